What follows belongs to an exercise in optimizing a design on an open flow for small area, a short achievable clock period and few clock cycles; a production flow would make more cautious choices.
Function was checked by simulation only, so behaviour that the tests miss may differ from the original.
The runs stand in the order in which they began. Some may have run side by side, so a run need not build on the results above it, and the first need not be the original design.
The series may have gaps, and a smaller design here may also do less where the tests do not look.
Power figures rest on the tool's default switching activity, not on a simulated workload.

[run.sh]
#!/bin/bash
# synth_recipe.tcl (not shown) runs the flow's synth.tcl, then flattens the netlist and writes it again
# the make line also repeats each setting of config.mk as NAME=value (left out here)
make -C /OpenROAD-flow-scripts/flow DESIGN_CONFIG=/design/flow/config.mk WORK_HOME=/design/flow/orfs CLKGATE_MAP_FILE= SYNTH_SCRIPT=/design/flow/synth_recipe.tcl finish
[config.mk]
export PLATFORM = sky130hd
export DESIGN_NAME = dcache_controller
export DESIGN_NICKNAME = dcache_controller
export VERILOG_FILES = /design/flow/design.v
export SDC_FILE = /design/flow/constraint.sdc
export NUM_CORES = 4
export LEC_CHECK = 0
export CAP_MARGIN = 20
export CORE_MARGIN = 2
export CORE_UTILIZATION = 35
export SLEW_MARGIN = 20
[constraint.sdc]
create_clock -name core_clock -period 7.0 [get_ports {clk_i}]
set_input_delay 1.4000 -clock core_clock [delete_from_list [all_inputs] [get_ports {clk_i}]]
set_output_delay 1.4000 -clock core_clock [all_outputs]
set_load 0.01 [all_outputs]
[design.v]
package dcache_pkg;
  localparam int LINE_BITS = 128;
  localparam int OFF_W     = 4;
  localparam int IDX_W     = 4;
  localparam int TAG_W     = 32 - IDX_W - OFF_W;
  typedef enum logic [1:0] {
    IDLE      = 2'd0,
    WRITEBACK = 2'd1,
    ALLOCATE  = 2'd2
  } state_e;
endpackage
module dcache_sram #(
  parameter int NUM_LINES = 16,
  parameter int DATA_W    = 128,
  parameter int IW        = 4,
  parameter int TW        = 24
) (
  input  logic              clk_i,
  input  logic              clr_valid_i,
  input  logic [IW-1:0]     rd_idx_i,
  output logic [TW-1:0]     rd_tag_o,
  output logic              rd_valid_o,
  output logic              rd_dirty_o,
  output logic [DATA_W-1:0] rd_data_o,
  input  logic              wr_en_i,
  input  logic [IW-1:0]     wr_idx_i,
  input  logic [TW-1:0]     wr_tag_i,
  input  logic [DATA_W-1:0] wr_data_i,
  input  logic              wr_dirty_i
);
  logic [NUM_LINES-1:0] valid_q, valid_d;
  logic [NUM_LINES-1:0] dirty_q, dirty_d;
  logic [TW-1:0]        tag_q  [NUM_LINES];
  logic [DATA_W-1:0]    data_q [NUM_LINES];
  assign rd_tag_o   = tag_q[rd_idx_i];
  assign rd_valid_o = valid_q[rd_idx_i];
  assign rd_dirty_o = dirty_q[rd_idx_i];
  assign rd_data_o  = data_q[rd_idx_i];
  always_comb begin
    valid_d = valid_q;
    dirty_d = dirty_q;
    if (clr_valid_i) begin
      valid_d = '0;
      dirty_d = '0;
    end else if (wr_en_i) begin
      valid_d[wr_idx_i] = 1'b1;
      dirty_d[wr_idx_i] = wr_dirty_i;
    end
  end
  always_ff @(posedge clk_i) begin
    valid_q <= valid_d;
    dirty_q <= dirty_d;
    if (wr_en_i && !clr_valid_i) begin
      tag_q[wr_idx_i]  <= wr_tag_i;
      data_q[wr_idx_i] <= wr_data_i;
    end
  end
endmodule
module dcache_controller #(
  parameter int NUM_LINES = 16,
  parameter int LINE_BITS = dcache_pkg::LINE_BITS
) (
  input  logic                 clk_i,
  input  logic                 rst_i,
  input  logic                 cpu_req_i,
  input  logic                 cpu_we_i,
  input  logic [31:0]          cpu_addr_i,
  input  logic [31:0]          cpu_data_i,
  output logic [31:0]          cpu_data_o,
  output logic                 cpu_stall_o,
  output logic                 mem_req_o,
  output logic                 mem_we_o,
  output logic [31:0]          mem_addr_o,
  output logic [LINE_BITS-1:0] mem_data_o,
  input  logic [LINE_BITS-1:0] mem_data_i,
  input  logic                 mem_ack_i
);
  localparam int IW = $clog2(NUM_LINES);
  localparam int TW = 32 - IW - dcache_pkg::OFF_W;
  logic [IW-1:0]        req_idx;
  logic [TW-1:0]        req_tag;
  logic [1:0]           word_sel;
  logic                 unused_byte_bits;
  logic [TW-1:0]        rd_tag;
  logic                 rd_valid;
  logic                 rd_dirty;
  logic [LINE_BITS-1:0] rd_data;
  logic                 lookup_en;
  logic                 hit;
  logic                 miss;
  logic                 fill;
  logic                 wr_en;
  logic                 wr_dirty;
  logic [LINE_BITS-1:0] wr_data;
  logic [LINE_BITS-1:0] merged;
  logic [31:0]          rd_word;
  dcache_pkg::state_e               state_q, state_d;
  logic                 mem_req_q, mem_req_d;
  logic                 mem_we_q, mem_we_d;
  logic [31:0]          mem_addr_q, mem_addr_d;
  logic [LINE_BITS-1:0] mem_data_q, mem_data_d;
  assign req_idx          = cpu_addr_i[dcache_pkg::OFF_W +: IW];
  assign req_tag          = cpu_addr_i[31 -: TW];
  assign word_sel         = cpu_addr_i[3:2];
  assign unused_byte_bits = ^cpu_addr_i[1:0];
  dcache_sram #(
    .NUM_LINES (NUM_LINES),
    .DATA_W    (LINE_BITS),
    .IW        (IW),
    .TW        (TW)
  ) u_sram (
    .clk_i       (clk_i),
    .clr_valid_i (~rst_i),
    .rd_idx_i    (req_idx),
    .rd_tag_o    (rd_tag),
    .rd_valid_o  (rd_valid),
    .rd_dirty_o  (rd_dirty),
    .rd_data_o   (rd_data),
    .wr_en_i     (wr_en),
    .wr_idx_i    (req_idx),
    .wr_tag_i    (req_tag),
    .wr_data_i   (wr_data),
    .wr_dirty_i  (wr_dirty)
  );
  always_comb begin
    lookup_en = rst_i & (state_q == dcache_pkg::IDLE);
    hit       = cpu_req_i & rd_valid & (rd_tag == req_tag);
    miss      = lookup_en & cpu_req_i & ~hit;
    rd_word   = rd_data[{word_sel, 5'b0} +: 32];
    merged    = rd_data;
    merged[{word_sel, 5'b0} +: 32] = cpu_data_i;
    fill      = rst_i & (state_q == dcache_pkg::ALLOCATE) & mem_ack_i;
    wr_en     = (lookup_en & hit & cpu_we_i) | fill;
    wr_data   = fill ? mem_data_i : merged;
    wr_dirty  = ~fill;
  end
  assign cpu_stall_o = rst_i & ((state_q != dcache_pkg::IDLE) | miss);
  assign cpu_data_o  = (lookup_en & hit & ~cpu_we_i) ? rd_word : 32'h0;
  assign mem_req_o   = mem_req_q & rst_i;
  assign mem_we_o    = mem_we_q & rst_i;
  assign mem_addr_o  = mem_addr_q;
  assign mem_data_o  = mem_data_q;
  always_comb begin
    state_d    = state_q;
    mem_req_d  = mem_req_q;
    mem_we_d   = mem_we_q;
    mem_addr_d = mem_addr_q;
    mem_data_d = mem_data_q;
    case (state_q)
      dcache_pkg::IDLE: begin
        if (miss) begin
          mem_req_d = 1'b1;
          if (rd_valid && rd_dirty) begin
            state_d    = dcache_pkg::WRITEBACK;
            mem_we_d   = 1'b1;
            mem_addr_d = {rd_tag, req_idx, {dcache_pkg::OFF_W{1'b0}}};
            mem_data_d = rd_data;
          end else begin
            state_d    = dcache_pkg::ALLOCATE;
            mem_we_d   = 1'b0;
            mem_addr_d = {req_tag, req_idx, {dcache_pkg::OFF_W{1'b0}}};
          end
        end
      end
      dcache_pkg::WRITEBACK: begin
        if (mem_ack_i) begin
          state_d    = dcache_pkg::ALLOCATE;
          mem_we_d   = 1'b0;
          mem_addr_d = {req_tag, req_idx, {dcache_pkg::OFF_W{1'b0}}};
        end
      end
      dcache_pkg::ALLOCATE: begin
        if (mem_ack_i) begin
          state_d   = dcache_pkg::IDLE;
          mem_req_d = 1'b0;
          mem_we_d  = 1'b0;
        end
      end
      default: begin
        state_d   = dcache_pkg::IDLE;
        mem_req_d = 1'b0;
        mem_we_d  = 1'b0;
      end
    endcase
  end
  always_ff @(posedge clk_i) begin
    if (!rst_i) begin
      state_q    <= dcache_pkg::IDLE;
      mem_req_q  <= 1'b0;
      mem_we_q   <= 1'b0;
      mem_addr_q <= 32'h0;
      mem_data_q <= '0;
    end else begin
      state_q    <= state_d;
      mem_req_q  <= mem_req_d;
      mem_we_q   <= mem_we_d;
      mem_addr_q <= mem_addr_d;
      mem_data_q <= mem_data_d;
    end
  end
endmodule
==> metrics.log, run 1 <==
[metrics] slack of the worst reg-to-reg path: 2.23 ns
[metrics] total area of multi-input combinational cells: 25,500 µm²
[metrics] routability congestion estimate from global placement: 0.855
[metrics] footprint of the flip-flops and latches: 76,900 µm²
[metrics] worst path cell trace: buf_8 > buf_4 > mux4_2 > a2bb2oi_1 > o32ai_1 > a2111oi_0 > nor4bb_1 > nand4_1 > buf_12 > buf_4 > nor2b_1 > buf_4 > clkdlybuf4s50_1
[metrics] post-placement setup slack: 0.264 ns
[metrics] maximum number of pins on one net before global-route repair: 170
[metrics] signed area change from the synthesized netlist to the final layout: 19.5%
[metrics] total CTS buffers: 281
[metrics] number of filler cells placed in the layout: 25,600
[metrics] nets: 6,025
[metrics] Reg2Reg Launch Point: u_sram.tag_q[6][2]
[metrics] number of standard cells after synthesis: 5,122
[metrics] shortest period the worst path allows: 6.81 ns
[metrics] number of global-route vias before repair: 55,400
[metrics] Finished Cell Area: 124,000 µm²
[metrics] biggest area contributors in the synthesized netlist: sky130_fd_sc_hd__edfxtp_1, sky130_fd_sc_hd__mux4_2, sky130_fd_sc_hd__dfxtp_1
[metrics] Detail Placement HPWL: 201,000 µm
[metrics] worst-path fanout max: 35
[metrics] setup slack of the critical path after layout: 0.192 ns
[metrics] root buffer selected by CTS: sky130_fd_sc_hd__clkbuf_16
[metrics] placed cell count: 9,448
[metrics] number of flops mapped to enable cells by yosys: 2,432
[metrics] cell area after synthesis: 104,000 µm²
[metrics] top-level port count: 392
[metrics] Hold Crit Depth: 1
[metrics] floorplan core area: 294,000 µm²
[metrics] overall via count from detail_route: 56,400
[metrics] # rows: 199
[metrics] antenna-violating nets left: 0
[metrics] CTS clk-pin slew, worst paths: 0.05 ns
[metrics] hold crit path type: register to register
[metrics] H-Tree Level Count: 5
[metrics] startpoint of the most critical hold path: u_sram.valid_q[6]
[metrics] worst ir drop on vdd: 171 µV
[metrics] final count of negative-setup-slack endpoints: 0
[metrics] skew final: 0.0988 ns
[metrics] post-CTS setup buffer count: 0
[metrics] Hold Worst Slack: 0.448 ns
[metrics] destination of the worst hold path: u_sram.valid_q[6]
[metrics] number of cells traversed by the worst register-to-register path: 10
[metrics] portion of synthesized cell area occupied by the leading cell type: 0.704
[metrics] Leakage: 39.2 nW
[metrics] crit path launch type: input port
[metrics] slowest cell delay on critical path: 0.60 ns
[metrics] Cell Count, Final, Fillers Out: 9,953
[metrics] power per standard cell area: 279 nW/µm²
[metrics] count of yosys warnings during synthesis: 2
[metrics] sequential-to-total area share from yosys stat: 0.741
[metrics] worst-case clock buffer depth: 4
[metrics] first-pass iteration count of the detailed router: 5
[metrics] most frequent cell on the critical path: sky130_fd_sc_hd__buf_4
[metrics] ratio of cells with drive above 1 in the final layout: 0.260
[metrics] total design power: 34.6 mW
[metrics] total gr overflow: 0
[metrics] Die Y: 548 µm
[metrics] Max Cap Viol: 0
[metrics] Die ar.: 301,000 µm²
[metrics] class of the most critical setup path: input port to output port
[metrics] FFs w/ async S/R, synth: 0
[metrics] die extent in x: 548 µm
[metrics] Avg Inst Size Synth: 20.2 µm²
[metrics] post-route core utilization: 0.421
[metrics] most frequent cells after synthesis: sky130_fd_sc_hd__edfxtp_1, sky130_fd_sc_hd__mux4_2, sky130_fd_sc_hd__nand2_1
[metrics] flops & latches, synth: 2,624
[metrics] count of unique library cells instantiated by Yosys: 71
[metrics] post-detailed-route via-to-cell ratio: 5.67
[metrics] first-pass GRT wire length: 443,000 µm
[metrics] crit path DAT: 5.41 ns
[metrics] clock latency of the later-clocked register in the worst-skew pair: 0.88 ns
[metrics] highest-delay cell along the critical path: sky130_fd_sc_hd__mux4_2
[metrics] clock sink total: 2,624
[metrics] initial antenna violation count: 32
[metrics] cts-stage hold buffer count: 0
[metrics] top_reg_cell synth: sky130_fd_sc_hd__edfxtp_1
[metrics] cell type contributing the most total cell area after synthesis: sky130_fd_sc_hd__edfxtp_1
[metrics] area after detailed placement: 115,000 µm²
[metrics] 1st-iter DRT viols: 7,886
[metrics] capturing element type of the critical path: output port
[metrics] clock tree from TritonCTS: done
[metrics] transition at the pin with the smallest max-transition slack: 1.27 ns
[metrics] initial standard-cell utilization of the core: 0.352
[metrics] accumulated negative setup slack: 0 ns
[metrics] gr usage total: 0.210
[metrics] worst-case headroom to the max-slew limit: 0.153
[metrics] total detailed-routing wirelength: 323,000 µm
[metrics] reg-to-reg endpoint: u_sram.data_q[9][69]
[metrics] CP required: 5.60 ns
[metrics] count of endpoints failing hold in the final timing report: 0
[metrics] cell with the most instances after synthesis: sky130_fd_sc_hd__edfxtp_1
[metrics] Max Clock Freq: 147 MHz
[metrics] Final Slew Violations: 0
[metrics] post-DR wirelength/cell: 32.4 µm
[metrics] total of buffers placed on input and output ports: 385
[metrics] status: finished clean
[metrics] fin crit share: 0.973
[metrics] DRC Markers: 0
## report_power, final
| part | internal, mW | switching (mW) | total [mW] |
|---|---|---|---|
| sequential | 17.6 | 0.0227 | 17.6 |
| combinational | 0.943 | 1.73 | 2.67 |
| clock | 8.29 | 6.04 | 14.3 |
| total | 26.8 | 7.79 | 34.6 |
## worst max-delay path, delay by kind of cell
| family | cells | cell delay (ns) |
|---|---|---|
| compound gates | 3 | 0.72 |
| mux | 1 | 0.60 |
| buf+inv | 6 | 1.80 |
| simple gates | 3 | 0.83 |
## placed cells by master, fill, tap and decap left out, types with 98 or more instances in the layout
master	count
sky130_fd_sc_hd__buf_12	110
sky130_fd_sc_hd__nor2_1	283
sky130_fd_sc_hd__o21ai_0	154
sky130_fd_sc_hd__nand2_1	363
sky130_fd_sc_hd__a221oi_1	131
sky130_fd_sc_hd__buf_4	237
sky130_fd_sc_hd__mux2i_1	98
sky130_fd_sc_hd__dfxtp_1	192
sky130_fd_sc_hd__clkbuf_16	292
sky130_fd_sc_hd__mux4_2	762
sky130_fd_sc_hd__clkdlybuf4s50_1	374
sky130_fd_sc_hd__edfxtp_1	2432
## state kept, by name, indices dropped and copies added (netlist names)
name            cells
mem_data_q        128
state_q             2
u_sram.tag_q      384
u_sram.dirty_q     16
mem_req_q           1
u_sram.valid_q     16
u_sram.data_q    2048
mem_we_q            1
mem_addr_q         28
## worst max path at each step
stage	to	from	cells past startpoint
5_1_grt	cpu_data_o[22]	cpu_addr_i[4]	13
3_3_place_gp	cpu_data_o[30]	cpu_addr_i[7]	12
2_1_floorplan	u_sram.data_q[12][0]	cpu_addr_i[5]	15
3_5_place_dp	cpu_data_o[30]	cpu_addr_i[7]	14
4_1_cts	cpu_data_o[30]	cpu_addr_i[7]	14
6_report	cpu_data_o[28]	cpu_addr_i[4]	13
## layout make-up
class,count,area share
Multi-Input combinational cell,2152,0.205
Sequential cell,2624,0.620
Clock inverter,117,0.00834
Inverter,25,0.000818
Clock buffer,371,0.0623
Antenna cell,14,0.000283
Tap cell,3919,0.0396
Timing Repair Buffer,731,0.0632
## cells by family (layout without fill, tap and decap cells)
kind of cell               Yosys count  count (layout)  share of synthesized area
AOI/OAI and AO/OA                  437             437                     0.0298
buffers and inverters              349            1244                     0.0149
other                                1              18                  0.0000362
xor gates and xnor gates            27              27                    0.00228
DFF                               2624            2624                      0.741
adders and majority gates           13              13                    0.00157
and+or+nand+nor                    786             786                     0.0316
muxes                              885             885                      0.179
## layer usage
| metal | GRT usage | vias up | part of all wire | routed length [µm] |
|---|---|---|---|---|
| met5 | 0 | - | 0.00018 | 58 |
| met4 | 0.110 | 8 | 0.058 | 18800 |
| met3 | 0.0384 | 567 | 0.088 | 28400 |
| met2 | 0.328 | 3044 | 0.46 | 150000 |
| met1 | 0.281 | 30200 | 0.39 | 126000 |
| li1 | - | 22600 | - | - |
## repair_timing
action                                  4_1_cts  5_1_grt
endpoints found under the hold margin         0        0
endpoints found under the setup margin        0        6
gates resized for setup                       0        2
Testbench counts, summed over its fixed seeds: cycles 80,125.
==> run 2, diff against run 1 <==
==> design.v (replaced) <==
package dcache_pkg;
  localparam int LINE_BITS = 128;
  localparam int OFF_W     = 4;
  localparam int IDX_W     = 4;
  localparam int TAG_W     = 32 - IDX_W - OFF_W;
  typedef enum logic [1:0] {
    IDLE      = 2'd0,
    WRITEBACK = 2'd1,
    ALLOCATE  = 2'd2
  } state_e;
endpackage
module dcache_sram #(
  parameter int NUM_LINES = 16,
  parameter int DATA_W    = 128,
  parameter int IW        = 4,
  parameter int TW        = 24
) (
  input  logic              clk_i,
  input  logic              clr_valid_i,
  input  logic [IW-1:0]     rd_idx_i,
  output logic [TW-1:0]     rd_tag_o,
  output logic              rd_valid_o,
  output logic              rd_dirty_o,
  output logic [DATA_W-1:0] rd_data_o,
  input  logic [TW-1:0]     cmp_tag_i,
  output logic              rd_hit_o,
  input  logic [IW-1:0]     wr_idx_i,
  input  logic [3:0]        wr_word_en_i,
  input  logic [DATA_W-1:0] wr_data_i,
  input  logic              wr_tag_en_i,
  input  logic [TW-1:0]     wr_tag_i,
  input  logic              wr_dirty_en_i,
  input  logic              wr_dirty_i
);
  localparam int WW = DATA_W / 4;
  logic [NUM_LINES-1:0] valid_q;
  logic [NUM_LINES-1:0] dirty_q;
  logic [TW-1:0]        tag_q  [NUM_LINES];
  logic [DATA_W-1:0]    data_q [NUM_LINES];
  assign rd_tag_o   = tag_q[rd_idx_i];
  assign rd_valid_o = valid_q[rd_idx_i];
  assign rd_dirty_o = dirty_q[rd_idx_i];
  assign rd_data_o  = data_q[rd_idx_i];
  logic [NUM_LINES-1:0] match;
  always_comb begin
    for (int i = 0; i < NUM_LINES; i++) match[i] = valid_q[i] & (tag_q[i] == cmp_tag_i);
  end
  assign rd_hit_o = |(match & (NUM_LINES'(1) << rd_idx_i));
  always_ff @(posedge clk_i) begin
    for (int i = 0; i < NUM_LINES; i++) begin
      if (clr_valid_i) valid_q[i] <= 1'b0;
      else if (wr_tag_en_i && wr_idx_i == i) valid_q[i] <= 1'b1;
      if (wr_dirty_en_i && wr_idx_i == i) dirty_q[i] <= wr_dirty_i;
      if (wr_tag_en_i && wr_idx_i == i) tag_q[i] <= wr_tag_i;
      for (int w = 0; w < 4; w++)
        if (wr_word_en_i[w] && wr_idx_i == i) data_q[i][w*WW +: WW] <= wr_data_i[w*WW +: WW];
    end
  end
endmodule
module dcache_controller #(
  parameter int NUM_LINES = 16,
  parameter int LINE_BITS = dcache_pkg::LINE_BITS
) (
  input  logic                 clk_i,
  input  logic                 rst_i,
  input  logic                 cpu_req_i,
  input  logic                 cpu_we_i,
  input  logic [31:0]          cpu_addr_i,
  input  logic [31:0]          cpu_data_i,
  output logic [31:0]          cpu_data_o,
  output logic                 cpu_stall_o,
  output logic                 mem_req_o,
  output logic                 mem_we_o,
  output logic [31:0]          mem_addr_o,
  output logic [LINE_BITS-1:0] mem_data_o,
  input  logic [LINE_BITS-1:0] mem_data_i,
  input  logic                 mem_ack_i
);
  localparam int IW = $clog2(NUM_LINES);
  localparam int TW = 32 - IW - dcache_pkg::OFF_W;
  localparam int WW = LINE_BITS / 4;
  logic [IW-1:0]        req_idx;
  logic [TW-1:0]        req_tag;
  logic [1:0]           word_sel;
  logic [3:0]           word_hot;
  logic [TW-1:0]        rd_tag;
  logic                 rd_valid;
  logic                 rd_dirty;
  logic [LINE_BITS-1:0] rd_data;
  logic                 rd_hit;
  logic                 hit;
  logic                 miss;
  logic                 wb;
  logic                 wb_ack;
  logic                 fill;
  logic                 store_hit;
  logic [3:0]           wr_word_en;
  logic [LINE_BITS-1:0] wr_data;
  assign req_idx  = cpu_addr_i[dcache_pkg::OFF_W +: IW];
  assign req_tag  = cpu_addr_i[31 -: TW];
  assign word_sel = cpu_addr_i[3:2];
  assign word_hot = 4'b0001 << word_sel;
  dcache_sram #(
    .NUM_LINES (NUM_LINES),
    .DATA_W    (LINE_BITS),
    .IW        (IW),
    .TW        (TW)
  ) u_sram (
    .clk_i         (clk_i),
    .clr_valid_i   (~rst_i),
    .rd_idx_i      (req_idx),
    .rd_tag_o      (rd_tag),
    .rd_valid_o    (rd_valid),
    .rd_dirty_o    (rd_dirty),
    .rd_data_o     (rd_data),
    .cmp_tag_i     (req_tag),
    .rd_hit_o      (rd_hit),
    .wr_idx_i      (req_idx),
    .wr_word_en_i  (wr_word_en),
    .wr_data_i     (wr_data),
    .wr_tag_en_i   (fill),
    .wr_tag_i      (req_tag),
    .wr_dirty_en_i (store_hit | fill | wb_ack),
    .wr_dirty_i    (~wb_ack & cpu_we_i)
  );
  always_comb begin
    hit       = rd_hit;
    miss      = rst_i & cpu_req_i & ~hit;
    wb        = rd_valid & rd_dirty;
    wb_ack    = miss & mem_ack_i & wb;
    fill      = miss & mem_ack_i & ~wb;
    store_hit = rst_i & cpu_req_i & hit & cpu_we_i;
    for (int w = 0; w < 4; w++) begin
      wr_word_en[w] = fill | (store_hit & word_hot[w]);
      wr_data[w*WW +: WW] = (fill & ~(cpu_we_i & word_hot[w])) ? mem_data_i[w*WW +: WW]
                                                                 : cpu_data_i;
    end
  end
  assign cpu_stall_o = miss & ~(mem_ack_i & ~wb);
  assign cpu_data_o  = mem_ack_i ? mem_data_i[{word_sel, 5'b0} +: 32]
                                 : rd_data[{word_sel, 5'b0} +: 32];
  assign mem_req_o   = miss;
  assign mem_we_o    = wb;
  assign mem_addr_o  = {wb ? rd_tag : req_tag, req_idx, {dcache_pkg::OFF_W{1'b0}}};
  assign mem_data_o  = rd_data;
endmodule
--- a/config.mk
+++ b/config.mk
@@ -7,5 +7,6 @@
 export LEC_CHECK = 0
 export CAP_MARGIN = 20
 export CORE_MARGIN = 2
-export CORE_UTILIZATION = 35
+export CORE_UTILIZATION = 45
+export SETUP_SLACK_MARGIN = 2.0
 export SLEW_MARGIN = 20
==> run 2 against run 1 <==
Net effect: largest cell class unchanged; sequential cell count down 160; still clean on timing, DRC and antenna; core utilization up 17 points; clock skew down 0.019 ns.
==> metrics.log, run 2 <==
[metrics] status: finished clean
[metrics] transition at the pin with the smallest max-transition slack: 1.30 ns
[metrics] crit path launch type: input port
[metrics] initial standard-cell utilization of the core: 0.451
[metrics] Die Y: 475 µm
[metrics] commonest non-fill, non-tap cell in the layout: sky130_fd_sc_hd__edfxtp_1
[metrics] capturing element type of the critical path: output port
[metrics] signed area change from the synthesized netlist to the final layout: 32.1%
[metrics] Finished Cell Area: 132,000 µm²
[metrics] top cell family by delay on the critical path: compound AO/OA/AOI/OAI gates
[metrics] most frequent cells in the layout: sky130_fd_sc_hd__edfxtp_1, sky130_fd_sc_hd__buf_4, sky130_fd_sc_hd__a22oi_1, sky130_fd_sc_hd__clkbuf_16, sky130_fd_sc_hd__xnor2_1
[metrics] shortest period the worst path allows: 5.70 ns
[metrics] cell with the most instances after synthesis: sky130_fd_sc_hd__edfxtp_1
[metrics] clock tree from TritonCTS: done
[metrics] number of standard cells after synthesis: 6,117
[metrics] Levels on crit path: 12
[metrics] Final Slew Violations: 0
[metrics] accumulated negative setup slack: 0 ns
[metrics] slowest cell delay on critical path: 0.71 ns
[metrics] portion of total power attributed to combinational logic: 0.116
[metrics] Die ar.: 226,000 µm²
[metrics] class of the most critical setup path: input port to output port
[metrics] first-pass GRT wire length: 621,000 µm
[metrics] number of cells traversed by the worst register-to-register path: 13
[metrics] Regs by FF count: u_sram.data_q: 2048 flops, u_sram.tag_q: 384 flops
[metrics] flip-flop count of the largest register, all copies and words added: 2,048
[metrics] CP required: 5.60 ns
[metrics] Max Clock Freq: 175 MHz
[metrics] FFs w/ async S/R, synth: 0
[metrics] Crit path buffers/inverters: 6
[metrics] H-Tree Level Count: 5
[metrics] die extent in x: 475 µm
[metrics] # rows: 173
[metrics] top register by number of flip-flops: u_sram.data_q
[metrics] count of yosys warnings during synthesis: 4
[metrics] Clock Power Share: 0.402
[metrics] Avg Inst Size Synth: 16.4 µm²
[metrics] count of endpoints failing hold in the final timing report: 0
[metrics] initial antenna violation count: 35
[metrics] highest-delay cell along the critical path: sky130_fd_sc_hd__mux4_2
[metrics] total of buffers placed on input and output ports: 385
[metrics] Power Internal: 25.6 mW
[metrics] post-detailed-route via-to-cell ratio: 7.02
[metrics] number of flops mapped to enable cells by yosys: 2,448
[metrics] cell area after synthesis: 100,000 µm²
[metrics] switching part of the total: 0.246
[metrics] sequential-to-total area share from yosys stat: 0.738
[metrics] biggest area contributors in the synthesized netlist: sky130_fd_sc_hd__edfxtp_1, sky130_fd_sc_hd__a22oi_1, sky130_fd_sc_hd__xnor2_1
[metrics] 1st-iter DRT viols: 15,400
[metrics] worst ir drop on vdd: 210 µV
[metrics] skew final: 0.0797 ns
[metrics] antenna-violating nets left: 0
[metrics] portion of synthesized cell area occupied by the leading cell type: 0.735
[metrics] worst-case headroom to the max-slew limit: 0.134
[metrics] maximum number of pins on one net before global-route repair: 56
[metrics] routability congestion estimate from global placement: 0.955
[metrics] root buffer selected by CTS: sky130_fd_sc_hd__clkbuf_16
[metrics] crit path DAT: 4.30 ns
[metrics] Leakage: 44.8 nW
[metrics] Sw Pwr: 8.35 mW
[metrics] worst-case clock buffer depth: 4
[metrics] clock sink total: 2,464
[metrics] top_reg_cell synth: sky130_fd_sc_hd__edfxtp_1
[metrics] Max Cap Viol: 0
[metrics] total detailed-routing wirelength: 483,000 µm
[metrics] Hold Crit Depth: 2
[metrics] CTS clk-pin slew, worst paths: 0.05 ns
[metrics] relative contribution of sequential cells to total power: 0.482
[metrics] first-pass iteration count of the detailed router: 8
[metrics] top-level port count: 392
[metrics] area after detailed placement: 112,000 µm²
[metrics] most frequent cells after synthesis: sky130_fd_sc_hd__edfxtp_1, sky130_fd_sc_hd__a22oi_1, sky130_fd_sc_hd__xnor2_1
[metrics] number of filler cells placed in the layout: 16,500
[metrics] worst-path fanout max: 8
[metrics] nets: 7,686
[metrics] ratio of cells with drive above 1 in the final layout: 0.323
[metrics] Detail Placement HPWL: 283,000 µm
[metrics] post-DR wirelength/cell: 45.3 µm
[metrics] total gr overflow: 0
[metrics] flops & latches, synth: 2,464
[metrics] final count of negative-setup-slack endpoints: 0
[metrics] floorplan core area: 222,000 µm²
[metrics] power per standard cell area: 257 nW/µm²
[metrics] gr usage total: 0.413
[metrics] clock latency of the later-clocked register in the worst-skew pair: 0.96 ns
[metrics] fin crit share: 0.815
[metrics] count of unique library cells instantiated by Yosys: 86
[metrics] DRC Markers: 0
[metrics] overall via count from detail_route: 74,900
[metrics] total CTS buffers: 277
[metrics] unrepaired setup endpoints after global routing: true
[metrics] worst path cell trace: buf_16 > buf_16 > buf_12 > clkinvlp_4 > buf_12 > o21ai_0 > a21boi_0 > o21ai_1 > o22a_1 > mux4_2 > a221o_1 > buf_2
[metrics] hold crit path type: register to register
[metrics] cell type contributing the most total cell area after synthesis: sky130_fd_sc_hd__edfxtp_1
[metrics] number of global-route vias before repair: 68,200
[metrics] cts-stage hold buffer count: 0
run 2: cell count changes in the layout (fill, tap and decap cells not counted), moves of 157 or more:
cell	change
sky130_fd_sc_hd__clkdlybuf4s50_1	-207
sky130_fd_sc_hd__mux4_2	-744
sky130_fd_sc_hd__buf_6	+185
sky130_fd_sc_hd__nand2_1	-173
sky130_fd_sc_hd__buf_4	+335
sky130_fd_sc_hd__xnor2_1	+263
sky130_fd_sc_hd__a22oi_1	+526
sky130_fd_sc_hd__buf_12	+157
sky130_fd_sc_hd__dfxtp_1	-176
run 2: path summary, 6_finish.rpt:
path | startpoint | endpoint | slack [ns]
setup / recovery | cpu_addr_i[4] | cpu_data_o[24] | 1.30
hold / removal | u_sram.valid_q[3] | u_sram.valid_q[3] | 0.52
setup reg to reg | u_sram.tag_q[7][13] | u_sram.data_q[11][21] | 2.71
hold reg to reg | u_sram.valid_q[3] | u_sram.valid_q[3] | 0.52
run 2: cell families after synthesis:
family,Yosys count,share of synthesized area
AND/OR/NAND/NOR,943,0.0485
other,1,0.0000375
multiplexers,323,0.0421
buffers and inverters,449,0.0223
XOR/XNOR,384,0.0336
AO/OA/AOI/OAI,1553,0.115
flip-flops,2464,0.738
run 2: layout make-up:
type                    count  area (µm²)  share of cell area
diodes                     24        60.1            0.000455
clock buffers             353        7340              0.0556
clock inverters           118         786             0.00595
inverters                  11        58.8            0.000445
multi-input cells        3208       27700               0.210
flip-flops and latches   2464       73800               0.559
well taps                2975        3720              0.0282
repair buffers           1527       18600               0.141
run 2: layer usage:
metal / part of all wire / GRT usage / up-vias / wire (µm)
li1: - / - / 27700 / -
met1: 0.32 / 0.508 / 37600 / 156000
met2: 0.42 / 0.588 / 7706 / 203000
met3: 0.16 / 0.155 / 1885 / 76000
met4: 0.097 / 0.322 / 40 / 46800
met5: 0.0017 / 0.00597 / - / 819
run 2: repair_timing:
item                                    4_1_cts  5_1_grt
setup buffers                               380      137
cloned                                       63       13
pin swaps                                   255      282
resized for setup                          1253      554
endpoints found under the setup margin      277      165
run 2: tightest hold or removal path: stages (launching register included):
cell                      delay, ns
sky130_fd_sc_hd__dfxtp_1       0.33
sky130_fd_sc_hd__nand2_1       0.06
sky130_fd_sc_hd__o21ai_0       0.07
run 2: power groups by stage:
stage	Sequential (mW)	Clock, mW	Combinational [mW]
2_1_floorplan	16.7	0	1.24
3_3_place_gp	16.7	0	2.98
3_5_place_dp	16.7	0	3.00
4_1_cts	16.4	13.5	3.51
5_1_grt	16.4	14.1	3.91
6_report	16.4	13.6	3.93
run 2: metrics by stage:
stage	worst slack [ns]	cells	hold WS (ns)	utilization	power (mW)
after detailed placement	0.385	9592	0.490	0.507	19.7
after CTS	1.42	10500	0.499	0.583	33.4
after global routing	1.27	10700	0.534	0.596	34.4
after global placement	0.398	9591	0.480	0.507	19.6
final	1.30	10700	0.522	0.596	33.9
after floorplan	1.92	6120	0.438	-	17.9
Testbench counts for the RTL of run 2, summed over its fixed seeds: cycles 60,633.
==> run 3, diff against run 2 <==
--- a/design.v
+++ b/design.v
@@ -22,8 +22,6 @@
   output logic              rd_valid_o,
   output logic              rd_dirty_o,
   output logic [DATA_W-1:0] rd_data_o,
-  input  logic [TW-1:0]     cmp_tag_i,
-  output logic              rd_hit_o,
   input  logic [IW-1:0]     wr_idx_i,
   input  logic [3:0]        wr_word_en_i,
   input  logic [DATA_W-1:0] wr_data_i,
@@ -41,11 +39,6 @@
   assign rd_valid_o = valid_q[rd_idx_i];
   assign rd_dirty_o = dirty_q[rd_idx_i];
   assign rd_data_o  = data_q[rd_idx_i];
-  logic [NUM_LINES-1:0] match;
-  always_comb begin
-    for (int i = 0; i < NUM_LINES; i++) match[i] = valid_q[i] & (tag_q[i] == cmp_tag_i);
-  end
-  assign rd_hit_o = |(match & (NUM_LINES'(1) << rd_idx_i));
   always_ff @(posedge clk_i) begin
     for (int i = 0; i < NUM_LINES; i++) begin
       if (clr_valid_i) valid_q[i] <= 1'b0;
@@ -87,7 +80,6 @@
   logic                 rd_valid;
   logic                 rd_dirty;
   logic [LINE_BITS-1:0] rd_data;
-  logic                 rd_hit;
   logic                 hit;
   logic                 miss;
   logic                 wb;
@@ -113,8 +105,6 @@
     .rd_valid_o    (rd_valid),
     .rd_dirty_o    (rd_dirty),
     .rd_data_o     (rd_data),
-    .cmp_tag_i     (req_tag),
-    .rd_hit_o      (rd_hit),
     .wr_idx_i      (req_idx),
     .wr_word_en_i  (wr_word_en),
     .wr_data_i     (wr_data),
@@ -124,7 +114,7 @@
     .wr_dirty_i    (~wb_ack & cpu_we_i)
   );
   always_comb begin
-    hit       = rd_hit;
+    hit       = rd_valid & (rd_tag == req_tag);
     miss      = rst_i & cpu_req_i & ~hit;
     wb        = rd_valid & rd_dirty;
     wb_ack    = miss & mem_ack_i & wb;
==> run 3 against run 2 <==
Net effect: synthesized cell count down 12%; global-route usage down 6.2 points; final cell count down 10%; largest cell class unchanged; largest power group unchanged; sequential power is essentially flat; power decreased by 5.9%; non-clock buffer count fell by 195; worst hold slack got worse by 0.070 ns; die area shrank 5.2%; clock power decreased by 9.6%; still clean; clock skew shrank 0.029 ns.
==> metrics.log, run 3 <==
[metrics] startpoint of the most critical hold path: u_sram.valid_q[11]
[metrics] initial antenna violation count: 27
[metrics] highest-delay cell along the critical path: sky130_fd_sc_hd__mux4_2
[metrics] floorplan core area: 210,000 µm²
[metrics] nets: 6,798
[metrics] total CTS buffers: 236
[metrics] commonest non-fill, non-tap cell in the layout: sky130_fd_sc_hd__edfxtp_1
[metrics] clock latency of the later-clocked register in the worst-skew pair: 0.90 ns
[metrics] area after detailed placement: 107,000 µm²
[metrics] final count of negative-setup-slack endpoints: 0
[metrics] Avg Inst Size Synth: 17.6 µm²
[metrics] antenna-violating nets left: 0
[metrics] # rows: 168
[metrics] Regs by FF count: u_sram.data_q: 2048 flops, u_sram.tag_q: 384 flops
[metrics] DRC Markers: 0
[metrics] transition at the pin with the smallest max-transition slack: 1.33 ns
[metrics] sequential-to-total area share from yosys stat: 0.779
[metrics] cell type contributing the most total cell area after synthesis: sky130_fd_sc_hd__edfxtp_1
[metrics] top register by number of flip-flops: u_sram.data_q
[metrics] Finished Cell Area: 123,000 µm²
[metrics] relative contribution of sequential cells to total power: 0.515
[metrics] most frequent cells after synthesis: sky130_fd_sc_hd__edfxtp_1, sky130_fd_sc_hd__a22oi_1, sky130_fd_sc_hd__clkbuf_1
[metrics] Detail Placement HPWL: 236,000 µm
[metrics] top_reg_cell synth: sky130_fd_sc_hd__edfxtp_1
[metrics] number of cells traversed by the worst register-to-register path: 13
[metrics] number of standard cells after synthesis: 5,401
[metrics] crit path launch type: input port
[metrics] total detailed-routing wirelength: 395,000 µm
[metrics] reg-to-reg endpoint: u_sram.data_q[15][124]
[metrics] flops & latches, synth: 2,464
[metrics] Leakage: 41.2 nW
[metrics] Crit path buffers/inverters: 7
[metrics] worst-path fanout max: 6
[metrics] hold crit path type: register to register
[metrics] CP required: 5.60 ns
[metrics] CTS clk-pin slew, worst paths: 0.06 ns
[metrics] post-detailed-route via-to-cell ratio: 6.84
[metrics] root buffer selected by CTS: sky130_fd_sc_hd__clkbuf_16
[metrics] overall via count from detail_route: 65,700
[metrics] maximum number of pins on one net before global-route repair: 41
[metrics] cell area after synthesis: 94,800 µm²
[metrics] worst ir drop on vdd: 251 µV
[metrics] most frequent cell on the critical path: sky130_fd_sc_hd__buf_6
[metrics] power per standard cell area: 260 nW/µm²
[metrics] count of endpoints failing hold in the final timing report: 0
[metrics] cts-stage hold buffer count: 0
[metrics] gr usage total: 0.352
[metrics] total gr overflow: 0
[metrics] destination of the worst hold path: u_sram.valid_q[11]
[metrics] skew final: 0.0504 ns
[metrics] fin crit share: 0.820
[metrics] worst-case headroom to the max-slew limit: 0.114
[metrics] Clock Power Share: 0.384
[metrics] slowest cell delay on critical path: 0.44 ns
[metrics] capturing element type of the critical path: output port
[metrics] count of yosys warnings during synthesis: 4
[metrics] Die ar.: 214,000 µm²
[metrics] initial standard-cell utilization of the core: 0.452
[metrics] number of flops mapped to enable cells by yosys: 2,448
[metrics] flip-flop count of the largest register, all copies and words added: 2,048
[metrics] post-route core utilization: 0.585
[metrics] slack of the worst reg-to-reg path: 2.41 ns
[metrics] status: finished clean
[metrics] Max Clock Freq: 174 MHz
[metrics] top cell family by delay on the critical path: buffers and inverters
[metrics] FFs w/ async S/R, synth: 0
[metrics] cell with the most instances after synthesis: sky130_fd_sc_hd__edfxtp_1
[metrics] first-pass iteration count of the detailed router: 6
[metrics] signed area change from the synthesized netlist to the final layout: 29.4%
[metrics] post-placement setup slack: -0.256 ns
[metrics] biggest area contributors in the synthesized netlist: sky130_fd_sc_hd__edfxtp_1, sky130_fd_sc_hd__a22oi_1, sky130_fd_sc_hd__a22o_1
[metrics] portion of total power attributed to combinational logic: 0.101
[metrics] ratio of cells with drive above 1 in the final layout: 0.292
[metrics] count of unique library cells instantiated by Yosys: 89
[metrics] Max Cap Viol: 0
[metrics] worst-case clock buffer depth: 3
[metrics] worst path cell trace: buf_16 > buf_4 > or2_4 > nor2_4 > buf_12 > buf_6 > a222oi_1 > nand3_2 > a21oi_2 > buf_6 > a31oi_4 > buf_6 > mux4_2 > mux2_4 > buf_6
[metrics] routability congestion estimate from global placement: 0.903
[metrics] crit path DAT: 4.34 ns
[metrics] most frequent cells in the layout: sky130_fd_sc_hd__edfxtp_1, sky130_fd_sc_hd__buf_4, sky130_fd_sc_hd__a22oi_1, sky130_fd_sc_hd__clkbuf_16, sky130_fd_sc_hd__clkdlybuf4s50_1
[metrics] first-pass GRT wire length: 516,000 µm
[metrics] clock tree from TritonCTS: done
[metrics] portion of synthesized cell area occupied by the leading cell type: 0.775
[metrics] Die Y: 463 µm
[metrics] switching part of the total: 0.238
[metrics] H-Tree Level Count: 4
[metrics] post-DR wirelength/cell: 41.1 µm
[metrics] number of global-route vias before repair: 59,500
[metrics] unrepaired setup endpoints after global routing: true
[metrics] class of the most critical setup path: input port to output port
[metrics] die extent in x: 463 µm
[metrics] Final Slew Violations: 0
[metrics] Reg2Reg Launch Point: u_sram.tag_q[13][23]
[metrics] total of buffers placed on input and output ports: 385
[metrics] setup slack of the critical path after layout: 1.26 ns
[metrics] Hold Crit Depth: 1
[metrics] Power Internal: 24.3 mW
[metrics] shortest period the worst path allows: 5.74 ns
[metrics] Sw Pwr: 7.59 mW
[metrics] top-level port count: 392
[metrics] clock sink total: 2,464
[metrics] 1st-iter DRT viols: 12,900
-- run 3: cell count changes in the layout (fill, tap and decap cells not counted), sizes merged, moves of 72 or more --
cell,delta
a22oi,-91
buf,-237
clkbuf,-77
nand2,-130
nand3,+91
nand4,-72
o22a,+86
xnor2,-285
xor2,-92
-- run 3: final cells by class --
cell class / instances / area, µm²
antenna: 15 / 37.5
clock buffer: 300 / 6170
clock inverter: 127 / 1080
fill: 15500 / 86900
inverter: 22 / 85.1
multi-input combinational: 2545 / 22200
sequential: 2464 / 73800
tap: 2805 / 3510
timing repair buffer: 1332 / 15700
-- run 3: power groups by stage --
stage / sequential, mW / clock, mW / combinational (mW)
detailed placement: 16.7 / 0 / 2.60
floorplan: 16.7 / 0 / 1.08
global route: 16.4 / 12.8 / 3.27
CTS: 16.4 / 12.2 / 2.91
global placement: 16.7 / 0 / 2.58
finish: 16.4 / 12.3 / 3.22
-- run 3: cell families (layout without fill, tap and decap cells) --
| group | count (synthesis) | count (layout) | synth area share |
|---|---|---|---|
| xor gates and xnor gates | 7 | 7 | 0.000647 |
| muxes | 345 | 345 | 0.0425 |
| buffers and inverters | 396 | 1781 | 0.0191 |
| AOI/OAI and AO/OA | 1482 | 1482 | 0.120 |
| and+or+nand+nor | 706 | 707 | 0.0385 |
| DFF | 2464 | 2464 | 0.779 |
| other | 1 | 19 | 0.0000396 |
-- run 3: worst max path at each step --
stage	start	endpoint	slack (ns)	cells past startpoint
after floorplan	cpu_addr_i[5]	cpu_data_o[28]	1.84	12
after global placement	cpu_addr_i[5]	cpu_data_o[26]	-0.17	15
after detailed placement	cpu_addr_i[5]	cpu_data_o[26]	-0.26	15
after CTS	cpu_addr_i[5]	mem_req_o	1.31	14
after global routing	cpu_addr_i[5]	cpu_data_o[9]	1.26	18
final	cpu_addr_i[6]	cpu_data_o[24]	1.26	15
-- run 3: per-layer routing --
metal | share of wire | routed length (µm) | GRT usage
met1 | 0.35 | 140000 | 0.478
met3 | 0.15 | 60400 | 0.106
met5 | 0.00064 | 254 | 0
met2 | 0.43 | 171000 | 0.512
met4 | 0.060 | 23900 | 0.181
-- run 3: through the flow --
step	hold slack [ns]	total power, mW	instances	setup TNS, ns
after floorplan	0.421	17.8	5404	0
after global placement	0.428	19.3	8704	-0.174
after detailed placement	0.436	19.3	8711	-0.256
after CTS	0.450	31.6	9340	0
after global routing	0.468	32.5	9596	0
final	0.452	31.9	9610	0
-- run 3: repair_timing --
item	in CTS	in global routing
endpoints found under the setup margin	4110	2600
pin swaps	140	244
resized for setup	549	628
setup buffers	168	239
cloned	34	14
-- run 3: worst reg2reg max path, stage by stage (launching register included) --
cell and delay [ns]:
sky130_fd_sc_hd__edfxtp_1 0.37, sky130_fd_sc_hd__mux2_4 0.27, sky130_fd_sc_hd__a32o_1 0.22, sky130_fd_sc_hd__a2111o_1 0.34, sky130_fd_sc_hd__o32ai_4 0.37, sky130_fd_sc_hd__xor2_1 0.22, sky130_fd_sc_hd__nand3_1 0.13, sky130_fd_sc_hd__nor4b_2 0.31
sky130_fd_sc_hd__and4_4 0.29, sky130_fd_sc_hd__buf_12 0.14, sky130_fd_sc_hd__buf_4 0.22, sky130_fd_sc_hd__a21boi_4 0.09, sky130_fd_sc_hd__buf_12 0.18, sky130_fd_sc_hd__nor2_2 1.04
Testbench counts for the RTL of run 3, summed over its fixed seeds: cycles 60,633.
==> run 4, diff against run 3 <==
--- a/design.v
+++ b/design.v
@@ -22,6 +22,8 @@
   output logic              rd_valid_o,
   output logic              rd_dirty_o,
   output logic [DATA_W-1:0] rd_data_o,
+  input  logic [TW-1:0]     cmp_tag_i,
+  output logic              rd_hit_o,
   input  logic [IW-1:0]     wr_idx_i,
   input  logic [3:0]        wr_word_en_i,
   input  logic [DATA_W-1:0] wr_data_i,
@@ -39,6 +41,11 @@
   assign rd_valid_o = valid_q[rd_idx_i];
   assign rd_dirty_o = dirty_q[rd_idx_i];
   assign rd_data_o  = data_q[rd_idx_i];
+  logic [NUM_LINES-1:0] match;
+  always_comb begin
+    for (int i = 0; i < NUM_LINES; i++) match[i] = valid_q[i] & (tag_q[i] == cmp_tag_i);
+  end
+  assign rd_hit_o = |(match & (NUM_LINES'(1) << rd_idx_i));
   always_ff @(posedge clk_i) begin
     for (int i = 0; i < NUM_LINES; i++) begin
       if (clr_valid_i) valid_q[i] <= 1'b0;
@@ -80,6 +87,7 @@
   logic                 rd_valid;
   logic                 rd_dirty;
   logic [LINE_BITS-1:0] rd_data;
+  logic                 rd_hit;
   logic                 hit;
   logic                 miss;
   logic                 wb;
@@ -105,6 +113,8 @@
     .rd_valid_o    (rd_valid),
     .rd_dirty_o    (rd_dirty),
     .rd_data_o     (rd_data),
+    .cmp_tag_i     (req_tag),
+    .rd_hit_o      (rd_hit),
     .wr_idx_i      (req_idx),
     .wr_word_en_i  (wr_word_en),
     .wr_data_i     (wr_data),
@@ -114,7 +124,7 @@
     .wr_dirty_i    (~wb_ack & cpu_we_i)
   );
   always_comb begin
-    hit       = rd_valid & (rd_tag == req_tag);
+    hit       = rd_hit;
     miss      = rst_i & cpu_req_i & ~hit;
     wb        = rd_valid & rd_dirty;
     wb_ack    = miss & mem_ack_i & wb;
==> flow/run.sh (new file) <==
#!/bin/bash
# Own layout flow: the standard ORFS flow (standard.sh, unchanged synthesis) with
#  - gate sizing free to change a cell's footprint (MATCH_CELL_FOOTPRINT=0),
#  - plain buffers on the ports instead of the delay cells buffer_ports picks by default,
#  - clock tree sink clusters without dummy loads.
# ORFS writes each step's full log under orfs/logs; make's own output goes to make.log.
set -euo pipefail
bash standard.sh \
  MATCH_CELL_FOOTPRINT=0 \
  "BUFFER_PORTS_ARGS=-buffer_cell sky130_fd_sc_hd__buf_2" \
  "CTS_ARGS=-sink_clustering_enable -repair_clock_nets -dont_use_dummy_load" \
  finish > make.log 2>&1
==> standard.sh (new file) <==
#!/bin/bash
# synth_recipe.tcl (not shown) runs the flow's synth.tcl, then flattens the netlist and writes it again
# the make line also repeats each setting of config.mk as NAME=value (left out here)
make -C /OpenROAD-flow-scripts/flow DESIGN_CONFIG=/design/flow/config.mk WORK_HOME=/design/flow/orfs CLKGATE_MAP_FILE= SYNTH_SCRIPT=/design/flow/synth_recipe.tcl "${@:-finish}"
--- a/config.mk
+++ b/config.mk
@@ -8,5 +8,5 @@
 export CAP_MARGIN = 20
 export CORE_MARGIN = 2
 export CORE_UTILIZATION = 45
-export SETUP_SLACK_MARGIN = 2.0
+export SETUP_SLACK_MARGIN = 2.5
 export SLEW_MARGIN = 20
removed: run.sh
==> run 4 against run 3 <==
Net effect: register-to-register slack improved by 0.49 ns; combinational power rose by 19%; maximum frequency fell by 0.71%; clock-buffer cell count fell by 25; global-route usage rose by 5.9 points.
==> metrics.log, run 4 <==
[metrics] most frequent cell on the critical path: sky130_fd_sc_hd__buf_4
[metrics] class of the most critical setup path: input port to output port
[metrics] setup slack of the critical path after layout: 1.22 ns
[metrics] CTS clk-pin slew, worst paths: 0.06 ns
[metrics] Max Clock Freq: 173 MHz
[metrics] Hold Worst Slack: 0.510 ns
[metrics] top-level port count: 392
[metrics] Finished Cell Area: 129,000 µm²
[metrics] M3 GR Usage: 0.154
[metrics] floorplan core area: 222,000 µm²
[metrics] Detail Placement HPWL: 274,000 µm
[metrics] capturing element type of the critical path: output port
[metrics] Leakage: 43.7 nW
[metrics] Reg2Reg Launch Point: u_sram.tag_q[9][19]
[metrics] crit path launch type: input port
[metrics] antenna-violating nets left: 0
[metrics] worst path cell trace: buf_4 > clkinv_1 > nor2_2 > buf_4 > a221o_1 > buf_6
[metrics] fin crit share: 0.826
[metrics] number of filler cells placed in the layout: 16,600
[metrics] power per standard cell area: 252 nW/µm²
[metrics] area after detailed placement: 109,000 µm²
[metrics] Final Slew Violations: 0
[metrics] worst-case headroom to the max-slew limit: 0.221
[metrics] crit path DAT: 4.38 ns
[metrics] top_reg_cell synth: sky130_fd_sc_hd__edfxtp_1
[metrics] initial standard-cell utilization of the core: 0.451
[metrics] most frequent cells in the layout: sky130_fd_sc_hd__edfxtp_1, sky130_fd_sc_hd__a22oi_1, sky130_fd_sc_hd__buf_4, sky130_fd_sc_hd__clkbuf_16, sky130_fd_sc_hd__buf_6
[metrics] hold crit path type: register to register
[metrics] portion of synthesized cell area occupied by the leading cell type: 0.735
[metrics] slowest cell delay on critical path: 1.23 ns
[metrics] signed area change from the synthesized netlist to the final layout: 29.4%
[metrics] maximum number of pins on one net before global-route repair: 73
[metrics] destination of the worst hold path: u_sram.valid_q[15]
[metrics] Regs by FF count: u_sram.data_q: 2048 flops, u_sram.tag_q: 384 flops
[metrics] count of unique library cells instantiated by Yosys: 86
[metrics] worst-path fanout max: 8
[metrics] sequential-to-total area share from yosys stat: 0.738
[metrics] nets: 7,609
[metrics] met2 global-route usage: 0.588
[metrics] final count of negative-setup-slack endpoints: 0
[metrics] routability congestion estimate from global placement: 0.947
[metrics] post-DR wirelength/cell: 46.5 µm
[metrics] initial antenna violation count: 36
[metrics] worst ir drop on vdd: 273 µV
[metrics] first-pass iteration count of the detailed router: 9
[metrics] die extent in x: 475 µm
[metrics] cell area after synthesis: 100,000 µm²
[metrics] total design power: 32.6 mW
[metrics] number of standard cells after synthesis: 6,117
[metrics] ratio of cells with drive above 1 in the final layout: 0.362
[metrics] transition at the pin with the smallest max-transition slack: 1.17 ns
[metrics] met1 track demand over resource: 0.494
[metrics] flip-flop count of the largest register, all copies and words added: 2,048
[metrics] accumulated negative setup slack: 0 ns
[metrics] total CTS buffers: 275
[metrics] biggest area contributors in the synthesized netlist: sky130_fd_sc_hd__edfxtp_1, sky130_fd_sc_hd__a22oi_1, sky130_fd_sc_hd__xnor2_1
[metrics] post-detailed-route via-to-cell ratio: 7.14
[metrics] first-pass GRT wire length: 614,000 µm
[metrics] reg-to-reg endpoint: u_sram.data_q[8][117]
[metrics] gr usage total: 0.411
[metrics] overall via count from detail_route: 74,400
[metrics] skew final: 0.107 ns
[metrics] startpoint of the most critical hold path: u_sram.valid_q[15]
[metrics] clock tree from TritonCTS: done
[metrics] top register by number of flip-flops: u_sram.data_q
[metrics] flops & latches, synth: 2,464
[metrics] slack of the worst reg-to-reg path: 2.90 ns
[metrics] clock sink total: 2,464
[metrics] total of buffers placed on input and output ports: 385
[metrics] FFs w/ async S/R, synth: 0
[metrics] Max Cap Viol: 0
[metrics] number of flops mapped to enable cells by yosys: 2,448
[metrics] # rows: 173
[metrics] shortest period the worst path allows: 5.78 ns
[metrics] cts-stage hold buffer count: 0
[metrics] unrepaired setup endpoints after global routing: true
[metrics] total detailed-routing wirelength: 484,000 µm
[metrics] H-Tree Level Count: 5
[metrics] most frequent cells after synthesis: sky130_fd_sc_hd__edfxtp_1, sky130_fd_sc_hd__a22oi_1, sky130_fd_sc_hd__xnor2_1
[metrics] count of endpoints failing hold in the final timing report: 0
[metrics] cell with the most instances after synthesis: sky130_fd_sc_hd__edfxtp_1
[metrics] Die Y: 475 µm
[metrics] Cell Count, Final, Fillers Out: 10,400
[metrics] cell type contributing the most total cell area after synthesis: sky130_fd_sc_hd__edfxtp_1
[metrics] count of yosys warnings during synthesis: 4
[metrics] DRC Markers: 0
[metrics] worst-case clock buffer depth: 4
[metrics] number of cells traversed by the worst register-to-register path: 11
[metrics] most congested layer reported by global routing: met2
[metrics] highest-delay cell along the critical path: sky130_fd_sc_hd__nor2_2
[metrics] status: finished clean
[metrics] Avg Inst Size Synth: 16.4 µm²
[metrics] root buffer selected by CTS: sky130_fd_sc_hd__clkbuf_16
[metrics] number of global-route vias before repair: 66,900
[metrics] CP required: 5.60 ns
[metrics] total gr overflow: 0
[metrics] 1st-iter DRT viols: 15,700
[metrics] post-placement setup slack: 0.613 ns
[metrics] Hold Crit Depth: 2
[metrics] post-route core utilization: 0.584
[metrics] clock latency of the later-clocked register in the worst-skew pair: 0.99 ns
[metrics] placed cell count: 9,466
[metrics] commonest non-fill, non-tap cell in the layout: sky130_fd_sc_hd__edfxtp_1
[metrics] Die ar.: 226,000 µm²
## run 4: cell types whose count changed in the layout (fill, tap and decap cells not counted), sizes merged, moves of 92 or more
cell           delta
xor2             +92
clkdlybuf4s50   -236
xnor2           +285
buf             +398
clkinv          -101
nand2           +130
## run 4: cell families (layout without fill, tap and decap cells)
kind of cell | after synthesis | count (layout) | synth area share
other | 1 | 37 | 0.0000375
xor gates and xnor gates | 384 | 384 | 0.0336
buffers and inverters | 449 | 1732 | 0.0223
muxes | 323 | 323 | 0.0421
DFF | 2464 | 2464 | 0.738
AOI/OAI and AO/OA | 1553 | 1553 | 0.115
and+or+nand+nor | 943 | 950 | 0.0485
## run 4: routing by layer
metal | vias up | wire length [µm]
met2 | 7730 | 203000
met3 | 2107 | 77400
met5 | - | 407
li1 | 27400 | -
met1 | 37200 | 153000
met4 | 30 | 49900
## run 4: worst max-delay path by stage
stage,endpoint,depth (start not counted),slack [ns],startpoint
after floorplan,u_sram.data_q[10][32],11,1.98,cpu_addr_i[20]
after global placement,cpu_data_o[12],13,0.61,cpu_addr_i[6]
after detailed placement,cpu_data_o[12],13,0.61,cpu_addr_i[6]
after CTS,cpu_data_o[24],12,1.40,cpu_addr_i[6]
after global routing,cpu_data_o[22],11,1.27,cpu_addr_i[6]
final,cpu_data_o[5],6,1.22,cpu_addr_i[2]
## run 4: layout make-up
type	instances	area [µm²]	share of cell area
flip-flops and latches	2464	73800	0.570
multi-input cells	3214	28700	0.222
repair buffers	1446	16100	0.125
clock buffers	275	6880	0.0532
well taps	2975	3720	0.0288
diodes	33	82.6	0.000638
inverters	11	60.1	0.000464
## run 4: where the power goes
| part | internal, mW | total, mW | leakage (nW) | switching [mW] |
|---|---|---|---|---|
| clock network | 6.89 | 12.4 | 3.39 | 5.46 |
| logic | 1.40 | 3.83 | 18.2 | 2.43 |
| registers | 16.4 | 16.4 | 22.1 | 0.0188 |
## run 4: repair_timing
item                                    in CTS  in global routing
cloned                                      66                 17
pin swaps                                  203                354
setup buffers                              363                198
gates resized for setup                    732                589
endpoints found under the setup margin    4685                822
## run 4: worst max-delay path, delay by kind of cell
| kind | cells | cell delay (ns) |
|---|---|---|
| and+or+nand+nor | 1 | 1.23 |
| buffers and inverters | 4 | 1.48 |
| AOI/OAI and AO/OA | 1 | 0.22 |
Testbench counts for the RTL of run 4, summed over its fixed seeds: cycles 60,633.
==> run 5, diff against run 4 <==
--- a/design.v
+++ b/design.v
@@ -22,8 +22,6 @@
   output logic              rd_valid_o,
   output logic              rd_dirty_o,
   output logic [DATA_W-1:0] rd_data_o,
-  input  logic [TW-1:0]     cmp_tag_i,
-  output logic              rd_hit_o,
   input  logic [IW-1:0]     wr_idx_i,
   input  logic [3:0]        wr_word_en_i,
   input  logic [DATA_W-1:0] wr_data_i,
@@ -41,11 +39,6 @@
   assign rd_valid_o = valid_q[rd_idx_i];
   assign rd_dirty_o = dirty_q[rd_idx_i];
   assign rd_data_o  = data_q[rd_idx_i];
-  logic [NUM_LINES-1:0] match;
-  always_comb begin
-    for (int i = 0; i < NUM_LINES; i++) match[i] = valid_q[i] & (tag_q[i] == cmp_tag_i);
-  end
-  assign rd_hit_o = |(match & (NUM_LINES'(1) << rd_idx_i));
   always_ff @(posedge clk_i) begin
     for (int i = 0; i < NUM_LINES; i++) begin
       if (clr_valid_i) valid_q[i] <= 1'b0;
@@ -87,7 +80,6 @@
   logic                 rd_valid;
   logic                 rd_dirty;
   logic [LINE_BITS-1:0] rd_data;
-  logic                 rd_hit;
   logic                 hit;
   logic                 miss;
   logic                 wb;
@@ -113,8 +105,6 @@
     .rd_valid_o    (rd_valid),
     .rd_dirty_o    (rd_dirty),
     .rd_data_o     (rd_data),
-    .cmp_tag_i     (req_tag),
-    .rd_hit_o      (rd_hit),
     .wr_idx_i      (req_idx),
     .wr_word_en_i  (wr_word_en),
     .wr_data_i     (wr_data),
@@ -124,7 +114,7 @@
     .wr_dirty_i    (~wb_ack & cpu_we_i)
   );
   always_comb begin
-    hit       = rd_hit;
+    hit       = rd_valid & (rd_tag == req_tag);
     miss      = rst_i & cpu_req_i & ~hit;
     wb        = rd_valid & rd_dirty;
     wb_ack    = miss & mem_ack_i & wb;
--- a/config.mk
+++ b/config.mk
@@ -7,6 +7,6 @@
 export LEC_CHECK = 0
 export CAP_MARGIN = 20
 export CORE_MARGIN = 2
-export CORE_UTILIZATION = 45
-export SETUP_SLACK_MARGIN = 2.5
+export CORE_UTILIZATION = 60
+export SETUP_SLACK_MARGIN = 1.5
 export SLEW_MARGIN = 20
==> run 5 against run 4 <==
Net effect: clock skew down 0.034 ns; combinational power shrank 31%; area after synthesis shrank 5.2%; critical path type unchanged; critical endpoint is now cpu_data_o[7]; largest cell class unchanged.
==> metrics.log, run 5 <==
[metrics] status: finished clean
[metrics] count of unique library cells instantiated by Yosys: 89
[metrics] Sw Pwr: 6.80 mW
[metrics] ratio of cells with drive above 1 in the final layout: 0.273
[metrics] overall via count from detail_route: 62,700
[metrics] CP required: 5.60 ns
[metrics] sequential-to-total area share from yosys stat: 0.779
[metrics] flip-flop count of the largest register, all copies and words added: 2,048
[metrics] xor and xnor fraction of the mapped netlist area: 0.000647
[metrics] portion of synthesized cell area occupied by the leading cell type: 0.775
[metrics] crit path DAT: 4.20 ns
[metrics] # rows: 145
[metrics] fin crit share: 0.801
[metrics] initial standard-cell utilization of the core: 0.606
[metrics] commonest non-fill, non-tap cell in the layout: sky130_fd_sc_hd__edfxtp_1
[metrics] number of filler cells placed in the layout: 9,877
[metrics] floorplan core area: 157,000 µm²
[metrics] clock sink total: 2,464
[metrics] accumulated negative setup slack: 0 ns
[metrics] Max Clock Freq: 178 MHz
[metrics] post-route core utilization: 0.720
[metrics] top_reg_cell synth: sky130_fd_sc_hd__edfxtp_1
[metrics] Avg Inst Size Synth: 17.6 µm²
[metrics] total detailed-routing wirelength: 365,000 µm
[metrics] total CTS buffers: 235
[metrics] number of flops mapped to enable cells by yosys: 2,448
[metrics] footprint of the flip-flops and latches: 73,800 µm²
[metrics] number of standard cells after synthesis: 5,401
[metrics] class of the most critical setup path: input port to output port
[metrics] CTS clk-pin slew, worst paths: 0.06 ns
[metrics] gr usage total: 0.441
[metrics] hold crit path type: register to register
[metrics] post-DR wirelength/cell: 44.0 µm
[metrics] DRC Markers: 0
[metrics] dominant combinational cell family by area after synthesis: compound AO/OA/AOI/OAI gates
[metrics] maximum number of pins on one net before global-route repair: 55
[metrics] total area of multi-input combinational cells: 21,400 µm²
[metrics] most frequent cells after synthesis: sky130_fd_sc_hd__edfxtp_1, sky130_fd_sc_hd__a22oi_1, sky130_fd_sc_hd__clkbuf_1
[metrics] signed area change from the synthesized netlist to the final layout: 19.0%
[metrics] worst-case headroom to the max-slew limit: 0.204
[metrics] count of yosys warnings during synthesis: 4
[metrics] die extent in x: 402 µm
[metrics] cell with the most instances after synthesis: sky130_fd_sc_hd__edfxtp_1
[metrics] Die ar.: 161,000 µm²
[metrics] Clock Power Share: 0.361
[metrics] initial antenna violation count: 22
[metrics] H-Tree Level Count: 4
[metrics] most frequent cells in the layout: sky130_fd_sc_hd__edfxtp_1, sky130_fd_sc_hd__a22oi_1, sky130_fd_sc_hd__buf_2, sky130_fd_sc_hd__buf_4, sky130_fd_sc_hd__clkbuf_16
[metrics] FFs w/ async S/R, synth: 0
[metrics] cell area after synthesis: 94,800 µm²
[metrics] total of buffers placed on input and output ports: 385
[metrics] top-level port count: 392
[metrics] antenna-violating nets left: 0
[metrics] transition at the pin with the smallest max-transition slack: 1.19 ns
[metrics] worst-case clock buffer depth: 3
[metrics] routability congestion estimate from global placement: 0.975
[metrics] switching part of the total: 0.227
[metrics] count of endpoints failing hold in the final timing report: 0
[metrics] Final Slew Violations: 0
[metrics] Die Y: 402 µm
[metrics] fraction of the mapped netlist area in compound gates: 0.120
[metrics] skew final: 0.0726 ns
[metrics] first-pass GRT wire length: 482,000 µm
[metrics] simple-gate area share of the yosys netlist: 0.0385
[metrics] nets: 6,426
[metrics] Leakage: 37.1 nW
[metrics] Detail Placement HPWL: 214,000 µm
[metrics] capturing element type of the critical path: output port
[metrics] biggest area contributors in the synthesized netlist: sky130_fd_sc_hd__edfxtp_1, sky130_fd_sc_hd__a22oi_1, sky130_fd_sc_hd__a22o_1
[metrics] final count of negative-setup-slack endpoints: 0
[metrics] clock latency of the later-clocked register in the worst-skew pair: 0.87 ns
[metrics] root buffer selected by CTS: sky130_fd_sc_hd__clkbuf_16
[metrics] worst-path fanout max: 22
[metrics] worst ir drop on vdd: 247 µV
[metrics] relative contribution of sequential cells to total power: 0.550
[metrics] 1st-iter DRT viols: 12,400
[metrics] cell type contributing the most total cell area after synthesis: sky130_fd_sc_hd__edfxtp_1
[metrics] crit path launch type: input port
[metrics] first-pass iteration count of the detailed router: 7
[metrics] clock tree from TritonCTS: done
[metrics] power per standard cell area: 265 nW/µm²
[metrics] worst path cell trace: buf_16 > nand2b_4 > buf_8 > nor2_4 > buf_12 > a22o_1 > a221oi_2 > nand3_1 > o22a_1 > mux2i_1 > buf_4 > o22ai_1 > a21oi_4 > o21ai_0 > buf_2
[metrics] Power Internal: 23.1 mW
[metrics] cts-stage hold buffer count: 0
[metrics] unrepaired setup endpoints after global routing: true
[metrics] top register by number of flip-flops: u_sram.data_q
[metrics] post-detailed-route via-to-cell ratio: 7.55
[metrics] Max Cap Viol: 0
[metrics] shortest period the worst path allows: 5.60 ns
[metrics] flops & latches, synth: 2,464
[metrics] slowest cell delay on critical path: 0.41 ns
[metrics] highest-delay cell along the critical path: sky130_fd_sc_hd__nor2_4
[metrics] adder and majority cell fraction of the synthesized area: 0
[metrics] number of global-route vias before repair: 58,100
[metrics] total gr overflow: 0
[metrics] Regs by FF count: u_sram.data_q: 2048 flops, u_sram.tag_q: 384 flops
[metrics] multiplexer share of the synthesized area: 0.0425
[metrics] portion of total power attributed to combinational logic: 0.089
run 5: cell types whose count changed in the layout (fill, tap and decap cells not counted), moves of 109 or more:
cell,change
sky130_fd_sc_hd__xnor2_1,-284
sky130_fd_sc_hd__buf_6,-267
sky130_fd_sc_hd__mux2_4,-138
sky130_fd_sc_hd__buf_4,-131
sky130_fd_sc_hd__nand3_1,+127
sky130_fd_sc_hd__nand2_1,-117
sky130_fd_sc_hd__buf_2,+109
run 5: worst paths after layout:
check                                          start               endpoint  slack [ns]  depth (start not counted)
worst min register to register     u_sram.valid_q[3]      u_sram.valid_q[3]        0.45                          1
worst min-delay path               u_sram.valid_q[3]      u_sram.valid_q[3]        0.45                          1
worst max-delay path                   cpu_addr_i[4]          cpu_data_o[7]        1.40                         15
worst max register to register  u_sram.tag_q[10][23]  u_sram.data_q[3][109]        2.27                         15
run 5: layout make-up:
class,count,area share
multi-input cells,2544,0.190
well taps,2058,0.0228
clock buffers,235,0.0521
diodes,17,0.000377
flip-flops and latches,2464,0.655
inverters,22,0.000776
repair buffers,962,0.0795
run 5: power groups by stage:
stage	clock network [mW]	registers [mW]	logic (mW)
final	10.8	16.4	2.66
after global placement	0	16.7	2.22
after detailed placement	0	16.7	2.25
after floorplan	0	16.7	1.04
after CTS	10.8	16.4	2.43
after global routing	11.3	16.4	2.68
run 5: what timing repair did:
item,4_1_cts,5_1_grt
resized for setup,241,182
cloned,22,11
endpoints found under the setup margin,679,41
setup buffers,75,66
pin swaps,45,78
run 5: worst max-delay path: cells and delay by family:
| kind | cells | cell delay, ns |
|---|---|---|
| mux | 1 | 0.11 |
| buf+inv | 5 | 0.93 |
| simple gates | 3 | 0.70 |
| compound gates | 6 | 0.99 |
run 5: cell families (layout without fill, tap and decap cells):
group / after synthesis / in the layout
DFF: 2464 / 2464
buffers and inverters: 396 / 1219
AOI/OAI and AO/OA: 1482 / 1482
and+or+nand+nor: 706 / 706
other: 1 / 21
xor gates and xnor gates: 7 / 7
muxes: 345 / 345
run 5: through the flow:
stage               power [mW]  worst slack, ns  instance area, µm²  std cells  hold slack, ns
floorplan                 17.8             1.28               95000       5404           0.421
global placement          19.0            0.265              103000       7873           0.427
detailed placement        19.0            0.430              103000       7876           0.439
CTS                       29.6             1.42              111000       8208           0.452
global route              30.4             1.41              113000       8289           0.469
finish                    29.9             1.40              113000       8302           0.451
run 5: routing by layer:
metal  routed length (µm)  GRT usage
met1               126000      0.601
met2               162000      0.647
met3                55700      0.135
met4                21000      0.228
met5                  211          0
Testbench counts for the RTL of run 5, summed over its fixed seeds: cycles 60,633.
==> run 6, diff against run 5 <==
--- a/design.v
+++ b/design.v
@@ -38,7 +38,11 @@
   assign rd_tag_o   = tag_q[rd_idx_i];
   assign rd_valid_o = valid_q[rd_idx_i];
   assign rd_dirty_o = dirty_q[rd_idx_i];
-  assign rd_data_o  = data_q[rd_idx_i];
+  always_comb begin
+    rd_data_o = '0;
+    for (int i = 0; i < NUM_LINES; i++)
+      rd_data_o = rd_data_o | ({DATA_W{rd_idx_i == i}} & data_q[i]);
+  end
   always_ff @(posedge clk_i) begin
     for (int i = 0; i < NUM_LINES; i++) begin
       if (clr_valid_i) valid_q[i] <= 1'b0;
@@ -127,8 +131,11 @@
     end
   end
   assign cpu_stall_o = miss & ~(mem_ack_i & ~wb);
-  assign cpu_data_o  = mem_ack_i ? mem_data_i[{word_sel, 5'b0} +: 32]
-                                 : rd_data[{word_sel, 5'b0} +: 32];
+  always_comb begin
+    cpu_data_o = mem_ack_i ? mem_data_i[{word_sel, 5'b0} +: 32] : 32'h0;
+    for (int w = 0; w < 4; w++)
+      cpu_data_o = cpu_data_o | ({32{word_hot[w] & ~mem_ack_i}} & rd_data[w*WW +: WW]);
+  end
   assign mem_req_o   = miss;
   assign mem_we_o    = wb;
   assign mem_addr_o  = {wb ? rd_tag : req_tag, req_idx, {dcache_pkg::OFF_W{1'b0}}};
==> flow/run.sh (replaced) <==
#!/bin/bash
# Own layout flow: the standard ORFS flow (standard.sh, unchanged synthesis and steps) with
# the make settings in args.sh beside this file:
#  - gate sizing free to change a cell's footprint (MATCH_CELL_FOOTPRINT=0),
#  - plain buffers on the ports instead of the delay cells buffer_ports picks by default,
#  - clock tree sink clusters without dummy loads.
# ORFS writes each step's full log under orfs/logs; make's own output goes to make.log.
set -euo pipefail
source "$(dirname "$0")/args.sh"
bash standard.sh "${ARGS[@]}" finish > make.log 2>&1
==> flow/args.sh (new file) <==
# make settings for run.sh (and nothing else)
ARGS=(
  MATCH_CELL_FOOTPRINT=0
  "BUFFER_PORTS_ARGS=-buffer_cell sky130_fd_sc_hd__buf_2"
  "CTS_ARGS=-sink_clustering_enable -repair_clock_nets -dont_use_dummy_load -sink_clustering_size 24 -sink_clustering_max_diameter 60"
)
==> run 6 against run 5 <==
Net effect: clock skew up 0.048 ns; sequential cell count unchanged; worst hold slack better by 0.0035 ns; core utilization down 1.1 points; critical path depth unchanged; area after synthesis down 1.0%; largest cell class unchanged; largest power group unchanged.
==> metrics.log, run 6 <==
[metrics] first-pass iteration count of the detailed router: 6
[metrics] Hold Worst Slack: 0.454 ns
[metrics] total detailed-routing wirelength: 330,000 µm
[metrics] worst path cell trace: buf_16 > buf_12 > and4bb_4 > buf_12 > buf_4 > o2bb2ai_1 > a221oi_1 > o311a_1 > nor3_1 > a2111oi_4 > nand4_4 > nor2_4 > a211oi_2 > buf_4 > buf_6
[metrics] commonest non-fill, non-tap cell in the layout: sky130_fd_sc_hd__edfxtp_1
[metrics] cell with the most instances after synthesis: sky130_fd_sc_hd__edfxtp_1
[metrics] met1 track demand over resource: 0.561
[metrics] top_reg_cell synth: sky130_fd_sc_hd__edfxtp_1
[metrics] status: finished clean
[metrics] transition at the pin with the smallest max-transition slack: 1.16 ns
[metrics] startpoint of the most critical hold path: u_sram.valid_q[2]
[metrics] class of the most critical setup path: input port to output port
[metrics] nets: 6,140
[metrics] number of cells traversed by the worst register-to-register path: 15
[metrics] portion of synthesized cell area occupied by the leading cell type: 0.783
[metrics] flops & latches, synth: 2,464
[metrics] relative contribution of sequential cells to total power: 0.604
[metrics] CP required: 5.60 ns
[metrics] worst ir drop on vdd: 313 µV
[metrics] unrepaired setup endpoints after global routing: true
[metrics] total gr overflow: 0
[metrics] post-route core utilization: 0.709
[metrics] sequential-to-total area share from yosys stat: 0.787
[metrics] accumulated negative setup slack: 0 ns
[metrics] power per standard cell area: 246 nW/µm²
[metrics] 1st-iter DRT viols: 10,100
[metrics] Leakage: 35.9 nW
[metrics] maximum number of pins on one net before global-route repair: 60
[metrics] count of endpoints failing hold in the final timing report: 0
[metrics] final count of negative-setup-slack endpoints: 0
[metrics] gr usage total: 0.403
[metrics] worst-case clock buffer depth: 3
[metrics] first-pass GRT wire length: 437,000 µm
[metrics] Die ar.: 160,000 µm²
[metrics] setup slack of the critical path after layout: 1.37 ns
[metrics] highest-delay cell along the critical path: sky130_fd_sc_hd__a2111oi_4
[metrics] Sw Pwr: 6.08 mW
[metrics] FFs w/ async S/R, synth: 0
[metrics] skew final: 0.121 ns
[metrics] routability congestion estimate from global placement: 0.904
[metrics] total of buffers placed on input and output ports: 385
[metrics] most frequent cells after synthesis: sky130_fd_sc_hd__edfxtp_1, sky130_fd_sc_hd__a22oi_1, sky130_fd_sc_hd__a22o_1
[metrics] crit path DAT: 4.23 ns
[metrics] total design power: 27.2 mW
[metrics] post-placement setup slack: 0.324 ns
[metrics] portion of total power attributed to combinational logic: 0.092
[metrics] total CTS buffers: 150
[metrics] capturing element type of the critical path: output port
[metrics] cell type contributing the most total cell area after synthesis: sky130_fd_sc_hd__edfxtp_1
[metrics] number of global-route vias before repair: 54,700
[metrics] post-DR wirelength/cell: 41.2 µm
[metrics] antenna-violating nets left: 0
[metrics] reg-to-reg endpoint: u_sram.data_q[14][26]
[metrics] die extent in x: 400 µm
[metrics] shortest period the worst path allows: 5.63 ns
[metrics] number of flops mapped to enable cells by yosys: 2,448
[metrics] H-Tree Level Count: 4
[metrics] M3 GR Usage: 0.0920
[metrics] switching part of the total: 0.224
[metrics] clock sink total: 2,464
[metrics] Max Cap Viol: 0
[metrics] biggest area contributors in the synthesized netlist: sky130_fd_sc_hd__edfxtp_1, sky130_fd_sc_hd__a22o_1, sky130_fd_sc_hd__a22oi_1
[metrics] # rows: 145
[metrics] overall via count from detail_route: 58,800
[metrics] Reg2Reg Launch Point: u_sram.tag_q[7][3]
[metrics] Die Y: 400 µm
[metrics] Power Internal: 21.1 mW
[metrics] DRC Markers: 0
[metrics] initial standard-cell utilization of the core: 0.602
[metrics] count of unique library cells instantiated by Yosys: 93
[metrics] crit path launch type: input port
[metrics] root buffer selected by CTS: sky130_fd_sc_hd__clkbuf_16
[metrics] clock latency of the later-clocked register in the worst-skew pair: 0.82 ns
[metrics] worst-path fanout max: 7
[metrics] Detail Placement HPWL: 181,000 µm
[metrics] top register by number of flip-flops: u_sram.data_q
[metrics] cts-stage hold buffer count: 0
[metrics] count of yosys warnings during synthesis: 4
[metrics] top-level port count: 392
[metrics] CTS clk-pin slew, worst paths: 0.09 ns
[metrics] post-detailed-route via-to-cell ratio: 7.35
[metrics] first element of the critical path: cpu_addr_i[7]
[metrics] Clock Power Share: 0.305
[metrics] hold crit path type: register to register
[metrics] cell area after synthesis: 93,900 µm²
[metrics] Final Slew Violations: 0
[metrics] floorplan core area: 156,000 µm²
[metrics] ratio of cells with drive above 1 in the final layout: 0.279
[metrics] slack of the worst reg-to-reg path: 2.29 ns
[metrics] clock tree from TritonCTS: done
[metrics] signed area change from the synthesized netlist to the final layout: 17.7%
[metrics] most congested layer reported by global routing: met2
[metrics] flip-flop count of the largest register, all copies and words added: 2,048
[metrics] capture point of the critical path: cpu_stall_o
[metrics] initial antenna violation count: 8
[metrics] most frequent cells in the layout: sky130_fd_sc_hd__edfxtp_1, sky130_fd_sc_hd__a22oi_1, sky130_fd_sc_hd__buf_4, sky130_fd_sc_hd__a22o_1, sky130_fd_sc_hd__buf_2
[metrics] Max Clock Freq: 178 MHz
[metrics] number of standard cells after synthesis: 5,094
[metrics] fin crit share: 0.804
[metrics] Avg Inst Size Synth: 18.4 µm²
[metrics] worst-case headroom to the max-slew limit: 0.224
[metrics] met2 global-route usage: 0.620
[metrics] slowest cell delay on critical path: 0.40 ns
[metrics] Regs by FF count: u_sram.data_q: 2048 flops, u_sram.tag_q: 384 flops
==> run 6: changes by cell type in the layout (fill, tap and decap cells not counted), sizes merged, moves of 76 or more <==
cell    previous run  this run
a21oi            173        27
a221oi           190       344
a22o             193       370
a22oi            512       414
and3               7       100
mux2i            145        55
nand3            208        17
nand4             57       133
o22a             122         5
==> run 6: cell families after synthesis <==
kind of cell | after synthesis | share of synthesized area
DFF | 2464 | 0.787
xor gates and xnor gates | 4 | 0.000373
and+or+nand+nor | 601 | 0.0357
buffers and inverters | 380 | 0.0186
other | 1 | 0.0000400
AOI/OAI and AO/OA | 1368 | 0.120
muxes | 276 | 0.0390
==> run 6: power groups by stage <==
stage	Combinational (mW)	Sequential, mW	Clock, mW
CTS	2.27	16.4	8.27
detailed placement	1.99	16.7	0
global route	2.56	16.4	8.76
floorplan	0.953	16.7	0
global placement	1.97	16.7	0
finish	2.49	16.4	8.29
==> run 6: stage by stage <==
step           std cells  area (µm²)
2_1_floorplan       5097       94000
3_3_place_gp        7489      101000
3_5_place_dp        7496      101000
4_1_cts             7894      109000
5_1_grt             8000      111000
6_report            8000      111000
==> run 6: worst min-delay path by stage <==
| stage | end | slack [ns] | cells past startpoint |
|---|---|---|---|
| floorplan | u_sram.valid_q[10] | 0.42 | 1 |
| global placement | u_sram.valid_q[10] | 0.43 | 1 |
| detailed placement | u_sram.valid_q[3] | 0.44 | 1 |
| CTS | u_sram.valid_q[3] | 0.46 | 1 |
| global route | u_sram.valid_q[2] | 0.47 | 1 |
| finish | u_sram.valid_q[2] | 0.45 | 1 |
==> run 6: layout make-up <==
class,count,area (µm²)
tap,2058,2570
timing repair inverter,1,7.51
sequential,2464,73800
fill,9855,45300
timing repair buffer,1047,10300
clock buffer,150,3750
multi-input combinational,2255,20000
antenna,1,2.50
inverter,24,100
==> run 6: per-layer routing <==
metal,vias to the layer above,wire length [µm],part of all wire
met5,-,28,0.000085
met4,4,16300,0.049
met3,736,44200,0.13
met2,4652,151000,0.46
met1,30200,118000,0.36
li1,23200,-,-
==> run 6: what timing repair did <==
item                                     CTS  global route
pin swaps                                 70            76
gates cloned                              32            16
endpoints found under the setup margin  2004            50
setup buffers                            216            87
gates resized for setup                  223           158
==> run 6: critical path: cells and delay by family <==
family	cells	cell delay [ns]
compound gates	5	1.21
buf+inv	6	0.87
simple gates	4	0.72
Testbench counts for the RTL of run 6, summed over its fixed seeds: cycles 60,633.
==> run 7, diff against run 6 <==
--- a/config.mk
+++ b/config.mk
@@ -10,3 +10,4 @@
 export CORE_UTILIZATION = 60
 export SETUP_SLACK_MARGIN = 1.5
 export SLEW_MARGIN = 20
+export TNS_END_PERCENT = 0
==> run 7 against run 6 <==
Net effect: still clean on timing, DRC and antenna; first-iteration DRC count rose by 2.1%; non-clock buffer count fell by 139; via count down 0.86%; die area unchanged.
==> metrics.log, run 7 <==
[metrics] fraction of the mapped netlist area in compound gates: 0.120
[metrics] accumulated negative setup slack: 0 ns
[metrics] status: finished clean
[metrics] adder and majority cell fraction of the synthesized area: 0
[metrics] CTS clk-pin slew, worst paths: 0.07 ns
[metrics] die extent in x: 400 µm
[metrics] worst-case clock buffer depth: 3
[metrics] total of buffers placed on input and output ports: 385
[metrics] Die ar.: 160,000 µm²
[metrics] root buffer selected by CTS: sky130_fd_sc_hd__clkbuf_16
[metrics] Max Cap Viol: 0
[metrics] DRC Markers: 0
[metrics] unrepaired setup endpoints after global routing: true
[metrics] final count of negative-setup-slack endpoints: 0
[metrics] skew final: 0.0972 ns
[metrics] initial standard-cell utilization of the core: 0.602
[metrics] most frequent cells in the layout: sky130_fd_sc_hd__edfxtp_1, sky130_fd_sc_hd__a22oi_1, sky130_fd_sc_hd__buf_2, sky130_fd_sc_hd__a22o_1, sky130_fd_sc_hd__a221oi_1
[metrics] number of standard cells after synthesis: 5,094
[metrics] Regs by FF count: u_sram.data_q: 2048 flops, u_sram.tag_q: 384 flops
[metrics] count of unique library cells instantiated by Yosys: 93
[metrics] number of flops mapped to enable cells by yosys: 2,448
[metrics] portion of synthesized cell area occupied by the leading cell type: 0.783
[metrics] simple-gate area share of the yosys netlist: 0.0357
[metrics] cell area after synthesis: 93,900 µm²
[metrics] cell type contributing the most total cell area after synthesis: sky130_fd_sc_hd__edfxtp_1
[metrics] hold crit path type: register to register
[metrics] 1st-iter DRT viols: 10,300
[metrics] ratio of cells with drive above 1 in the final layout: 0.256
[metrics] detailed-routed wire length on met2: 150,000 µm
[metrics] antenna-violating nets left: 0
[metrics] worst-case headroom to the max-slew limit: 0.246
[metrics] post-DR wirelength/cell: 41.1 µm
[metrics] routability congestion estimate from global placement: 0.886
[metrics] top_reg_cell synth: sky130_fd_sc_hd__edfxtp_1
[metrics] crit path launch type: input port
[metrics] CP required: 5.60 ns
[metrics] biggest area contributors in the synthesized netlist: sky130_fd_sc_hd__edfxtp_1, sky130_fd_sc_hd__a22o_1, sky130_fd_sc_hd__a22oi_1
[metrics] Detail Placement HPWL: 184,000 µm
[metrics] crit path DAT: 4.26 ns
[metrics] Crit path buffers/inverters: 5
[metrics] M1 wire length: 118,000 µm
[metrics] gr usage total: 0.396
[metrics] worst path cell trace: buf_16 > nand2b_4 > buf_4 > nor2_4 > buf_12 > buf_12 > a22oi_1 > and3_1 > nand4_1 > mux2_2 > a22oi_1 > o21ai_0 > buf_2
[metrics] cts-stage hold buffer count: 0
[metrics] top register by number of flip-flops: u_sram.data_q
[metrics] clock tree from TritonCTS: done
[metrics] multiplexer share of the synthesized area: 0.0390
[metrics] Hold Worst Slack: 0.452 ns
[metrics] dominant combinational cell family by area after synthesis: compound AO/OA/AOI/OAI gates
[metrics] post-detailed-route via-to-cell ratio: 7.42
[metrics] met3 routed WL: 43,100 µm
[metrics] cell with the most instances after synthesis: sky130_fd_sc_hd__edfxtp_1
[metrics] clock latency of the later-clocked register in the worst-skew pair: 0.83 ns
[metrics] total CTS buffers: 145
[metrics] worst-path fanout max: 12
[metrics] H-Tree Level Count: 4
[metrics] first-pass GRT wire length: 431,000 µm
[metrics] nets: 5,995
[metrics] first-pass iteration count of the detailed router: 6
[metrics] number of global-route vias before repair: 53,600
[metrics] Max Clock Freq: 177 MHz
[metrics] total gr overflow: 0
[metrics] flops & latches, synth: 2,464
[metrics] top cell family by delay on the critical path: simple AND/OR/NAND/NOR gates
[metrics] shortest period the worst path allows: 5.66 ns
[metrics] FFs w/ async S/R, synth: 0
[metrics] sequential-to-total area share from yosys stat: 0.787
[metrics] class of the most critical setup path: input port to output port
[metrics] count of yosys warnings during synthesis: 4
[metrics] initial antenna violation count: 11
[metrics] maximum number of pins on one net before global-route repair: 69
[metrics] xor and xnor fraction of the mapped netlist area: 0.000373
[metrics] transition at the pin with the smallest max-transition slack: 1.13 ns
[metrics] DR top layer: met5
[metrics] Avg Inst Size Synth: 18.4 µm²
[metrics] Final Slew Violations: 0
[metrics] overall via count from detail_route: 58,300
[metrics] capturing element type of the critical path: output port
[metrics] power per standard cell area: 248 nW/µm²
[metrics] Finished Cell Area: 108,000 µm²
[metrics] area after detailed placement: 101,000 µm²
[metrics] worst ir drop on vdd: 266 µV
[metrics] most frequent cells after synthesis: sky130_fd_sc_hd__edfxtp_1, sky130_fd_sc_hd__a22oi_1, sky130_fd_sc_hd__a22o_1
[metrics] total detailed-routing wirelength: 323,000 µm
[metrics] slowest cell delay on critical path: 0.52 ns
[metrics] highest-delay cell along the critical path: sky130_fd_sc_hd__nor2_4
[metrics] count of endpoints failing hold in the final timing report: 0
[metrics] # rows: 145
[metrics] flip-flop count of the largest register, all copies and words added: 2,048
[metrics] floorplan core area: 156,000 µm²
[metrics] clock sink total: 2,464
[metrics] signed area change from the synthesized netlist to the final layout: 15.4%
[metrics] top-level port count: 392
[metrics] commonest non-fill, non-tap cell in the layout: sky130_fd_sc_hd__edfxtp_1
[metrics] Die Y: 400 µm
[metrics] Leakage: 34.8 nW
[metrics] fin crit share: 0.809
run 7: cell counts after synthesis:
Identical to the previous run, type by type.
run 7: metal layers:
| layer | vias up | GRT usage |
|---|---|---|
| li1 | 22900 | - |
| met1 | 30100 | 0.562 |
| met2 | 4667 | 0.614 |
| met3 | 637 | 0.0852 |
| met4 | 6 | 0.145 |
| met5 | - | 0 |
run 7: area by class of cell:
class / count / area (µm²)
diodes: 3 / 7.51
fillers: 9967 / 47500
multi-input cells: 2255 / 19800
inverters: 24 / 93.8
clock buffers: 145 / 3630
repair buffers: 908 / 8440
flip-flops and latches: 2464 / 73800
well taps: 2058 / 2570
run 7: cells by family after synthesis:
family | after synthesis
flip-flops | 2464
AO/OA/AOI/OAI | 1368
AND/OR/NAND/NOR | 601
buffers and inverters | 380
multiplexers | 276
XOR/XNOR | 4
other | 1
run 7: report_power, final:
part | internal [mW] | switching [mW] | leakage (nW)
Clock | 3.68 | 4.45 | 1.79
Combinational | 0.800 | 1.52 | 10.8
Sequential | 16.4 | 0.0252 | 22.2
run 7: per-stage QoR:
stage                     utilization  total power, mW  setup slack [ns]  cells
after detailed placement        0.650             18.7             0.448   7501
after global placement          0.649             18.7             0.361   7496
after CTS                       0.687             26.7              1.41   7788
after global routing            0.695             27.4              1.32   7854
final                           0.695             26.8              1.34   7857
after floorplan                     -             17.7              1.19   5097
run 7: path summary, 6_finish.rpt:
check / start / to / slack (ns) / cells past startpoint
worst min-delay path: u_sram.valid_q[7] / u_sram.valid_q[7] / 0.45 / 1
worst max register to register: u_sram.tag_q[13][15] / u_sram.data_q[9][102] / 1.98 / 16
worst max-delay path: cpu_addr_i[7] / cpu_data_o[18] / 1.34 / 13
worst min register to register: u_sram.valid_q[7] / u_sram.valid_q[7] / 0.45 / 1
run 7: timing repair:
action | CTS | global route
endpoints found under the setup margin | 987 | 91
gates resized for setup | 169 | 112
pin swaps | 51 | 48
setup buffers | 122 | 53
cloned | 20 | 11

[what the ideal ports hide]
The flow's constraints put no driver on any port. The routed layouts listed below were extracted and timed again, unchanged, in two steps.
Step 1, drivers: a clkbuf_16 drives clk_i and a buf_2 each remaining input, both assumed.
Step 2 also shifts input and output timing later by t, the mid clock arrival at the registers, as if the neighbouring blocks saw the same clock.
Slacks: no drivers / after step 1 / after step 2; pairs: no drivers / after step 1.
run	t (ns)	setup WS [ns]	worst register clock-pin slew, ns
run 1	0.934	0.192 / 0.135 / 0.135	0.07 / 0.07
run 2	1.026	1.298 / 0.964 / 0.943	0.07 / 0.07
run 3	0.971	1.261 / 1.005 / 0.772	0.07 / 0.07
run 4	1.042	1.220 / 0.933 / 0.933	0.07 / 0.07
run 5	0.930	1.396 / 1.068 / 0.517	0.07 / 0.07
run 6	0.846	1.373 / 1.146 / 0.590	0.10 / 0.10
run 7	0.873	1.338 / 1.097 / 0.323	0.09 / 0.09
After both steps setup and hold are still met in every run listed. The setup slack of run 7, which loses most, moves by -0.241 ns with the drivers and by -1.015 ns with both steps.
